From an optimization exercise on the open Yosys and OpenROAD flow, aimed at small area, a short achievable clock period and few clock cycles per item; shortcuts taken in it are not production practice. The RTL was checked by simulation tests, not by an equivalence proof against the original design. Runs are listed by start time; runs that overlapped did not see each other's results, and the first one shown may already differ from the original design. The series may have gaps, and a smaller design here may also do less where the tests do not look. Power and IR drop assume default switching activity.

`design/flow/design.v`:
```
`timescale 1ns/100ps
package dcache_pkg;
    localparam int word_w = 32;
    localparam int set_idx_w = 4;
    localparam int word_off_w = 2;
    localparam int byte_off_w = 2;
    localparam int tag_w = word_w - set_idx_w - word_off_w - byte_off_w;
    localparam int words_per_line = 4;
    localparam int num_sets = 2 ** set_idx_w;
    localparam int num_ways = 2;
    typedef union packed {
        logic [word_w-1:0] raw;
        struct packed {
            logic [tag_w-1:0]      tag;
            logic [set_idx_w-1:0]  set_idx;
            logic [word_off_w-1:0] word_off;
            logic [byte_off_w-1:0] byte_off;
        } fields;
    } dcache_addr_u;
    typedef struct packed {
        logic [tag_w-1:0] tag;
        logic             valid;
        logic             dirty;
    } dcache_meta_t;
    typedef logic [words_per_line-1:0][word_w-1:0] dcache_line_t;
endpackage
`timescale 1ns/100ps
module dcache_way (
    input  logic                             clk,
    input  logic                             nrst,
    input  logic [dcache_pkg::set_idx_w-1:0] index,
    input  logic                             wen,
    input  dcache_pkg::dcache_line_t         wline,
    input  dcache_pkg::dcache_meta_t         wmeta,
    input  logic [dcache_pkg::tag_w-1:0]     lookup_tag,
    output dcache_pkg::dcache_line_t         rline,
    output dcache_pkg::dcache_meta_t         rmeta,
    output logic                             hit
);
    logic [dcache_pkg::tag_w-1:0]  tag_mem [dcache_pkg::num_sets];
    dcache_pkg::dcache_line_t      line_mem [dcache_pkg::num_sets];
    logic [dcache_pkg::num_sets-1:0] valid_q;
    logic [dcache_pkg::num_sets-1:0] dirty_mem;
    always_ff @(posedge clk) begin
        if (!nrst) begin
            valid_q <= '0;
        end else if (wen) begin
            valid_q[index] <= wmeta.valid;
        end
    end
    always_ff @(posedge clk) begin
        if (wen) begin
            tag_mem[index]   <= wmeta.tag;
            dirty_mem[index] <= wmeta.dirty;
            line_mem[index]  <= wline;
        end
    end
    always_ff @(posedge clk) begin
        if (wen) begin
            rline <= wline;
            rmeta <= wmeta;
        end else begin
            rline       <= line_mem[index];
            rmeta.tag   <= tag_mem[index];
            rmeta.valid <= valid_q[index];
            rmeta.dirty <= dirty_mem[index];
        end
    end
    assign hit = rmeta.valid && (rmeta.tag == lookup_tag);
endmodule
`timescale 1ns/100ps
module dcache_victim_select (
    input  logic                     hit0,
    input  logic                     hit1,
    input  dcache_pkg::dcache_line_t rline0,
    input  dcache_pkg::dcache_line_t rline1,
    input  dcache_pkg::dcache_meta_t rmeta0,
    input  dcache_pkg::dcache_meta_t rmeta1,
    output logic                     hit_any,
    output logic                     hit_way,
    input  logic                     lru_way,
    output logic                     victim_way,
    output dcache_pkg::dcache_line_t hit_line,
    output dcache_pkg::dcache_line_t victim_line,
    output dcache_pkg::dcache_meta_t victim_meta
);
    assign hit_any = hit0 | hit1;
    assign hit_way = hit1;
    assign victim_way = !rmeta0.valid ? 1'b0 :
                        !rmeta1.valid ? 1'b1 : lru_way;
    assign hit_line    = hit_way ? rline1 : rline0;
    assign victim_line = victim_way ? rline1 : rline0;
    assign victim_meta = victim_way ? rmeta1 : rmeta0;
endmodule
`timescale 1ns/100ps
module dcache_ctrl (
    input  logic                            clk,
    input  logic                            nrst,
    input  logic                            cpu_read,
    input  logic                            cpu_write,
    input  logic                            cpu_done,
    input  logic [dcache_pkg::word_w-1:0]   cpu_addr,
    input  logic [dcache_pkg::word_w-1:0]   cpu_store,
    output logic                            cpu_ready,
    output logic [dcache_pkg::word_w-1:0]   cpu_load,
    output logic                            mem_read,
    output logic                            mem_write,
    output logic                            mem_done,
    output logic [dcache_pkg::word_w-1:0]   mem_addr,
    output logic [dcache_pkg::word_w-1:0]   mem_store,
    input  logic                            mem_ready,
    input  logic [dcache_pkg::word_w-1:0]   mem_load,
    output logic [dcache_pkg::set_idx_w-1:0] way_index,
    output logic [dcache_pkg::tag_w-1:0]     way_lookup_tag,
    output logic                            way_wen0,
    output logic                            way_wen1,
    output dcache_pkg::dcache_line_t        way_wline,
    output dcache_pkg::dcache_meta_t        way_wmeta,
    input  logic                            hit_any,
    input  logic                            hit_way,
    input  logic                            victim_way,
    input  dcache_pkg::dcache_line_t        hit_line,
    input  dcache_pkg::dcache_line_t        victim_line,
    input  dcache_pkg::dcache_meta_t        victim_meta,
    output logic                            lru_way
);
    typedef enum logic [3:0] {
        st_idle  = 4'b0000,
        st_check = 4'b0001,
        st_rd0   = 4'b0100,
        st_rd1,
        st_rd2,
        st_rd3,
        st_wb0   = 4'b1000,
        st_wb1,
        st_wb2,
        st_wb3
    } state_t;
    state_t state;
    state_t next_state;
    dcache_pkg::dcache_addr_u cpu_a;
    dcache_pkg::dcache_addr_u mem_a;
    logic [dcache_pkg::num_sets-1:0] lru_q;
    logic [dcache_pkg::word_off_w-1:0] word;
    logic                     wen;
    logic                     wsel;
    logic [dcache_pkg::words_per_line*dcache_pkg::word_w-1:0] hit_flat;
    logic [dcache_pkg::words_per_line*dcache_pkg::word_w-1:0] victim_flat;
    logic [dcache_pkg::words_per_line*dcache_pkg::word_w-1:0] wline;
    dcache_pkg::dcache_meta_t wmeta;
    logic                     lru_upd;
    logic                     lru_new;
    assign cpu_a.raw   = cpu_addr;
    assign hit_flat    = hit_line;
    assign victim_flat = victim_line;
    assign word = state[1:0];
    assign lru_way = lru_q[cpu_a.fields.set_idx];
    assign mem_addr = mem_a.raw;
    always_ff @(posedge clk) begin
        if (!nrst) begin
            state <= st_idle;
        end else begin
            state <= next_state;
        end
    end
    always_ff @(posedge clk) begin
        if (!nrst) begin
            lru_q <= '0;
        end else if (lru_upd) begin
            lru_q[cpu_a.fields.set_idx] <= lru_new;
        end
    end
    always_comb begin
        next_state = state;
        cpu_ready  = 1'b0;
        cpu_load   = hit_flat[dcache_pkg::word_w*cpu_a.fields.word_off +: dcache_pkg::word_w];
        mem_read   = 1'b0;
        mem_write  = 1'b0;
        mem_done   = 1'b0;
        mem_a                 = cpu_a;
        mem_a.fields.word_off = word;
        mem_a.fields.byte_off = '0;
        mem_store  = victim_flat[dcache_pkg::word_w*word +: dcache_pkg::word_w];
        wen        = 1'b0;
        wsel       = victim_way;
        wline      = victim_flat;
        wmeta      = victim_meta;
        lru_upd    = 1'b0;
        lru_new    = ~hit_way;
        case (state)
            st_idle: begin
                if (cpu_read || cpu_write) begin
                    next_state = st_check;
                end
            end
            st_check: begin
                if (hit_any) begin
                    cpu_ready = 1'b1;
                    wsel      = hit_way;
                    if (cpu_done) begin
                        next_state = st_idle;
                        lru_upd    = 1'b1;
                        if (cpu_write) begin
                            wen   = 1'b1;
                            wline = hit_flat;
                            wline[dcache_pkg::word_w*cpu_a.fields.word_off +: dcache_pkg::word_w] = cpu_store;
                            wmeta.tag   = cpu_a.fields.tag;
                            wmeta.valid = 1'b1;
                            wmeta.dirty = 1'b1;
                        end
                    end
                end else if (victim_meta.valid && victim_meta.dirty) begin
                    next_state = st_wb0;
                end else begin
                    next_state = st_rd0;
                end
            end
            st_rd0, st_rd1, st_rd2, st_rd3: begin
                mem_read = 1'b1;
                if (mem_ready) begin
                    mem_done    = 1'b1;
                    wen         = 1'b1;
                    wline[dcache_pkg::word_w*word +: dcache_pkg::word_w] = mem_load;
                    if (state == st_rd3) begin
                        wmeta.tag   = cpu_a.fields.tag;
                        wmeta.valid = 1'b1;
                        wmeta.dirty = 1'b0;
                        next_state = st_check;
                        if (cpu_read) begin
                            cpu_ready = 1'b1;
                            cpu_load  = wline[dcache_pkg::word_w*cpu_a.fields.word_off +: dcache_pkg::word_w];
                            if (cpu_done) begin
                                next_state = st_idle;
                                lru_upd    = 1'b1;
                                lru_new    = ~victim_way;
                            end
                        end
                    end else begin
                        next_state = state_t'(state + 4'd1);
                    end
                end
            end
            st_wb0, st_wb1, st_wb2, st_wb3: begin
                mem_write = 1'b1;
                mem_a.fields.tag = victim_meta.tag;
                if (mem_ready) begin
                    mem_done = 1'b1;
                    if (state == st_wb3) begin
                        next_state = st_rd0;
                    end else begin
                        next_state = state_t'(state + 4'd1);
                    end
                end
            end
            default: begin
                next_state = st_idle;
            end
        endcase
    end
    assign way_index      = cpu_a.fields.set_idx;
    assign way_lookup_tag = cpu_a.fields.tag;
    assign way_wen0       = wen && (wsel == 1'b0);
    assign way_wen1       = wen && (wsel == 1'b1);
    assign way_wline      = wline;
    assign way_wmeta      = wmeta;
endmodule
`timescale 1ns/100ps
module dcache_top (
    input  logic                          clk,
    input  logic                          nrst,
    input  logic                          cpu_read,
    input  logic                          cpu_write,
    input  logic                          cpu_done,
    input  logic [dcache_pkg::word_w-1:0] cpu_addr,
    input  logic [dcache_pkg::word_w-1:0] cpu_store,
    output logic                          cpu_ready,
    output logic [dcache_pkg::word_w-1:0] cpu_load,
    output logic                          mem_read,
    output logic                          mem_write,
    output logic                          mem_done,
    output logic [dcache_pkg::word_w-1:0] mem_addr,
    output logic [dcache_pkg::word_w-1:0] mem_store,
    input  logic                          mem_ready,
    input  logic [dcache_pkg::word_w-1:0] mem_load
);
    logic [dcache_pkg::set_idx_w-1:0] way_index;
    logic [dcache_pkg::tag_w-1:0]     way_lookup_tag;
    logic                             way_wen0;
    logic                             way_wen1;
    dcache_pkg::dcache_line_t         way_wline;
    dcache_pkg::dcache_meta_t         way_wmeta;
    dcache_pkg::dcache_line_t         rline0;
    dcache_pkg::dcache_line_t         rline1;
    dcache_pkg::dcache_meta_t         rmeta0;
    dcache_pkg::dcache_meta_t         rmeta1;
    logic                             hit0;
    logic                             hit1;
    logic                     hit_any;
    logic                     hit_way;
    logic                     victim_way;
    logic                     lru_way;
    dcache_pkg::dcache_line_t hit_line;
    dcache_pkg::dcache_line_t victim_line;
    dcache_pkg::dcache_meta_t victim_meta;
    dcache_ctrl i_ctrl (
        .clk         (clk),
        .nrst        (nrst),
        .cpu_read    (cpu_read),
        .cpu_write   (cpu_write),
        .cpu_done    (cpu_done),
        .cpu_addr    (cpu_addr),
        .cpu_store   (cpu_store),
        .cpu_ready   (cpu_ready),
        .cpu_load    (cpu_load),
        .mem_read    (mem_read),
        .mem_write   (mem_write),
        .mem_done    (mem_done),
        .mem_addr    (mem_addr),
        .mem_store   (mem_store),
        .mem_ready   (mem_ready),
        .mem_load    (mem_load),
        .way_index      (way_index),
        .way_lookup_tag (way_lookup_tag),
        .way_wen0       (way_wen0),
        .way_wen1       (way_wen1),
        .way_wline      (way_wline),
        .way_wmeta      (way_wmeta),
        .hit_any     (hit_any),
        .hit_way     (hit_way),
        .victim_way  (victim_way),
        .hit_line    (hit_line),
        .victim_line (victim_line),
        .victim_meta (victim_meta),
        .lru_way     (lru_way)
    );
    dcache_way i_way0 (
        .clk        (clk),
        .nrst       (nrst),
        .index      (way_index),
        .wen        (way_wen0),
        .wline      (way_wline),
        .wmeta      (way_wmeta),
        .lookup_tag (way_lookup_tag),
        .rline      (rline0),
        .rmeta      (rmeta0),
        .hit        (hit0)
    );
    dcache_way i_way1 (
        .clk        (clk),
        .nrst       (nrst),
        .index      (way_index),
        .wen        (way_wen1),
        .wline      (way_wline),
        .wmeta      (way_wmeta),
        .lookup_tag (way_lookup_tag),
        .rline      (rline1),
        .rmeta      (rmeta1),
        .hit        (hit1)
    );
    dcache_victim_select i_sel (
        .hit0        (hit0),
        .hit1        (hit1),
        .rline0      (rline0),
        .rline1      (rline1),
        .rmeta0      (rmeta0),
        .rmeta1      (rmeta1),
        .hit_any     (hit_any),
        .hit_way     (hit_way),
        .lru_way     (lru_way),
        .victim_way  (victim_way),
        .hit_line    (hit_line),
        .victim_line (victim_line),
        .victim_meta (victim_meta)
    );
endmodule
```
`design/flow/run.sh`:
```
#!/bin/bash
# synth_recipe.tcl (not shown) runs the flow's synth.tcl, then flattens the netlist and writes it again
# the make line also repeats each setting of config.mk as NAME=value (left out here)
make -C /OpenROAD-flow-scripts/flow DESIGN_CONFIG=/design/flow/config.mk WORK_HOME=/design/flow/orfs CLKGATE_MAP_FILE= SYNTH_SCRIPT=/design/flow/synth_recipe.tcl finish
```
`design/flow/config.mk`:
```
export PLATFORM = sky130hd
export DESIGN_NAME = dcache_top
export DESIGN_NICKNAME = dcache_top
export VERILOG_FILES = /design/flow/design.v
export SDC_FILE = /design/flow/constraint.sdc
export NUM_CORES = 4
export LEC_CHECK = 0
export CAP_MARGIN = 20
export CORE_MARGIN = 2
export CORE_UTILIZATION = 40
export PLACE_DENSITY = 0.6
export SLEW_MARGIN = 20
```
`design/flow/constraint.sdc`:
```
create_clock -name core_clock -period 8.0 [get_ports {clk}]
set_input_delay 1.6000 -clock core_clock [delete_from_list [all_inputs] [get_ports {clk}]]
set_output_delay 1.6000 -clock core_clock [all_outputs]
set_load 0.01 [all_outputs]
```
==> results of run 1 <==
## kinds of logic (layout without fill, tap and decap cells)
| group | Yosys count | count (layout) | synth area share [%] |
|---|---|---|---|
| XOR/XNOR | 55 | 55 | 0.241 |
| adder cells (fa/ha/maj) | 13 | 13 | 0.0813 |
| multiplexers | 2025 | 2025 | 19.7 |
| AND/OR/NAND/NOR | 690 | 690 | 1.47 |
| flip-flops | 4956 | 4956 | 74.1 |
| AO/OA/AOI/OAI | 789 | 789 | 2.93 |
| buffers and inverters | 647 | 1610 | 1.51 |
| other | 1 | 41 | 0.00187 |
## metrics by stage
step / TNS, ns / hold WS, ns / std cells
5_1_grt: 0 / 0.489 / 16800
2_1_floorplan: -4147.93 / 0.435 / 9177
4_1_cts: 0 / 0.473 / 16800
6_report: 0 / 0.472 / 16800
3_3_place_gp: -0.639 / 0.451 / 15900
3_5_place_dp: -0.294 / 0.460 / 15900
## timing repair
| item | in CTS | in global routing |
|---|---|---|
| hold buffers | 0 | 0 |
| resized for setup | 26 | 12 |
| pin swaps | 1 | 1 |
| endpoints found under the hold margin | 0 | 0 |
| gates cloned | 3 | 1 |
| setup endpoints to repair | 33 | 28 |
| setup buffers | 14 | 1 |
## how the worst max path moves through the flow
stage / to / slack [ns] / cells after the start
global route: cpu_load[23] / 0.006 / 18
CTS: cpu_load[15] / 0.04 / 18
detailed placement: cpu_load[11] / -0.29 / 14
finish: cpu_load[9] / 0.08 / 13
global placement: cpu_load[11] / -0.64 / 14
floorplan: i_way0.line_mem[11][0]$_DFFE_PP_ / -1.17 / 11
## sequential cells by signal, summed over array words and instances, names as in the netlist, named ones only
signal,count
i_way1.dirty_mem,16
i_ctrl.lru_q,16
i_way0.valid_q,16
i_way0.dirty_mem,16
i_way1.tag_mem,384
i_way1.rmeta,2
i_way0.rmeta,2
i_ctrl.state,4
i_way1.line_mem,2048
i_way1.valid_q,16
i_way0.line_mem,2048
i_way0.tag_mem,384
## power by group through the flow
stage	Clock [mW]	Sequential [mW]	Combinational, mW
floorplan	0	31.8	4.28
global placement	0	31.8	7.52
detailed placement	0	31.8	7.95
CTS	22.3	31.2	8.00
global route	23.3	31.2	8.64
finish	22.0	31.2	8.25
## critical path: cells and delay by family
family	cells	cell delay, ns
buf+inv	4	1.81
mux	4	1.87
simple gates	1	0.08
compound gates	4	0.87
## cell type report
class                   count  area (µm²)
fillers                 40900      268000
multi-input cells        3574       50300
repair buffers            678        7860
inverters                  50         198
flip-flops and latches   4956      148000
well taps                6655        8330
clock buffers             588       12400
clock inverters           294        2660
diodes                     39        97.6
## cells in the mapped netlist, drive strengths merged, types with 14 or more instances
library cell  count  area (µm²)
edfxtp         4896      147000
mux4           1519       34200
mux2i           433        4330
nand2           424        1600
buf             369        1980
clkbuf          228         856
o21ai           211        1060
nor2            130         488
a2bb2oi         121        1060
o221ai          111         972
a22oi            78         586
mux2             73         822
dfxtp            60        1200
inv              47         176
a21oi            37         189
xnor2            34         298
o221a            27         304
o22ai            25         163
a31o             21         184
xor2             21         184
o211ai           20         165
a211oi           19         143
a221oi           18         158
nand3            18        90.1
nand2b           17         106
nor2b            17         106
nor3             17        85.1
a22o             14         123
a32o             14         140
## placed cells by master, fill, tap and decap left out, types with 17 or more instances in the layout
master	n
o221ai_1	43
nand3_1	18
o22ai_1	23
bufinv_16	36
clkinv_2	92
edfxtp_1	4896
nor2_1	94
o221a_2	26
buf_4	301
o21ai_0	171
clkbuf_1	107
mux2i_1	426
a2bb2oi_1	121
a22oi_1	78
nand2_1	421
buf_12	162
xor2_1	19
nor2_4	31
a221oi_1	18
nor2b_1	17
mux4_2	1519
xnor2_1	31
clkdlybuf4s50_1	189
o221ai_2	35
o21ai_1	28
a21oi_1	35
o221ai_4	33
dfxtp_1	54
nand2b_1	17
o211ai_1	17
clkinv_1	116
clkbuf_16	482
mux2_2	68
a211oi_1	18
diode_2	39
inv_1	43
a31o_2	21
## layer usage
metal / track usage (%) / part of all wire [%] / up-vias
li1: - / - / 40500
met1: 31.9 / 39 / 57000
met2: 36.8 / 47 / 6230
met3: 4.88 / 9.8 / 1255
met4: 7.85 / 3.7 / 18
met5: 0 / 0.018 / -
==> impl_metrics.py, run 1 <==
metrics = {
    "critical_path": {
        "cell_depth_of_the_worst_flop_to_flop_path": 11,
        "crit_path_cell_trace": "clkdlybuf4s50_1 -> mux4_2 -> mux4_2 -> o21ai_4 -> buf_12 -> buf_4 -> mux2i_1 -> o21ai_0 -> mux2_2 -> o22ai_1 -> nor3_1 -> a211o_1 -> clkdlybuf4s50_1",
        "cp-start-kind": "input port",
        "timing.setup.critical_path_class": "input port to output pin",
        "reg2reg_slack_ns": 0.59,
        "critical-path-max-stage-delay_ns": 0.71,
        "path_max_fanout": 19,
        "cp_data_arrival_time_ns": 6.32,
        "endpoint_kind": "output pin",
        "worst_ep_required_time_ns": 6.40,
        "worst_setup_path_startpoint": "cpu_addr[5]",
        "r2r-end": "i_way1.line_mem[2][107]$_DFFE_PP_",
        "crit_path_top_delay_cell": "clkdlybuf4s50_1",
        "timing.rr.start": "i_ctrl.state[1]$_SDFFE_PN0P_",
    },
    "drt": {
        "route.antenna.remaining_nets": 0,
        "drt_iter0_markers": 14700,
        "dr.pass1.iters": 9,
        "vias_after_detailed_routing": 105000,
        "post_drt_wl_per_cell_um": 35.6,
        "drt_wl_total_um": 600000,
        "drt-vias-per-instance": 6.23,
        "post-route-drc-count": 0,
    },
    "synthesis": {
        "post_synth_num_cell_types": 79,
        "synth.cell_area_mm2": 0.200,
        "yosys_most_used_dff": "edfxtp_1",
        "seq_area_frac_synth_pct": 74.1,
        "cell_count_after_synthesis": 9176,
        "edff_count_synth": 4896,
        "synth-warning-count": 2,
        "synthArstFlopShare_pct": 0,
        "synthesis.area_per_instance_um2": 21.8,
        "yosys_register_bits": 4956,
    },
    "grt": {
        "track_usage_pct": 23.1,
        "grt_pass1_vias": 104000,
        "grt_pass1_wl_um": 828000,
        "grt_max_degree": 149,
        "antenna_found_initial": 34,
        "remaining_overflow_grt": 0,
    },
    "cells_and_area": {
        "final_layout_size_suffix_gt1_share_pct": 29.3,
        "finish.utilization_pct": 46.2,
        "finalNetCount": 9855,
        "flow.area_growth_from_synthesis_pct": 15.0,
        "final_design_area_no_fill_mm2": 0.230,
    },
    "place": {
        "detailed_place.area_mm2": 0.214,
        "globalplace.congestion": 0.874,
        "numPortBuffers": 197,
        "place_ws_ns": -0.294,
        "dp.final_hpwl_um": 322000,
    },
    "clock_network": {
        "numCtsBuffers": 480,
        "htree_num_levels": 5,
        "clock-root-buffer": "clkbuf_16",
        "clk-insertion-delay-late_ns": 1.07,
        "clkSinkCount": 4956,
        "ctsLongestPathBuffers": 4,
        "cts_tree": "done",
        "worst_setup_hold_path_clk_slew_ns": 0.06,
    },
    "timing": {
        "unrepaired_setup_endpoints_after_global_routing": "false",
        "layout_min_cycle_time_ns": 7.92,
        "slew_headroom_pct": 13.1,
        "final.period_utilization_pct": 98.9,
        "final_setup_fails": 0,
        "finalWorstSetupSlack_ns": 0.0849,
        "max_slew.worst_pin.slew_ns": 1.30,
        "timing.final.hold_violations": 0,
        "fmax_mhz": 126,
        "clock_skew_ns": 0.0837,
        "final-max-slew-violation-count": 0,
    },
    "die": {
        "dieHeight_um": 711,
        "floorplan.core_area_mm2": 0.498,
        "num_rows": 259,
        "fp.dieArea_mm2": 0.506,
        "initial_utilization_pct": 40.2,
        "io_pins": 202,
        "die_w_um": 711,
    },
    "power_and_ir_drop": {
        "switching_power_mw": 15.6,
        "power_leakage_nw": 71.1,
        "power_frac_seq_pct": 50.8,
        "total_power_density_per_cell_area_mw_per_mm2": 267,
        "power.clock.fraction_pct": 35.8,
        "ir_worst_vdd_mv": 0.211,
        "p_int_mw": 45.8,
        "p_comb_share_pct": 13.4,
        "total_power_mw": 61.4,
        "netSwitchingFraction_pct": 25.4,
    },
    "status": {
        "result_of_the_run": "finished clean",
    },
    "min_path": {
        "min_delay_src": "i_way1.valid_q[9]$_SDFFE_PN0P_",
        "min_delay_path_depth": 2,
        "min_to": "i_way1.valid_q[9]$_SDFFE_PN0P_",
        "holdCritPathClass": "register to register",
    },
    "flow_run": {
        "timing.max_cap.violations": 0,
    },
}
Testbench counts, summed over its fixed seeds: cycles 72,279, accesses 16,000.
==> inputs of run 2 (changes only) <==
==> design/flow/design.v (replaced) <==
`timescale 1ns/100ps
package dcache_pkg;
    localparam int word_w = 32;
    localparam int set_idx_w = 4;
    localparam int word_off_w = 2;
    localparam int byte_off_w = 2;
    localparam int tag_w = word_w - set_idx_w - word_off_w - byte_off_w;
    localparam int words_per_line = 4;
    localparam int num_sets = 2 ** set_idx_w;
    localparam int num_ways = 2;
endpackage
`timescale 1ns/100ps
module dcache_way (
    input  logic                              clk,
    input  logic                              nrst,
    input  logic [dcache_pkg::set_idx_w-1:0]  set,
    input  logic [dcache_pkg::tag_w-1:0]      lookup_tag,
    input  logic [dcache_pkg::word_off_w-1:0] rd_word,
    input  logic                              dwe,
    input  logic [dcache_pkg::word_off_w-1:0] dword,
    input  logic [dcache_pkg::word_w-1:0]     wdata,
    input  logic                              mwe,
    input  logic                              mdirty,
    input  logic                              set_dirty,
    output logic [dcache_pkg::word_w-1:0]     rdata,
    output logic [dcache_pkg::tag_w-1:0]      rtag,
    output logic                              rvalid,
    output logic                              rdirty,
    output logic                              hit
);
    localparam int NS = dcache_pkg::num_sets;
    localparam int NW = dcache_pkg::words_per_line;
    localparam int WW = dcache_pkg::word_w;
    localparam int TW = dcache_pkg::tag_w;
    logic [NS*NW*WW-1:0] data_flat;
    logic [NS*TW-1:0]    tag_flat;
    logic [NS-1:0]       valid_q;
    logic [NS-1:0]       dirty_q;
    for (genvar s = 0; s < NS; s++) begin : g_set
        for (genvar w = 0; w < NW; w++) begin : g_word
            logic [WW-1:0] q;
            always_ff @(posedge clk) begin
                if (dwe && set == s && dword == w) q <= wdata;
            end
            assign data_flat[(s*NW+w)*WW +: WW] = q;
        end
        logic [TW-1:0] tq;
        always_ff @(posedge clk) begin
            if (mwe && set == s) tq <= lookup_tag;
        end
        assign tag_flat[s*TW +: TW] = tq;
    end
    always_ff @(posedge clk) begin
        if (!nrst) begin
            valid_q <= '0;
        end else if (mwe) begin
            valid_q[set] <= 1'b1;
        end
    end
    always_ff @(posedge clk) begin
        if (mwe) begin
            dirty_q[set] <= mdirty;
        end else if (set_dirty) begin
            dirty_q[set] <= 1'b1;
        end
    end
    assign rdata  = data_flat[{set, rd_word}*WW +: WW];
    assign rtag   = tag_flat[set*TW +: TW];
    assign rvalid = valid_q[set];
    assign rdirty = dirty_q[set];
    assign hit    = rvalid && (rtag == lookup_tag);
endmodule
`timescale 1ns/100ps
module dcache_victim_select (
    input  logic                         hit0,
    input  logic                         hit1,
    input  logic                         valid0,
    input  logic                         valid1,
    input  logic                         dirty0,
    input  logic                         dirty1,
    input  logic [dcache_pkg::tag_w-1:0] tag0,
    input  logic [dcache_pkg::tag_w-1:0] tag1,
    input  logic                         lru_way,
    output logic                         hit_any,
    output logic                         hit_way,
    output logic                         victim_way,
    output logic                         victim_wb,
    output logic [dcache_pkg::tag_w-1:0] victim_tag
);
    assign hit_any = hit0 | hit1;
    assign hit_way = hit1;
    assign victim_way = !valid0 ? 1'b0 :
                        !valid1 ? 1'b1 : lru_way;
    assign victim_wb  = victim_way ? (valid1 && dirty1) : (valid0 && dirty0);
    assign victim_tag = victim_way ? tag1 : tag0;
endmodule
`timescale 1ns/100ps
module dcache_ctrl (
    input  logic                              clk,
    input  logic                              nrst,
    input  logic                              cpu_read,
    input  logic                              cpu_write,
    input  logic                              cpu_done,
    input  logic [dcache_pkg::word_w-1:0]     cpu_addr,
    input  logic [dcache_pkg::word_w-1:0]     cpu_store,
    output logic                              cpu_ready,
    output logic [dcache_pkg::word_w-1:0]     cpu_load,
    output logic                              mem_read,
    output logic                              mem_write,
    output logic                              mem_done,
    output logic [dcache_pkg::word_w-1:0]     mem_addr,
    output logic [dcache_pkg::word_w-1:0]     mem_store,
    input  logic                              mem_ready,
    input  logic [dcache_pkg::word_w-1:0]     mem_load,
    input  logic                              hit_any,
    input  logic                              hit_way,
    input  logic                              victim_way,
    input  logic                              victim_wb,
    input  logic [dcache_pkg::tag_w-1:0]      victim_tag,
    input  logic [dcache_pkg::word_w-1:0]     rdata0,
    input  logic [dcache_pkg::word_w-1:0]     rdata1,
    output logic [dcache_pkg::word_off_w-1:0] rd_word,
    output logic [dcache_pkg::word_w-1:0]     wdata,
    output logic [dcache_pkg::word_off_w-1:0] dword,
    output logic                              dwe0,
    output logic                              dwe1,
    output logic                              mwe0,
    output logic                              mwe1,
    output logic                              mdirty,
    output logic                              set_dirty0,
    output logic                              set_dirty1,
    output logic                              lru_way
);
    localparam int WW = dcache_pkg::word_w;
    localparam int TW = dcache_pkg::tag_w;
    localparam int NS = dcache_pkg::num_sets;
    logic [TW-1:0] cpu_tag;
    logic [3:0]    cpu_set;
    logic [1:0]    cpu_word;
    assign cpu_tag  = cpu_addr[31:8];
    assign cpu_set  = cpu_addr[7:4];
    assign cpu_word = cpu_addr[3:2];
    logic st_rdy;      
    logic st_wb;       
    logic st_fill;     
    logic st_idle;
    assign st_idle = !st_rdy && !st_wb && !st_fill;
    logic [1:0]    cnt_q;     
    logic [1:0]    num_q;     
    logic          way_q;     
    logic [TW-1:0] mtag_q;    
    logic [3:0]    mset_q;
    logic [WW-1:0] d0_q;
    logic [WW-1:0] d1_q;
    logic [NS-1:0] lru_q;
    logic first_fill;
    logic last_fill;
    logic finish;
    assign first_fill = st_fill && (num_q == 2'd0);
    assign last_fill  = st_fill && (num_q == 2'd3);
    assign mem_read  = st_fill;
    assign mem_write = st_wb;
    assign mem_done  = mem_ready;
    assign mem_addr  = {mtag_q, mset_q, cnt_q, 2'b00};
    assign cpu_load  = way_q ? d1_q : d0_q;
    assign mem_store = cpu_load;
    assign cpu_ready = st_rdy || (last_fill && mem_ready);
    assign finish    = cpu_ready && cpu_done;
    assign lru_way = lru_q[cpu_set];
    assign rd_word = st_idle ? cpu_word : cnt_q + 2'd1;
    assign wdata = (st_fill && !(cpu_write && num_q == 2'd0)) ? mem_load : cpu_store;
    assign dword = cnt_q;
    logic dwe;
    assign dwe  = (st_fill && mem_ready) || (st_rdy && cpu_done && cpu_write);
    assign dwe0 = dwe && !way_q;
    assign dwe1 = dwe && way_q;
    assign mwe0   = first_fill && mem_ready && !way_q;
    assign mwe1   = first_fill && mem_ready && way_q;
    assign mdirty = cpu_write;
    assign set_dirty0 = st_rdy && cpu_done && cpu_write && !way_q;
    assign set_dirty1 = st_rdy && cpu_done && cpu_write && way_q;
    always_ff @(posedge clk) begin
        if (!nrst) begin
            st_rdy  <= 1'b0;
            st_wb   <= 1'b0;
            st_fill <= 1'b0;
        end else if (st_idle) begin
            if (cpu_read || cpu_write) begin
                st_rdy  <= hit_any;
                st_wb   <= !hit_any && victim_wb;
                st_fill <= !hit_any && !victim_wb;
            end
        end else if (st_wb) begin
            if (mem_ready && num_q == 2'd3) begin
                st_wb   <= 1'b0;
                st_fill <= 1'b1;
            end
        end else if (st_fill) begin
            if (mem_ready && num_q == 2'd3) begin
                st_fill <= 1'b0;
                st_rdy  <= !cpu_done;
            end
        end else if (cpu_done) begin
            st_rdy <= 1'b0;
        end
    end
    always_ff @(posedge clk) begin
        if (st_idle) begin
            cnt_q  <= cpu_word;
            num_q  <= 2'd0;
            way_q  <= hit_any ? hit_way : victim_way;
            mtag_q <= victim_wb ? victim_tag : cpu_tag;
            mset_q <= cpu_set;
        end else if ((st_wb || st_fill) && mem_ready) begin
            cnt_q <= cnt_q + 2'd1;
            num_q <= num_q + 2'd1;
            if (st_wb && num_q == 2'd3) begin
                mtag_q <= cpu_tag;
            end
        end
    end
    always_ff @(posedge clk) begin
        if (st_idle || (st_wb && mem_ready)) begin
            d0_q <= rdata0;
            d1_q <= rdata1;
        end else if (first_fill && mem_ready) begin
            if (way_q) d1_q <= mem_load;
            else       d0_q <= mem_load;
        end
    end
    always_ff @(posedge clk) begin
        if (!nrst) begin
            lru_q <= '0;
        end else if (finish) begin
            lru_q[cpu_set] <= !way_q;
        end
    end
endmodule
`timescale 1ns/100ps
module dcache_top (
    input  logic                          clk,
    input  logic                          nrst,
    input  logic                          cpu_read,
    input  logic                          cpu_write,
    input  logic                          cpu_done,
    input  logic [dcache_pkg::word_w-1:0] cpu_addr,
    input  logic [dcache_pkg::word_w-1:0] cpu_store,
    output logic                          cpu_ready,
    output logic [dcache_pkg::word_w-1:0] cpu_load,
    output logic                          mem_read,
    output logic                          mem_write,
    output logic                          mem_done,
    output logic [dcache_pkg::word_w-1:0] mem_addr,
    output logic [dcache_pkg::word_w-1:0] mem_store,
    input  logic                          mem_ready,
    input  logic [dcache_pkg::word_w-1:0] mem_load
);
    localparam int WW = dcache_pkg::word_w;
    localparam int TW = dcache_pkg::tag_w;
    logic [1:0]    rd_word;
    logic [WW-1:0] wdata;
    logic [1:0]    dword;
    logic          dwe0, dwe1, mwe0, mwe1, mdirty, set_dirty0, set_dirty1;
    logic [WW-1:0] rdata0, rdata1;
    logic [TW-1:0] rtag0, rtag1;
    logic          rvalid0, rvalid1, rdirty0, rdirty1, hit0, hit1;
    logic          hit_any, hit_way, victim_way, victim_wb, lru_way;
    logic [TW-1:0] victim_tag;
    dcache_ctrl i_ctrl (
        .clk        (clk),
        .nrst       (nrst),
        .cpu_read   (cpu_read),
        .cpu_write  (cpu_write),
        .cpu_done   (cpu_done),
        .cpu_addr   (cpu_addr),
        .cpu_store  (cpu_store),
        .cpu_ready  (cpu_ready),
        .cpu_load   (cpu_load),
        .mem_read   (mem_read),
        .mem_write  (mem_write),
        .mem_done   (mem_done),
        .mem_addr   (mem_addr),
        .mem_store  (mem_store),
        .mem_ready  (mem_ready),
        .mem_load   (mem_load),
        .hit_any    (hit_any),
        .hit_way    (hit_way),
        .victim_way (victim_way),
        .victim_wb  (victim_wb),
        .victim_tag (victim_tag),
        .rdata0     (rdata0),
        .rdata1     (rdata1),
        .rd_word    (rd_word),
        .wdata      (wdata),
        .dword      (dword),
        .dwe0       (dwe0),
        .dwe1       (dwe1),
        .mwe0       (mwe0),
        .mwe1       (mwe1),
        .mdirty     (mdirty),
        .set_dirty0 (set_dirty0),
        .set_dirty1 (set_dirty1),
        .lru_way    (lru_way)
    );
    dcache_way i_way0 (
        .clk        (clk),
        .nrst       (nrst),
        .set        (cpu_addr[7:4]),
        .lookup_tag (cpu_addr[31:8]),
        .rd_word    (rd_word),
        .dwe        (dwe0),
        .dword      (dword),
        .wdata      (wdata),
        .mwe        (mwe0),
        .mdirty     (mdirty),
        .set_dirty  (set_dirty0),
        .rdata      (rdata0),
        .rtag       (rtag0),
        .rvalid     (rvalid0),
        .rdirty     (rdirty0),
        .hit        (hit0)
    );
    dcache_way i_way1 (
        .clk        (clk),
        .nrst       (nrst),
        .set        (cpu_addr[7:4]),
        .lookup_tag (cpu_addr[31:8]),
        .rd_word    (rd_word),
        .dwe        (dwe1),
        .dword      (dword),
        .wdata      (wdata),
        .mwe        (mwe1),
        .mdirty     (mdirty),
        .set_dirty  (set_dirty1),
        .rdata      (rdata1),
        .rtag       (rtag1),
        .rvalid     (rvalid1),
        .rdirty     (rdirty1),
        .hit        (hit1)
    );
    dcache_victim_select i_sel (
        .hit0       (hit0),
        .hit1       (hit1),
        .valid0     (rvalid0),
        .valid1     (rvalid1),
        .dirty0     (rdirty0),
        .dirty1     (rdirty1),
        .tag0       (rtag0),
        .tag1       (rtag1),
        .lru_way    (lru_way),
        .hit_any    (hit_any),
        .hit_way    (hit_way),
        .victim_way (victim_way),
        .victim_wb  (victim_wb),
        .victim_tag (victim_tag)
    );
endmodule
==> run 2 against run 1 <==
Effect of this change:
- non-clock buffer count fell by 106
- wire length fell by 12%
- synthesized cell count fell by 4.4%
==> impl_metrics.py, run 2 <==
metrics = {
    "drt": {
        "post_drt_wl_per_cell_um": 32.5,
        "drt-vias-per-instance": 5.84,
        "drt_iter0_markers": 11500,
        "dr.pass1.iters": 7,
        "drt_wl_total_um": 528000,
        "route.antenna.remaining_nets": 0,
        "vias_after_detailed_routing": 94600,
        "post-route-drc-count": 0,
    },
    "place": {
        "dpl.cell_count": 15300,
        "globalplace.congestion": 0.830,
        "detailed_place.area_mm2": 0.208,
        "dp.final_hpwl_um": 303000,
        "place_ws_ns": 1.67,
        "numPortBuffers": 197,
    },
    "power_and_ir_drop": {
        "p_comb_share_pct": 16.4,
        "switching_power_mw": 15.8,
        "power_leakage_nw": 69.8,
        "total_power_density_per_cell_area_mw_per_mm2": 281,
        "netSwitchingFraction_pct": 25.2,
        "total_power_mw": 62.9,
        "power.clock.fraction_pct": 36.0,
        "p_int_mw": 47.0,
        "power_frac_seq_pct": 47.6,
        "ir_worst_vdd_mv": 0.251,
    },
    "synthesis": {
        "synthesis.area_per_instance_um2": 22.4,
        "synth.top_cells.by_area": "edfxtp_1 (76%), mux4_2 (17%), nor2_1 (1.2%)",
        "synth.cell_area_mm2": 0.197,
        "yosys.area_share.xor_xnor_pct": 0.209,
        "yosys_most_used_dff": "edfxtp_1",
        "synthArstFlopShare_pct": 0,
        "cell_count_after_synthesis": 8776,
        "yosys_register_bits": 5044,
        "synth-compound-area-share_pct": 1.19,
        "synth.largest_area_cell": "edfxtp_1",
        "yosys-top-cells-count": "edfxtp_1 (4991), mux4_2 (1463), nor2_1 (612)",
        "edff_count_synth": 4991,
        "synth_fa_ha_area_share_pct": 0.0699,
        "proportion_of_synthesized_area_in_mux_cells_pct": 18.2,
        "yosys.area_share.simple_pct": 2.26,
        "synth.most_common_cell": "edfxtp_1",
        "synth_comb_area_leader": "multiplexers",
        "synth-warning-count": 2,
        "synthDominantCellAreaShare_pct": 76.2,
        "post_synth_num_cell_types": 66,
        "seq_area_frac_synth_pct": 76.7,
    },
    "clock_network": {
        "worst_setup_hold_path_clk_slew_ns": 0.07,
        "post_cts.repair.setup_buffers": 0,
        "cts-hold-fix-buffers": 0,
        "clock-root-buffer": "clkbuf_16",
        "numCtsBuffers": 485,
        "clkSinkCount": 5044,
        "htree_num_levels": 5,
        "clk-insertion-delay-late_ns": 1.07,
        "post_cts_resized": 0,
        "ctsLongestPathBuffers": 4,
        "cts_tree": "done",
    },
    "timing": {
        "max_slew.worst_pin.slew_ns": 1.24,
        "clock_skew_ns": 0.137,
        "finalWorstSetupSlack_ns": 2.53,
        "layout_min_cycle_time_ns": 5.47,
        "timing.final.hold_violations": 0,
        "final.period_utilization_pct": 68.4,
        "unrepaired_setup_endpoints_after_global_routing": "false",
        "fmax_mhz": 183,
        "holdWs_ns": 0.466,
        "final-max-slew-violation-count": 0,
        "slew_headroom_pct": 17.1,
        "setup_total_negative_slack_ns": 0,
        "final_setup_fails": 0,
    },
    "grt": {
        "remaining_overflow_grt": 0,
        "grt_pass1_vias": 95900,
        "grt_pass1_wl_um": 736000,
        "grt_max_degree": 107,
        "antenna_found_initial": 20,
        "track_usage_pct": 20.8,
    },
    "cells_and_area": {
        "layout.cells.most_common_list": "edfxtp_1 (4991), mux4_2 (1463), nor2_1 (576)",
        "biggestRegsByFlops": "i_way0.g_set.g_word.q x2048, i_way1.g_set.g_word.q x2048",
        "finalNetCount": 9423,
        "flow.area_growth_from_synthesis_pct": 13.8,
        "fin_cells": 16200,
        "layout.area.seq_mm2": 0.151,
        "final_design_area_no_fill_mm2": 0.224,
        "fillCellCount": 40300,
        "finish.utilization_pct": 45.7,
        "area_of_the_multi_input_gates_mm2": 0.0437,
        "mostFrequentLayoutCell": "edfxtp_1",
        "final_layout_size_suffix_gt1_share_pct": 29.1,
    },
    "critical_path": {
        "timing.setup.critical_path_class": "register to register",
        "worst_ep_required_time_ns": 8.79,
        "cp_data_arrival_time_ns": 6.26,
        "endpoint_kind": "register",
        "cp-start-kind": "register",
        "path_max_fanout": 106,
    },
    "die": {
        "io_pins": 202,
        "fp.dieArea_mm2": 0.498,
        "die_w_um": 705,
        "initial_utilization_pct": 40.2,
        "num_rows": 257,
        "floorplan.core_area_mm2": 0.490,
        "dieHeight_um": 705,
    },
    "status": {
        "result_of_the_run": "finished clean",
    },
    "min_path": {
        "holdCritPathClass": "register to register",
    },
    "flow_run": {
        "timing.max_cap.violations": 0,
    },
}
## run 2: changes by cell type after synthesis, moves of 41 or more
cell,before,now
mux4_2,1519,1463
a2bb2oi_1,121,2
a22oi_1,78,37
o22ai_1,24,86
and3_1,10,136
edfxtp_1,4896,4991
nand2_1,422,187
mux2_2,68,129
mux2i_1,433,138
nor2_1,130,612
buf_2,220,137
o221ai_1,111,6
o21ai_0,200,67
## run 2: logic make-up after synthesis
group	Yosys count
flops	5044
mux	1730
simple gates	1034
buf+inv	559
compound gates	350
xor+xnor	47
fa+ha+maj	11
other cells	1
## run 2: path summary, 6_finish.rpt
check | start | to | slack [ns] | cells after the start
min reg2reg | i_way0.valid_q[5]$_SDFFE_PN0P_ | i_way0.valid_q[5]$_SDFFE_PN0P_ | 0.47 | 1
max | i_ctrl.st_fill$_SDFFE_PN0P_ | i_ctrl.d1_q[19]$_DFFE_PP_ | 2.53 | 11
min | i_way0.valid_q[5]$_SDFFE_PN0P_ | i_way0.valid_q[5]$_SDFFE_PN0P_ | 0.47 | 1
max reg2reg | i_ctrl.st_fill$_SDFFE_PN0P_ | i_ctrl.d1_q[19]$_DFFE_PP_ | 2.53 | 11
## run 2: worst max-delay path: stages, from the launching register on
cell     delay (ns)
dfxtp_1        0.41
or3_1          0.43
inv_1          0.30
nand2_1        0.50
nand2_4        0.61
buf_12         0.51
mux4_2         0.45
mux4_2         0.48
nor2_1         0.48
nor2_1         0.39
o22ai_1        0.35
nor2_1         0.07
## run 2: routing by layer
layer  up-vias  routed length, µm  track usage (%)
li1      38100                  -                -
met1     51600             206000             28.0
met2      4225             262000             34.8
met3       792              44100             3.81
met4         4              15900             5.84
met5         -                 24                0
## run 2: layout make-up
cell class / instances / area share [%]
Antenna cell: 12 / 0.0134
Clock inverter: 308 / 1.32
Clock buffer: 595 / 5.66
Multi-Input combinational cell: 3174 / 19.5
Inverter: 33 / 0.0626
Tap cell: 6475 / 3.62
Timing Repair Buffer: 572 / 2.44
Sequential cell: 5044 / 67.4
## run 2: power groups by stage
stage                     clock (mW)  combinational, mW  sequential, mW
after global routing            24.0               10.8            29.9
after CTS                       23.0               10.4            29.9
after global placement             0               10.2            30.5
final                           22.7               10.3            29.9
after floorplan                    0               6.69            30.5
after detailed placement           0               10.4            30.5
Testbench counts for the RTL of run 2, summed over its fixed seeds: cycles 68,893, accesses 16,000.
==> inputs of run 3 (changes only) <==
--- a/design/flow/design.v
+++ b/design/flow/design.v
@@ -16,2 +16,3 @@
     input  logic [dcache_pkg::set_idx_w-1:0]  set,
+    input  logic [dcache_pkg::num_sets-1:0]   wset,
     input  logic [dcache_pkg::tag_w-1:0]      lookup_tag,
@@ -42,3 +43,3 @@
             always_ff @(posedge clk) begin
-                if (dwe && set == s && dword == w) q <= wdata;
+                if (dwe && wset[s] && dword == w) q <= wdata;
             end
@@ -48,3 +49,3 @@
         always_ff @(posedge clk) begin
-            if (mwe && set == s) tq <= lookup_tag;
+            if (mwe && wset[s]) tq <= lookup_tag;
         end
@@ -56,10 +57,12 @@
         end else if (mwe) begin
-            valid_q[set] <= 1'b1;
+            valid_q <= valid_q | wset;
         end
     end
-    always_ff @(posedge clk) begin
-        if (mwe) begin
-            dirty_q[set] <= mdirty;
-        end else if (set_dirty) begin
-            dirty_q[set] <= 1'b1;
+    for (genvar s = 0; s < NS; s++) begin : g_dirty
+        always_ff @(posedge clk) begin
+            if (mwe && wset[s]) begin
+                dirty_q[s] <= mdirty;
+            end else if (set_dirty && wset[s]) begin
+                dirty_q[s] <= 1'b1;
+            end
         end
@@ -122,2 +125,3 @@
     output logic [dcache_pkg::word_off_w-1:0] rd_word,
+    output logic [dcache_pkg::num_sets-1:0]   wset,
     output logic [dcache_pkg::word_w-1:0]     wdata,
@@ -142,2 +146,3 @@
     assign cpu_word = cpu_addr[3:2];
+    logic st_idle;
     logic st_rdy;      
@@ -145,6 +150,6 @@
     logic st_fill;     
-    logic st_idle;
-    assign st_idle = !st_rdy && !st_wb && !st_fill;
     logic [1:0]    cnt_q;     
+    logic [1:0]    rdw_q;     
     logic [1:0]    num_q;     
+    logic          last_q;    
     logic          way_q;     
@@ -152,10 +157,9 @@
     logic [3:0]    mset_q;
-    logic [WW-1:0] d0_q;
-    logic [WW-1:0] d1_q;
+    logic [WW-1:0] ld_q;      
     logic [NS-1:0] lru_q;
+    logic [NS-1:0] wset_q;    
     logic first_fill;
-    logic last_fill;
     logic finish;
+    logic way_nx;
     assign first_fill = st_fill && (num_q == 2'd0);
-    assign last_fill  = st_fill && (num_q == 2'd3);
     assign mem_read  = st_fill;
@@ -164,8 +168,10 @@
     assign mem_addr  = {mtag_q, mset_q, cnt_q, 2'b00};
-    assign cpu_load  = way_q ? d1_q : d0_q;
-    assign mem_store = cpu_load;
-    assign cpu_ready = st_rdy || (last_fill && mem_ready);
+    assign cpu_load  = ld_q;
+    assign mem_store = ld_q;
+    assign cpu_ready = st_rdy || (last_q && mem_ready);
     assign finish    = cpu_ready && cpu_done;
     assign lru_way = lru_q[cpu_set];
-    assign rd_word = st_idle ? cpu_word : cnt_q + 2'd1;
+    assign way_nx = hit_way || (!hit_any && victim_way);
+    assign rd_word = st_idle ? cpu_word : rdw_q;
+    assign wset    = wset_q;
     assign wdata = (st_fill && !(cpu_write && num_q == 2'd0)) ? mem_load : cpu_store;
@@ -183,2 +189,3 @@
         if (!nrst) begin
+            st_idle <= 1'b1;
             st_rdy  <= 1'b0;
@@ -186,4 +193,6 @@
             st_fill <= 1'b0;
+            last_q  <= 1'b0;
         end else if (st_idle) begin
             if (cpu_read || cpu_write) begin
+                st_idle <= 1'b0;
                 st_rdy  <= hit_any;
@@ -198,8 +207,13 @@
         end else if (st_fill) begin
-            if (mem_ready && num_q == 2'd3) begin
-                st_fill <= 1'b0;
-                st_rdy  <= !cpu_done;
+            if (mem_ready) begin
+                last_q <= (num_q == 2'd2);
+                if (last_q) begin
+                    st_fill <= 1'b0;
+                    st_rdy  <= !cpu_done;
+                    st_idle <= cpu_done;
+                end
             end
         end else if (cpu_done) begin
-            st_rdy <= 1'b0;
+            st_rdy  <= 1'b0;
+            st_idle <= 1'b1;
         end
@@ -209,8 +223,11 @@
             cnt_q  <= cpu_word;
+            rdw_q  <= cpu_word + 2'd1;
             num_q  <= 2'd0;
-            way_q  <= hit_any ? hit_way : victim_way;
+            way_q  <= way_nx;
             mtag_q <= victim_wb ? victim_tag : cpu_tag;
             mset_q <= cpu_set;
+            for (int i = 0; i < NS; i++) wset_q[i] <= (cpu_set == i);
         end else if ((st_wb || st_fill) && mem_ready) begin
             cnt_q <= cnt_q + 2'd1;
+            rdw_q <= rdw_q + 2'd1;
             num_q <= num_q + 2'd1;
@@ -222,8 +239,8 @@
     always_ff @(posedge clk) begin
-        if (st_idle || (st_wb && mem_ready)) begin
-            d0_q <= rdata0;
-            d1_q <= rdata1;
+        if (st_idle) begin
+            ld_q <= way_nx ? rdata1 : rdata0;
+        end else if (st_wb && mem_ready) begin
+            ld_q <= way_q ? rdata1 : rdata0;
         end else if (first_fill && mem_ready) begin
-            if (way_q) d1_q <= mem_load;
-            else       d0_q <= mem_load;
+            ld_q <= mem_load;
         end
@@ -234,3 +251,5 @@
         end else if (finish) begin
-            lru_q[cpu_set] <= !way_q;
+            for (int i = 0; i < NS; i++) begin
+                if (wset_q[i]) lru_q[i] <= !way_q;
+            end
         end
@@ -260,2 +279,3 @@
     logic [1:0]    rd_word;
+    logic [dcache_pkg::num_sets-1:0] wset;
     logic [WW-1:0] wdata;
@@ -293,2 +313,3 @@
         .rd_word    (rd_word),
+        .wset       (wset),
         .wdata      (wdata),
@@ -308,2 +329,3 @@
         .set        (cpu_addr[7:4]),
+        .wset       (wset),
         .lookup_tag (cpu_addr[31:8]),
@@ -326,2 +348,3 @@
         .set        (cpu_addr[7:4]),
+        .wset       (wset),
         .lookup_tag (cpu_addr[31:8]),
--- a/design/flow/config.mk
+++ b/design/flow/config.mk
@@ -9,4 +9,8 @@
 export CORE_MARGIN = 2
-export CORE_UTILIZATION = 40
+export CORE_UTILIZATION = 45
+export CTS_CLUSTER_DIAMETER = 50
+export CTS_CLUSTER_SIZE = 30
 export PLACE_DENSITY = 0.6
+export SETUP_SLACK_MARGIN = 4.7
 export SLEW_MARGIN = 20
+export TNS_END_PERCENT = 5
==> run 3 against run 2 <==
Effect of this change:
- via count grew 9.1%
- largest cell class unchanged
- combinational power decreased by 31%
- non-clock buffer count rose by 365
- die area fell by 12%
- worst hold slack worse by 0.00078 ns
- worst setup slack improved by 1.1 ns
- maximum frequency up 26%
- clock power barely moved
- cell count is 3.0% lower
- critical endpoint is now i_ctrl.ld_q[10]$_DFFE_PP_
- first-iteration DRC count is 47% higher
- sequential share of layout area down 2.0 points
==> impl_metrics.py, run 3 <==
metrics = {
    "synthesis": {
        "synth.most_common_cell": "edfxtp_1",
        "edff_count_synth": 4977,
        "synth-compound-area-share_pct": 2.44,
        "synth.cell_area_mm2": 0.196,
        "yosys-top-cells-count": "edfxtp_1 (4977), mux4_2 (1324), nand2_1 (257)",
        "yosys_register_bits": 5032,
        "cell_count_after_synthesis": 8724,
        "yosys.area_share.simple_pct": 1.90,
        "synthesis.area_per_instance_um2": 22.4,
        "seq_area_frac_synth_pct": 77.0,
        "proportion_of_synthesized_area_in_mux_cells_pct": 16.8,
        "synth_fa_ha_area_share_pct": 0.0448,
        "synth_comb_area_leader": "multiplexers",
        "synth.top_cells.by_area": "edfxtp_1 (76%), mux4_2 (15%), mux2i_1 (1.1%)",
        "yosys_most_used_dff": "edfxtp_1",
        "post_synth_num_cell_types": 85,
        "yosys.area_share.xor_xnor_pct": 0.282,
        "synthArstFlopShare_pct": 0,
        "synth.largest_area_cell": "edfxtp_1",
        "synthDominantCellAreaShare_pct": 76.4,
        "synth-warning-count": 2,
    },
    "die": {
        "dieHeight_um": 663,
        "io_pins": 202,
        "fp.dieArea_mm2": 0.440,
        "floorplan.core_area_mm2": 0.434,
        "initial_utilization_pct": 45.1,
        "die_w_um": 663,
        "num_rows": 242,
    },
    "critical_path": {
        "timing.setup.critical_path_class": "input port to register",
        "cp_data_arrival_time_ns": 5.07,
        "worst_ep_required_time_ns": 8.73,
        "reg2reg_slack_ns": 3.81,
        "r2r-end": "i_ctrl.ld_q[10]$_DFFE_PP_",
        "timing.rr.start": "i_ctrl.st_idle$_SDFF_PN1_",
        "path_max_fanout": 8,
        "cell_depth_of_the_worst_flop_to_flop_path": 12,
        "endpoint_kind": "register",
        "worst_setup_path_startpoint": "cpu_addr[2]",
        "critPathCapture": "i_ctrl.ld_q[10]$_DFFE_PP_",
        "cp-start-kind": "input port",
    },
    "place": {
        "dp.final_hpwl_um": 347000,
        "globalplace.congestion": 0.871,
        "numPortBuffers": 197,
        "dpl.cell_count": 14500,
    },
    "timing": {
        "slew_headroom_pct": 13.9,
        "holdWs_ns": 0.465,
        "max_slew.worst_pin.slew_ns": 1.29,
        "final_setup_fails": 0,
        "fmax_mhz": 230,
        "final.period_utilization_pct": 54.3,
        "final-max-slew-violation-count": 0,
        "setup_total_negative_slack_ns": 0,
        "timing.final.hold_violations": 0,
        "layout_min_cycle_time_ns": 4.34,
        "clock_skew_ns": 0.0782,
        "unrepaired_setup_endpoints_after_global_routing": "true",
    },
    "clock_network": {
        "htree_num_levels": 5,
        "worst_setup_hold_path_clk_slew_ns": 0.07,
        "cts_tree": "done",
        "clk-insertion-delay-late_ns": 1.05,
        "numCtsBuffers": 446,
        "clkSinkCount": 5032,
        "clock-root-buffer": "clkbuf_16",
        "ctsLongestPathBuffers": 4,
    },
    "cells_and_area": {
        "finish.utilization_pct": 53.1,
        "fin_cells": 15700,
        "flow.area_growth_from_synthesis_pct": 17.8,
        "biggestRegsByFlops": "i_way0.g_set.g_word.q x2048, i_way1.g_set.g_word.q x2048",
        "layout.cells.most_common_list": "edfxtp_1 (4977), mux4_2 (1325), clkbuf_16 (457)",
        "finalNetCount": 9684,
        "mostFrequentLayoutCell": "edfxtp_1",
        "final_layout_size_suffix_gt1_share_pct": 34.3,
    },
    "drt": {
        "post-route-drc-count": 0,
        "dr.pass1.iters": 6,
        "vias_after_detailed_routing": 103000,
        "route.antenna.remaining_nets": 0,
        "drt-vias-per-instance": 6.57,
        "drt_iter0_markers": 17000,
        "post_drt_wl_per_cell_um": 40.6,
        "drt_wl_total_um": 639000,
    },
    "grt": {
        "remaining_overflow_grt": 0,
        "antenna_found_initial": 49,
        "grtUsageMet3_pct": 5.88,
        "grt_util_met1_pct": 38.8,
        "grt_pass1_vias": 99600,
        "grt.busiest_layer": "met2",
        "grt_pass1_wl_um": 853000,
        "grt_max_degree": 129,
        "track_usage_pct": 28.4,
        "grtUsageMet2_pct": 44.2,
    },
    "power_and_ir_drop": {
        "power_leakage_nw": 73.5,
        "p_int_mw": 44.8,
        "p_comb_share_pct": 11.9,
        "power_frac_seq_pct": 49.7,
        "total_power_density_per_cell_area_mw_per_mm2": 260,
        "power.clock.fraction_pct": 38.4,
        "total_power_mw": 60.0,
        "switching_power_mw": 15.2,
        "netSwitchingFraction_pct": 25.3,
        "ir_worst_vdd_mv": 0.229,
    },
    "flow_run": {
        "timing.max_cap.violations": 0,
    },
    "min_path": {
        "holdCritPathClass": "register to register",
    },
    "status": {
        "result_of_the_run": "finished clean",
    },
}
-- run 3: area by class of cell --
type	instances	area (µm²)
clock inverter	362	4280
tap	5734	7170
inverter	32	185
fill	32900	203000
multi-input combinational	3122	45100
clock buffer	479	11500
antenna	22	55.1
timing repair buffer	937	11500
sequential	5032	151000
timing repair inverter	4	53.8
-- run 3: timing repair --
action,4_1_cts,5_1_grt
pin swaps,80,32
gates resized for setup,627,136
hold buffers,0,0
gates cloned,73,8
setup endpoints to repair,9125,7802
setup buffers,221,53
-- run 3: stage by stage --
stage,worst slack [ns],area [µm²]
2_1_floorplan,3.18,197000
3_3_place_gp,0.981,207000
4_1_cts,3.78,229000
6_report,3.66,230000
5_1_grt,3.67,230000
3_5_place_dp,0.917,207000
-- run 3: layer usage --
layer / vias up / part of all wire [%]
met3: 1278 / 12
met5: - / 0.013
met4: 14 / 5.7
met1: 55800 / 36
met2: 7163 / 46
li1: 39000 / -
-- run 3: worst max-delay path, stage by stage --
cell	delay, ns
buf_12	0.12
mux2_8	0.40
buf_12	0.18
buf_16	0.15
buf_16	0.15
mux4_2	0.43
mux4_2	0.63
o211ai_1	0.22
buf_4	0.23
nand3b_1	0.25
or2_4	0.31
a32oi_2	0.20
o311ai_1	0.12
-- run 3: how the worst min path moves through the flow --
stage                                    start                               to  slack, ns  depth (start not counted)
6_report        i_way0.valid_q[7]$_SDFFE_PN0P_   i_way0.valid_q[7]$_SDFFE_PN0P_       0.47                          1
2_1_floorplan  i_way0.valid_q[10]$_SDFFE_PN0P_  i_way0.valid_q[10]$_SDFFE_PN0P_       0.44                          1
5_1_grt        i_way1.valid_q[14]$_SDFFE_PN0P_  i_way1.valid_q[14]$_SDFFE_PN0P_       0.49                          1
3_5_place_dp    i_way0.valid_q[7]$_SDFFE_PN0P_   i_way0.valid_q[7]$_SDFFE_PN0P_       0.45                          1
4_1_cts         i_way0.valid_q[7]$_SDFFE_PN0P_   i_way0.valid_q[7]$_SDFFE_PN0P_       0.47                          1
3_3_place_gp   i_way0.valid_q[14]$_SDFFE_PN0P_  i_way0.valid_q[14]$_SDFFE_PN0P_       0.44                          1
-- run 3: power groups by stage --
stage | logic (mW) | clock network (mW) | registers (mW)
2_1_floorplan | 3.64 | 0 | 30.3
3_3_place_gp | 6.03 | 0 | 30.4
3_5_place_dp | 6.14 | 0 | 30.4
4_1_cts | 6.92 | 23.2 | 29.8
5_1_grt | 7.33 | 24.1 | 29.8
6_report | 7.15 | 23.0 | 29.8
-- run 3: logic make-up after synthesis --
logic type	Yosys count
DFF	5032
and+or+nand+nor	744
muxes	1620
xor gates and xnor gates	63
other	1
buffers and inverters	592
adders and majority gates	7
AOI/OAI and AO/OA	665
Testbench counts for the RTL of run 3, summed over its fixed seeds: cycles 68,893, accesses 16,000.
==> inputs of run 4 (changes only) <==
--- a/design/flow/config.mk
+++ b/design/flow/config.mk
@@ -10,4 +10,4 @@
 export CORE_UTILIZATION = 45
-export CTS_CLUSTER_DIAMETER = 50
-export CTS_CLUSTER_SIZE = 30
+export CTS_CLUSTER_DIAMETER = 60
+export CTS_CLUSTER_SIZE = 32
 export PLACE_DENSITY = 0.6
==> run 4 against run 3 <==
Effect of this change:
- count of clock-buffer cells in the layout shrank 97
- largest cell class unchanged
- synthesized cell count is the same
- largest power group unchanged
- sequential share of layout area grew 0.50 points
- first-iteration DRC count shrank 0.34%
- clock skew shrank 0.0037 ns
==> impl_metrics.py, run 4 <==
metrics = {
    "cells_and_area": {
        "biggestRegsByFlops": "i_way0.g_set.g_word.q x2048, i_way1.g_set.g_word.q x2048",
        "finalNetCount": 9610,
        "final_design_area_no_fill_mm2": 0.229,
        "mostFrequentLayoutCell": "edfxtp_1",
        "final_layout_size_suffix_gt1_share_pct": 33.9,
        "layout.cells.most_common_list": "edfxtp_1 (4977), mux4_2 (1325), buf_4 (431)",
        "flow.area_growth_from_synthesis_pct": 16.9,
    },
    "synthesis": {
        "synth-warning-count": 2,
        "synthDominantCellAreaShare_pct": 76.4,
        "synthArstFlopShare_pct": 0,
        "yosys_register_bits": 5032,
        "synth.largest_area_cell": "edfxtp_1",
        "synth.top_cells.by_area": "edfxtp_1 (76%), mux4_2 (15%), mux2i_1 (1.1%)",
        "synth.cell_area_mm2": 0.196,
        "synth.most_common_cell": "edfxtp_1",
        "seq_area_frac_synth_pct": 77.0,
        "yosys-top-cells-count": "edfxtp_1 (4977), mux4_2 (1324), nand2_1 (257)",
        "synthesis.area_per_instance_um2": 22.4,
        "yosys_most_used_dff": "edfxtp_1",
        "edff_count_synth": 4977,
        "cell_count_after_synthesis": 8724,
        "post_synth_num_cell_types": 85,
    },
    "drt": {
        "post_drt_wl_per_cell_um": 41.1,
        "drt_iter0_markers": 16900,
        "post-route-drc-count": 0,
        "dr.pass1.iters": 7,
        "route.antenna.remaining_nets": 0,
        "drt-vias-per-instance": 6.59,
        "vias_after_detailed_routing": 103000,
        "drt_wl_total_um": 641000,
    },
    "place": {
        "numPortBuffers": 197,
        "dp.final_hpwl_um": 347000,
        "globalplace.congestion": 0.871,
        "detailed_place.area_mm2": 0.207,
        "place_ws_ns": 0.917,
    },
    "timing": {
        "layout_min_cycle_time_ns": 4.35,
        "finalWorstSetupSlack_ns": 3.65,
        "final.period_utilization_pct": 54.4,
        "clock_skew_ns": 0.0746,
        "holdWs_ns": 0.465,
        "max_slew.worst_pin.slew_ns": 1.28,
        "final-max-slew-violation-count": 0,
        "final_setup_fails": 0,
        "unrepaired_setup_endpoints_after_global_routing": "true",
        "fmax_mhz": 230,
        "timing.final.hold_violations": 0,
        "setup_total_negative_slack_ns": 0,
        "slew_headroom_pct": 14.3,
    },
    "critical_path": {
        "cp-start-kind": "input port",
        "worst_ep_required_time_ns": 8.72,
        "endpoint_kind": "register",
        "cp_data_arrival_time_ns": 5.07,
        "timing.setup.critical_path_class": "input port to register",
        "path_max_fanout": 7,
    },
    "grt": {
        "grt_pass1_wl_um": 851000,
        "grt_pass1_vias": 98700,
        "track_usage_pct": 28.4,
        "remaining_overflow_grt": 0,
        "antenna_found_initial": 46,
        "grt_max_degree": 129,
    },
    "power_and_ir_drop": {
        "p_comb_share_pct": 12.4,
        "ir_worst_vdd_mv": 0.189,
        "total_power_density_per_cell_area_mw_per_mm2": 253,
        "power_frac_seq_pct": 51.5,
        "power_leakage_nw": 72.6,
        "netSwitchingFraction_pct": 26.5,
        "power.clock.fraction_pct": 36.1,
        "p_int_mw": 42.5,
        "switching_power_mw": 15.3,
    },
    "clock_network": {
        "htree_num_levels": 5,
        "clk-insertion-delay-late_ns": 1.02,
        "numCtsBuffers": 372,
        "cts_tree": "done",
        "ctsLongestPathBuffers": 4,
        "cts-hold-fix-buffers": 0,
        "clock-root-buffer": "clkbuf_16",
        "worst_setup_hold_path_clk_slew_ns": 0.08,
        "clkSinkCount": 5032,
    },
    "die": {
        "floorplan.core_area_mm2": 0.434,
        "dieHeight_um": 663,
        "num_rows": 242,
        "io_pins": 202,
        "fp.dieArea_mm2": 0.440,
        "initial_utilization_pct": 45.1,
        "die_w_um": 663,
    },
    "flow_run": {
        "timing.max_cap.violations": 0,
    },
    "status": {
        "result_of_the_run": "finished clean",
    },
    "min_path": {
        "holdCritPathClass": "register to register",
    },
}
-- run 4: final timing paths --
kind,startpoint,endpoint,slack (ns),cells past startpoint
worst min-delay path,i_way0.valid_q[5]$_SDFFE_PN0P_,i_way0.valid_q[5]$_SDFFE_PN0P_,0.47,1
worst max register to register,i_ctrl.st_idle$_SDFF_PN1_,i_ctrl.ld_q[10]$_DFFE_PP_,3.83,12
worst max-delay path,cpu_addr[2],i_ctrl.ld_q[10]$_DFFE_PP_,3.65,13
worst min register to register,i_way0.valid_q[5]$_SDFFE_PN0P_,i_way0.valid_q[5]$_SDFFE_PN0P_,0.47,1
-- run 4: metrics by stage --
stage               util, %  instances  total power [mW]
floorplan                 -       8725              33.9
detailed placement     47.7      14500              36.5
global placement       47.6      14500              36.4
finish                 52.7      15600              57.8
CTS                    52.4      15500              57.8
global route           52.7      15600              59.1
-- run 4: cell type report --
class,instances,area [µm²]
antenna,43,108
clock buffer,382,9440
clock inverter,314,4270
fill,33000,205000
inverter,32,189
multi-input combinational,3124,45200
sequential,5032,151000
tap,5734,7170
timing repair buffer,936,11700
timing repair inverter,3,37.5
-- run 4: timing repair --
action                     4_1_cts  5_1_grt
setup endpoints to repair     9141     7857
pin swaps                       89       40
setup buffers                  204       61
resized for setup              665      110
cloned                          77       13
-- run 4: cell families after synthesis --
logic type	Yosys count	synth area share (%)
flops	5032	77.0
mux	1620	16.8
simple gates	744	1.90
compound gates	665	2.44
buf+inv	592	1.51
xor+xnor	63	0.282
fa+ha+maj	7	0.0448
other cells	1	0.00192
-- run 4: metal layers --
layer / vias to the layer above / wire, µm / GRT usage [%]
met5: - / 136 / 0
met4: 20 / 36700 / 13.0
met3: 1255 / 75600 / 6.25
met2: 6969 / 297000 / 44.4
met1: 55800 / 231000 / 38.5
li1: 38800 / - / -
-- run 4: power by group through the flow --
stage               registers (mW)  clock network (mW)  logic (mW)
floorplan                     30.3                   0        3.64
global placement              30.4                   0        6.03
detailed placement            30.4                   0        6.14
CTS                           29.8                21.1        6.95
global route                  29.8                21.9        7.35
finish                        29.8                20.9        7.16
-- run 4: critical path: stages --
cell      delay, ns
buf_12         0.12
mux2_8         0.32
buf_16         0.19
buf_16         0.19
buf_16         0.16
mux4_2         0.43
mux4_2         0.65
o211ai_1       0.23
buf_4          0.24
nand3b_1       0.24
or2_4          0.31
a32oi_2        0.19
o311ai_1       0.13
==> inputs of run 5 (changes only) <==
--- a/design/flow/config.mk
+++ b/design/flow/config.mk
@@ -9,6 +9,6 @@
 export CORE_MARGIN = 2
-export CORE_UTILIZATION = 45
+export CORE_UTILIZATION = 55
 export CTS_CLUSTER_DIAMETER = 60
 export CTS_CLUSTER_SIZE = 32
-export PLACE_DENSITY = 0.6
+export PLACE_DENSITY = 0.65
 export SETUP_SLACK_MARGIN = 4.7
==> run 5 against run 4 <==
Effect of this change:
- largest power group unchanged
- sequential power about the same
- power decreased by 1.7%
- worst hold slack improved by 0.0021 ns
- maximum frequency decreased by 1.5%
- via count about the same
- non-clock buffer count increased by 29
- register-to-register slack got worse by 0.22 ns
- synthesized cell count unchanged
- highest routed layer unchanged
- critical path depth increased by 2
- sequential share of layout area increased by 0.77 points
- critical endpoint is now i_ctrl.ld_q[30]$_DFFE_PP_
==> impl_metrics.py, run 5 <==
metrics = {
    "critical_path": {
        "worst_ep_required_time_ns": 8.76,
        "crit_path_cell_trace": "buf_12 -> mux2_8 -> buf_12 -> buf_16 -> buf_16 -> buf_12 -> mux4_2 -> a22oi_2 -> nand4_1 -> nor4_1 -> buf_4 -> nor2_1 -> a21oi_1 -> o21ai_1 -> a311o_1",
        "timing.setup.critical_path_class": "input port to register",
        "endpoint_kind": "register",
        "critical_path.most_common_cell": "buf_12",
        "path_max_fanout": 7,
        "critical-path-max-stage-delay_ns": 0.62,
        "cp_data_arrival_time_ns": 5.18,
        "crit_path_top_delay_cell": "nand4_1",
        "cp-start-kind": "input port",
    },
    "clock_network": {
        "numCtsBuffers": 346,
        "clk-insertion-delay-late_ns": 1.00,
        "clkSinkCount": 5032,
        "cts-hold-fix-buffers": 0,
        "cts_tree": "done",
        "worst_setup_hold_path_clk_slew_ns": 0.09,
        "htree_num_levels": 5,
        "clock-root-buffer": "clkbuf_16",
        "ctsLongestPathBuffers": 4,
    },
    "timing": {
        "max_slew.worst_pin.slew_ns": 1.28,
        "unrepaired_setup_endpoints_after_global_routing": "true",
        "holdWs_ns": 0.467,
        "final_setup_fails": 0,
        "layout_min_cycle_time_ns": 4.42,
        "setup_total_negative_slack_ns": 0,
        "timing.final.hold_violations": 0,
        "final.period_utilization_pct": 55.2,
        "clock_skew_ns": 0.0567,
        "final-max-slew-violation-count": 0,
        "fmax_mhz": 226,
        "slew_headroom_pct": 14.9,
    },
    "drt": {
        "route.antenna.remaining_nets": 0,
        "drt_iter0_markers": 18900,
        "drt-vias-per-instance": 7.07,
        "post_drt_wl_per_cell_um": 42.5,
        "vias_after_detailed_routing": 103000,
        "dr.pass1.iters": 8,
        "post-route-drc-count": 0,
        "drt_wl_total_um": 619000,
    },
    "die": {
        "num_rows": 218,
        "floorplan.core_area_mm2": 0.353,
        "dieHeight_um": 600,
        "initial_utilization_pct": 55.4,
        "die_w_um": 600,
        "fp.dieArea_mm2": 0.360,
        "io_pins": 202,
    },
    "synthesis": {
        "synth.top_cells.by_area": "edfxtp_1 (76%), mux4_2 (15%), mux2i_1 (1.1%)",
        "synth.largest_area_cell": "edfxtp_1",
        "synthArstFlopShare_pct": 0,
        "synth.most_common_cell": "edfxtp_1",
        "synth-warning-count": 2,
        "cell_count_after_synthesis": 8724,
        "yosys_most_used_dff": "edfxtp_1",
        "synth.cell_area_mm2": 0.196,
        "post_synth_num_cell_types": 85,
        "yosys_register_bits": 5032,
        "seq_area_frac_synth_pct": 77.0,
        "synthesis.area_per_instance_um2": 22.4,
        "synthDominantCellAreaShare_pct": 76.4,
        "yosys-top-cells-count": "edfxtp_1 (4977), mux4_2 (1324), nand2_1 (257)",
        "edff_count_synth": 4977,
    },
    "cells_and_area": {
        "area_of_the_multi_input_gates_mm2": 0.0452,
        "final_layout_size_suffix_gt1_share_pct": 33.4,
        "finalNetCount": 9611,
        "mostFrequentLayoutCell": "edfxtp_1",
        "flow.area_growth_from_synthesis_pct": 15.6,
        "layout.area.seq_mm2": 0.151,
        "biggestRegsByFlops": "i_way0.g_set.g_word.q x2048, i_way1.g_set.g_word.q x2048",
        "fillCellCount": 23000,
        "layout.cells.most_common_list": "edfxtp_1 (4977), mux4_2 (1324), buf_4 (501)",
    },
    "status": {
        "result_of_the_run": "finished clean",
    },
    "grt": {
        "grt_pass1_wl_um": 825000,
        "antenna_found_initial": 47,
        "remaining_overflow_grt": 0,
        "grt_max_degree": 129,
        "grt_pass1_vias": 97400,
        "track_usage_pct": 34.0,
    },
    "place": {
        "numPortBuffers": 197,
        "dp.final_hpwl_um": 335000,
        "globalplace.congestion": 0.904,
    },
    "min_path": {
        "holdCritPathClass": "register to register",
    },
    "power_and_ir_drop": {
        "power_leakage_nw": 72.0,
        "total_power_density_per_cell_area_mw_per_mm2": 251,
        "ir_worst_vdd_mv": 0.212,
    },
    "flow_run": {
        "timing.max_cap.violations": 0,
    },
}
==> run 5: cell types whose count changed in the layout (fill, tap and decap cells not counted), sizes merged <==
cell	change
inv	-45
clkinv	+5
clkbuf	-3
and3	+6
clkdlybuf4s15	-3
bufbuf	-8
dlygate4sd2	-2
diode	-18
mux2	-7
clkinvlp	-1
buf	+20
clkdlybuf4s50	+11
==> run 5: area by class of cell <==
cell class              count  area share (%)
clock inverters           274            1.68
multi-input cells        3123            20.0
well taps                4730            2.62
diodes                     25          0.0277
repair inverters            2         0.00775
flip-flops and latches   5032            66.6
repair buffers            965            5.02
inverters                  32          0.0869
clock buffers             368            3.95
==> run 5: logic make-up (layout without fill, tap and decap cells) <==
group | after synthesis | in the layout | share of synthesized area, %
flops | 5032 | 5032 | 77.0
mux | 1620 | 1625 | 16.8
simple gates | 744 | 761 | 1.90
compound gates | 665 | 665 | 2.44
buf+inv | 592 | 1641 | 1.51
xor+xnor | 63 | 63 | 0.282
fa+ha+maj | 7 | 7 | 0.0448
other cells | 1 | 27 | 0.00192
==> run 5: path summary, 6_finish.rpt <==
kind	from	to	slack, ns	depth (start not counted)
max	cpu_addr[2]	i_ctrl.ld_q[30]$_DFFE_PP_	3.58	15
min	i_way1.valid_q[14]$_SDFFE_PN0P_	i_way1.valid_q[14]$_SDFFE_PN0P_	0.47	1
max reg2reg	i_ctrl.st_idle$_SDFF_PN1_	i_ctrl.ld_q[30]$_DFFE_PP_	3.61	14
min reg2reg	i_way1.valid_q[14]$_SDFFE_PN0P_	i_way1.valid_q[14]$_SDFFE_PN0P_	0.47	1
==> run 5: per-layer routing <==
metal / routed length (µm) / GRT usage [%] / vias up
li1: - / - / 38700
met1: 214000 / 46.8 / 54900
met2: 283000 / 51.7 / 7926
met3: 83100 / 8.06 / 1377
met4: 38300 / 16.8 / 16
met5: 193 / 0 / -
==> run 5: what timing repair did <==
action | 4_1_cts | 5_1_grt
gates resized for setup | 500 | 222
endpoints found under the hold margin | 0 | 0
setup buffers | 164 | 153
endpoints found under the setup margin | 7773 | 7001
gates cloned | 59 | 25
pin swaps | 73 | 83
==> run 5: stage by stage <==
stage | total power, mW | instance area, µm² | setup WS [ns] | util, % | cells
after floorplan | 33.9 | 197000 | 3.18 | - | 8725
after global placement | 36.4 | 205000 | 1.13 | 58.1 | 13500
after detailed placement | 36.5 | 205000 | 1.13 | 58.1 | 13500
after CTS | 56.5 | 223000 | 3.65 | 63.2 | 14300
after global routing | 58.0 | 226000 | 3.65 | 64.0 | 14500
final | 56.8 | 226000 | 3.58 | 64.0 | 14600
==> run 5: worst max-delay path: cells and delay by family <==
family	cells	cell delay, ns
and+or+nand+nor	3	1.07
buffers and inverters	6	1.00
muxes	2	0.74
AOI/OAI and AO/OA	4	0.70
==> run 5: where the power goes <==
| part | internal, mW | switching, mW | total [mW] |
|---|---|---|---|
| Clock | 9.43 | 10.4 | 19.8 |
| Combinational | 2.88 | 4.30 | 7.17 |
| Sequential | 29.6 | 0.217 | 29.8 |
| Total | 41.9 | 14.9 | 56.8 |
==> inputs of run 6 (changes only) <==
--- a/design/flow/config.mk
+++ b/design/flow/config.mk
@@ -15,2 +15,2 @@
 export SLEW_MARGIN = 20
-export TNS_END_PERCENT = 5
+export TNS_END_PERCENT = 0
==> run 6 against run 5 <==
Effect of this change:
- design area is 1.9% lower
- power is 0.16% lower
- synthesized area stayed put
- cell count is 1.3% lower
- count of clock-buffer cells in the layout is 6 lower
- combinational power is 6.6% lower
- global-route usage hardly changed
- synthesized cell count stayed put
- first-iteration DRC count is 6.9% lower
- worst setup slack worse by 0.39 ns
- register-to-register slack worse by 0.26 ns
- worst hold slack better by 0.0014 ns
- critical path type unchanged
- critical endpoint unchanged
- largest cell class unchanged
==> impl_metrics.py, run 6 <==
metrics = {
    "status": {
        "result_of_the_run": "finished clean",
    },
    "synthesis": {
        "edff_count_synth": 4977,
        "yosys-top-cells-count": "edfxtp_1 (4977), mux4_2 (1324), nand2_1 (257)",
        "yosys_most_used_dff": "edfxtp_1",
        "synthesis.area_per_instance_um2": 22.4,
        "yosys_register_bits": 5032,
        "post_synth_num_cell_types": 85,
        "synth.largest_area_cell": "edfxtp_1",
        "synth.top_cells.by_area": "edfxtp_1 (76%), mux4_2 (15%), mux2i_1 (1.1%)",
        "synth-warning-count": 2,
        "cell_count_after_synthesis": 8724,
        "synthArstFlopShare_pct": 0,
        "synthDominantCellAreaShare_pct": 76.4,
        "synth.cell_area_mm2": 0.196,
        "synth.most_common_cell": "edfxtp_1",
        "seq_area_frac_synth_pct": 77.0,
    },
    "critical_path": {
        "cp_data_arrival_time_ns": 5.54,
        "cp-start-kind": "input port",
        "worst_ep_required_time_ns": 8.73,
        "timing.setup.critical_path_class": "input port to register",
        "endpoint_kind": "register",
        "cell_depth_of_the_worst_flop_to_flop_path": 13,
        "path_max_fanout": 20,
    },
    "cells_and_area": {
        "layout.cells.most_common_list": "edfxtp_1 (4977), mux4_2 (1324), buf_4 (427)",
        "final_design_area_no_fill_mm2": 0.222,
        "finish.utilization_pct": 62.8,
        "biggestRegsByFlops": "i_way0.g_set.g_word.q x2048, i_way1.g_set.g_word.q x2048",
        "mostFrequentLayoutCell": "edfxtp_1",
        "finalNetCount": 9407,
        "flow.area_growth_from_synthesis_pct": 13.4,
        "final_layout_size_suffix_gt1_share_pct": 30.5,
        "fillCellCount": 23400,
    },
    "place": {
        "numPortBuffers": 197,
        "place_ws_ns": 0.986,
        "dp.final_hpwl_um": 350000,
        "detailed_place.area_mm2": 0.205,
        "globalplace.congestion": 0.875,
    },
    "die": {
        "floorplan.core_area_mm2": 0.353,
        "num_rows": 218,
        "initial_utilization_pct": 55.4,
        "die_w_um": 600,
        "dieHeight_um": 600,
        "fp.dieArea_mm2": 0.360,
        "io_pins": 202,
    },
    "power_and_ir_drop": {
        "power_leakage_nw": 70.2,
        "total_power_density_per_cell_area_mw_per_mm2": 256,
        "ir_worst_vdd_mv": 0.201,
        "total_power_mw": 56.7,
    },
    "drt": {
        "route.antenna.remaining_nets": 0,
        "dr.pass1.iters": 9,
        "vias_after_detailed_routing": 101000,
        "drt_iter0_markers": 17600,
        "post_drt_wl_per_cell_um": 42.5,
        "post-route-drc-count": 0,
        "drt_wl_total_um": 610000,
        "drt-vias-per-instance": 7.06,
    },
    "clock_network": {
        "clkSinkCount": 5032,
        "numCtsBuffers": 349,
        "clk-insertion-delay-late_ns": 1.03,
        "cts_tree": "done",
        "worst_setup_hold_path_clk_slew_ns": 0.09,
        "clock-root-buffer": "clkbuf_16",
        "htree_num_levels": 5,
        "ctsLongestPathBuffers": 4,
    },
    "grt": {
        "antenna_found_initial": 54,
        "grt_max_degree": 112,
        "remaining_overflow_grt": 0,
        "grt_pass1_wl_um": 823000,
        "grt_pass1_vias": 97500,
        "track_usage_pct": 34.0,
    },
    "timing": {
        "layout_min_cycle_time_ns": 4.81,
        "finalWorstSetupSlack_ns": 3.19,
        "fmax_mhz": 208,
        "final-max-slew-violation-count": 0,
        "final.period_utilization_pct": 60.2,
        "setup_total_negative_slack_ns": 0,
        "slew_headroom_pct": 17.3,
        "unrepaired_setup_endpoints_after_global_routing": "true",
        "final_setup_fails": 0,
        "timing.final.hold_violations": 0,
        "clock_skew_ns": 0.0976,
        "max_slew.worst_pin.slew_ns": 1.23,
    },
    "flow_run": {
        "timing.max_cap.violations": 0,
    },
    "min_path": {
        "holdCritPathClass": "register to register",
        "min_delay_path_depth": 1,
    },
}
[run 6: critical path, stage by stage]
cell and delay (ns):
buf_4 0.21, mux2_8 0.31, buf_16 0.26, buf_16 0.22, buf_6 0.23, mux4_2 0.35, a22oi_2 0.31, nand4_1 0.70
nor4_2 0.47, buf_4 0.24, nor2_1 0.05, a21oi_1 0.13, o21ai_0 0.09, a311o_1 0.34
[run 6: cells by family after synthesis]
kind of cell,share of synthesized area (%)
buffers and inverters,1.51
xor gates and xnor gates,0.282
other,0.00192
adders and majority gates,0.0448
muxes,16.8
DFF,77.0
and+or+nand+nor,1.90
AOI/OAI and AO/OA,2.44
[run 6: worst paths after layout]
kind                                          to                      startpoint  slack [ns]
hold reg to reg   i_way0.valid_q[2]$_SDFFE_PN0P_  i_way0.valid_q[2]$_SDFFE_PN0P_        0.47
hold / removal    i_way0.valid_q[2]$_SDFFE_PN0P_  i_way0.valid_q[2]$_SDFFE_PN0P_        0.47
setup reg to reg       i_ctrl.ld_q[30]$_DFFE_PP_       i_ctrl.rdw_q[1]$_DFFE_PP_        3.35
setup / recovery       i_ctrl.ld_q[30]$_DFFE_PP_                     cpu_addr[3]        3.19
[run 6: area by class of cell]
type / count / area, µm² / share of cell area, %
multi-input combinational: 3106 / 43300 / 19.5
clock buffer: 362 / 8970 / 4.05
sequential: 5032 / 151000 / 67.9
inverter: 32 / 163 / 0.0733
timing repair buffer: 777 / 8750 / 3.95
clock inverter: 291 / 4070 / 1.84
antenna: 27 / 67.6 / 0.0305
tap: 4730 / 5920 / 2.67
[run 6: layer usage]
layer  wire length, µm  vias up  track usage [%]
met2            282000     7475             52.1
met4             36800       26             16.8
met3             78200     1395             8.69
li1                  -    38300                -
met5               159        -                0
met1            213000    54100             46.0
[run 6: power by group]
group	internal, mW	switching [mW]	leakage [nW]
registers	29.6	0.210	45.4
logic	2.63	4.06	18.5
clock network	9.44	10.8	6.30
total	41.7	15.1	70.2
[run 6: timing repair]
action | CTS | global route
hold buffers | 0 | 0
pin swaps | 34 | 10
setup buffers | 72 | 8
hold endpoints to repair | 0 | 0
gates cloned | 42 | 3
endpoints found under the setup margin | 8876 | 7244
resized for setup | 249 | 14
[run 6: through the flow]
stage	hold slack [ns]	instances
after floorplan	0.435	8725
after global placement	0.441	13500
after detailed placement	0.448	13500
after CTS	0.469	14300
after global routing	0.480	14300
final	0.469	14400

==> separate check: timing with driven ports <==
No port has a modelled driver above. Below, the same layouts with a new extraction and two added sets of constraints. Step 1: set_driving_cell puts a clkbuf_16 on clk and a buf_2 on each other input, an assumption about the parent block. Step 2 adds t to the input delays and takes it off the output delays; t is the mean of the earliest and latest rising clock arrival at the registers after step 1. Input paths then give back, and output paths get back, about the clock's delay inside the block. a / b / c = ideal / step 1 / step 2; a / b = the first two.
| run | t, ns | setup WS [ns] | hold WS [ns] | worst register clock-pin slew, ns |
|---|---|---|---|---|
| run 1 | 1.133 | 0.085 / -0.008 / 0.044 | 0.472 / 0.472 / 0.472 | 0.07 / 0.07 |
| run 2 | 1.115 | 2.531 / 2.519 / 1.698 | 0.466 / 0.466 / 0.466 | 0.07 / 0.07 |
| run 3 | 1.139 | 3.659 / 3.413 / 2.275 | 0.465 / 0.465 / 0.465 | 0.08 / 0.08 |
| run 4 | 1.092 | 3.650 / 3.392 / 2.300 | 0.465 / 0.465 / 0.465 | 0.10 / 0.10 |
| run 5 | 1.079 | 3.582 / 3.390 / 2.311 | 0.467 / 0.467 / 0.467 | 0.11 / 0.11 |
| run 6 | 1.091 | 3.188 / 3.031 / 1.939 | 0.469 / 0.469 / 0.469 | 0.11 / 0.11 |
After both steps every run listed still meets setup and hold. For run 3, which loses most, drivers alone change the setup slack by -0.246 ns; drivers and shift together by -1.384 ns.
